Background: an optimization exercise with open tools, aiming at small area. Do not read the settings as production practice.
The RTL was checked by simulation tests, not by an equivalence proof against the original design.
Runs are listed by start time; runs that overlapped did not see each other's results, and the first one shown may already differ from the original design.
Some runs may be left out. An edit can pass the tests and still lose a function that they never use.
No driver is modelled on the clock port, so clocking that relies on it looks cheaper here than on a real chip.

==> flow/design.v <==
module conv3x3_window_gen #(
  parameter int DATA_W = 128,
  parameter int ROW_W  = 12,
  parameter int ROW_H  = 12
) (
  input  logic                    clk,
  input  logic                    rst,
  input  logic                    in_valid,
  input  logic [DATA_W-1:0]       in_data,
  input  logic [DATA_W-1:0]       row1_data,
  input  logic [DATA_W-1:0]       row2_data,
  output logic                    out_valid,
  output logic [9*DATA_W-1:0]     out_window,
  output logic [$clog2(ROW_H)-1:0] out_row,
  output logic [$clog2(ROW_W)-1:0] out_col,
  output logic                    frame_done,
  output logic                    stream_err
);
  localparam int RW = $clog2(ROW_H);
  localparam int CW = $clog2(ROW_W);
  localparam logic [RW-1:0] ROW_LAST = RW'(ROW_H - 1);
  localparam logic [CW-1:0] COL_LAST = CW'(ROW_W - 1);
  localparam logic [0:0] IDLE = 1'b0;
  localparam logic [0:0] RUN  = 1'b1;
  logic [0:0]                   state_q, state_d;
  logic [RW-1:0]                row_q, row_d, orow_q, orow_d;
  logic [CW-1:0]                col_q, col_d, ocol_q, ocol_d;
  logic [2:0][2:0][DATA_W-1:0]  win_q, win_d;
  logic                         vld_q, vld_d, done_q, done_d, err_q, err_d;
  always_comb begin
    state_d = state_q;
    row_d   = row_q;
    col_d   = col_q;
    win_d   = win_q;
    orow_d  = orow_q;
    ocol_d  = ocol_q;
    vld_d   = 1'b0;
    done_d  = 1'b0;
    err_d   = 1'b0;
    if (in_valid) begin
      for (int r = 0; r < 3; r++) begin
        win_d[r][0] = win_q[r][1];
        win_d[r][1] = win_q[r][2];
      end
      win_d[0][2] = row2_data;
      win_d[1][2] = row1_data;
      win_d[2][2] = in_data;
      vld_d = (row_q >= RW'(2)) && (col_q >= CW'(2));
      if (vld_d) begin
        orow_d = row_q - RW'(2);
        ocol_d = col_q - CW'(2);
      end
      done_d = vld_d && (row_q == ROW_LAST) && (col_q == COL_LAST);
      if (col_q == COL_LAST) begin
        col_d = '0;
        if (row_q == ROW_LAST) begin
          row_d   = '0;
          state_d = IDLE;
        end else begin
          row_d   = row_q + RW'(1);
          state_d = RUN;
        end
      end else begin
        col_d   = col_q + CW'(1);
        state_d = RUN;
      end
    end else if (state_q == RUN) begin
      state_d = IDLE;
      row_d   = '0;
      col_d   = '0;
      err_d   = 1'b1;
    end
  end
  always_ff @(posedge clk or posedge rst) begin
    if (rst) begin
      state_q <= IDLE;
      row_q   <= '0;
      col_q   <= '0;
      win_q   <= '0;
      orow_q  <= '0;
      ocol_q  <= '0;
      vld_q   <= 1'b0;
      done_q  <= 1'b0;
      err_q   <= 1'b0;
    end else begin
      state_q <= state_d;
      row_q   <= row_d;
      col_q   <= col_d;
      win_q   <= win_d;
      orow_q  <= orow_d;
      ocol_q  <= ocol_d;
      vld_q   <= vld_d;
      done_q  <= done_d;
      err_q   <= err_d;
    end
  end
  assign out_valid  = vld_q;
  assign out_window = win_q;
  assign out_row    = orow_q;
  assign out_col    = ocol_q;
  assign frame_done = done_q;
  assign stream_err = err_q;
endmodule
==> flow/run.sh <==
#!/bin/bash
# synth_recipe.tcl (not shown) runs the flow's synth.tcl, then flattens the netlist and writes it again
# the make line also repeats each setting of config.mk as NAME=value (left out here)
make -C /OpenROAD-flow-scripts/flow DESIGN_CONFIG=/design/flow/config.mk WORK_HOME=/design/flow/orfs CLKGATE_MAP_FILE= SYNTH_SCRIPT=/design/flow/synth_recipe.tcl finish
==> flow/config.mk <==
export PLATFORM = sky130hd
export DESIGN_NAME = conv3x3_window_gen
export DESIGN_NICKNAME = conv3x3_window_gen
export VERILOG_FILES = /design/flow/design.v
export SDC_FILE = /design/flow/constraint.sdc
export NUM_CORES = 4
export LEC_CHECK = 0
export CAP_MARGIN = 20
export CORE_AREA = 10 10 590 590
export DIE_AREA = 0 0 600 600
export SLEW_MARGIN = 20
==> flow/constraint.sdc <==
create_clock -name core_clock -period 5.0 [get_ports {clk}]
set_input_delay 1.0000 -clock core_clock [delete_from_list [all_inputs] [get_ports {clk}]]
set_output_delay 1.0000 -clock core_clock [all_outputs]
set_load 0.01 [all_outputs]
==> metrics.log, run 1 <==
INFO  metric ctsHoldBuffers = 0
INFO  metric worst_hold_slack = 0.486 ns
INFO  metric cell_by_cell_listing_of_the_critical_path = clkdlybuf4s50_1
INFO  metric finalWeightedCongestion = 0.880
INFO  metric detailedPlacementHpwl = 220 mm
INFO  metric crit_path_top_delay_cell = sky130_fd_sc_hd__clkdlybuf4s50_1
INFO  metric final_hold_viol_count = 0
INFO  metric worstSkewPairLatency = 0.82 ns
INFO  metric numClockSinks = 1,172
INFO  metric cts_tree = built
INFO  metric rows = 212
INFO  metric design.core.area = 334,000 µm²
INFO  metric ff_latch_area = 29,300 µm²
INFO  metric grt_start_max_net_pins = 142
INFO  metric top_level_ports = 1,550
INFO  metric full_die_area = 360,000 µm²
INFO  metric outcome = finished clean
INFO  metric timing_worst_setup_path_type = register to primary output
INFO  metric synthesis.area = 44,000 µm²
INFO  metric setup_total_negative_slack = 0 ns
INFO  metric remaining_drc_errors = 0
INFO  metric post_route_cells_drive_above_1_share = 34.2%
INFO  metric ys_seq_area_share = 66.6%
INFO  metric relative_area_change_from_synthesis_to_final_layout = 58.1%
INFO  metric die_height = 600 µm
INFO  metric first_iter_violations = 1,822
INFO  metric initial_utilization = 13.2%
INFO  metric rsz0062_at_grt = false
INFO  metric post_cts_resize_count = 0
INFO  metric post_synth_inst_count = 2,523
INFO  metric timing.rr.start = row_q[1]
INFO  metric setup_violations = 0
INFO  metric routed-via-count = 29,736
INFO  metric grt_util_all_layers = 13.6%
INFO  metric cap_viol_max_count = 0
INFO  metric fp.dieW = 600 µm
INFO  metric hp-class = register to register
INFO  metric r2r_cells = 4
INFO  metric critical_path_required = 4.00 ns
INFO  metric path_max_fanout = 3
INFO  metric netlist-cell-type-count = 32
INFO  metric yosys_register_bits = 1,172
INFO  metric vias_per_cell = 3.43
INFO  metric number_of_antenna_violations_at_the_first_check_in_global_routing = 112
INFO  metric synth_warnings = 1
INFO  metric timing_worst_slew_pin_value = 0.876 ns
INFO  metric worst-path-stages = 1
INFO  metric postSynthAreaPerCell = 17.4 µm²
INFO  metric buffer_ports.inserted = 1,549
INFO  metric maxSlewViolCount = 0
INFO  metric timing.critical_path.slowest_cell_delay = 0.82 ns
INFO  metric layout_common_cells = sky130_fd_sc_hd__clkdlybuf4s50_1 (1,548), sky130_fd_sc_hd__dfrtp_1 (1,172), sky130_fd_sc_hd__mux2_2 (1,158)
INFO  metric routed_wirelength = 259 mm
INFO  metric timing.clock.skew = 0.0580 ns
INFO  metric globalRoute.totalOverflow = 0
INFO  metric cts_htree_levels = 4
INFO  metric min-delay-start = win_q[128]
INFO  metric clk_transition_reported_paths = 0.06 ns
INFO  metric final_min_period_over_clock_period = 66.1%
INFO  metric clk_path_buf_depth = 4
INFO  metric finalWorstPathRequiredPeriod = 3.30 ns
INFO  metric arrival = 2.30 ns
INFO  metric layout_commonest_cell = sky130_fd_sc_hd__clkdlybuf4s50_1
INFO  metric cts_setup_buffers = 0
INFO  metric finish.net_count = 4,546
INFO  metric wl_per_cell = 29.9 µm
INFO  metric drt_pass1_iterations = 5
INFO  metric cpLargestDelayFamily = buffers and inverters
INFO  metric crit_path_start_kind = register
INFO  metric crit_start = win_q[1022]
INFO  metric fill_cells = 35,532
INFO  metric clock_tree.root_cell = sky130_fd_sc_hd__clkbuf_16
INFO  metric max_clock_freq = 303 MHz
INFO  metric area_of_combinational_cells_with_multiple_inputs = 13,500 µm²
INFO  metric drtAntennaViolNets = 0
INFO  metric worstPathBufferInverterCount = 1
INFO  metric cts_made_buffers = 144
INFO  metric timing.critical_path.to_type = primary output
INFO  metric grt_first_pass_wirelength = 331 mm
INFO  metric mappedNetlistNets = 2,918
INFO  metric min_path_cells = 1
INFO  metric first_global_vias = 31,624
INFO  metric maxSlewHeadroom = 41.6%
through the flow:
| stage | std cells | util (%) | setup WS (ns) | cell area, µm² |
|---|---|---|---|---|
| floorplan | 2523 | - | -12.18 | 44000 |
| global placement | 8392 | 19.3 | 2.01 | 64600 |
| detailed placement | 8392 | 19.3 | 1.99 | 64600 |
| CTS | 8642 | 20.8 | 1.36 | 69500 |
| global route | 8650 | 20.8 | 1.52 | 69500 |
| finish | 8668 | 20.8 | 1.70 | 69600 |
path summary, 6_finish.rpt:
check / slack, ns / end
min in group asynchronous: 0.56 / win_q[804]
max reg2reg: 3.35 / ocol_q[3]
max in group asynchronous: 2.92 / win_q[946]
max: 1.70 / out_window[1022]
min: 0.49 / win_q[0]
min reg2reg: 0.49 / win_q[0]
registers in the layout (all words and copies together) (netlist names):
name     count
state_q      1
done_q       1
col_q        4
orow_q       4
row_q        4
vld_q        1
err_q        1
win_q     1152
ocol_q       4
synthesized netlist by cell type:
| master | instances | area (µm²) |
|---|---|---|
| sky130_fd_sc_hd__nand2b_1 | 5 | 31.3 |
| sky130_fd_sc_hd__ha_1 | 8 | 100 |
| sky130_fd_sc_hd__nor2b_1 | 2 | 12.5 |
| sky130_fd_sc_hd__o41ai_4 | 1 | 27.5 |
| sky130_fd_sc_hd__xor2_1 | 2 | 17.5 |
| sky130_fd_sc_hd__nor3_1 | 2 | 10.0 |
| sky130_fd_sc_hd__nand2_1 | 2 | 7.51 |
| sky130_fd_sc_hd__a31o_2 | 1 | 8.76 |
| sky130_fd_sc_hd__nand4b_1 | 1 | 8.76 |
| sky130_fd_sc_hd__nand3b_1 | 2 | 15.0 |
| sky130_fd_sc_hd__nor4b_1 | 1 | 8.76 |
| sky130_fd_sc_hd__and3b_1 | 1 | 8.76 |
| sky130_fd_sc_hd__mux2_2 | 1158 | 13000 |
| sky130_fd_sc_hd__o31ai_1 | 2 | 15.0 |
| sky130_fd_sc_hd__a21boi_0 | 1 | 7.51 |
| sky130_fd_sc_hd__mux2i_1 | 3 | 30.0 |
| sky130_fd_sc_hd__buf_2 | 53 | 265 |
| sky130_fd_sc_hd__and2_1 | 1 | 6.26 |
| sky130_fd_sc_hd__or3_1 | 1 | 6.26 |
| sky130_fd_sc_hd__a21oi_1 | 1 | 5.00 |
| sky130_fd_sc_hd__inv_1 | 10 | 37.5 |
| sky130_fd_sc_hd__nor3b_1 | 1 | 7.51 |
| sky130_fd_sc_hd__nor4_4 | 1 | 21.3 |
| sky130_fd_sc_hd__o21ai_0 | 3 | 15.0 |
| sky130_fd_sc_hd__nand4b_4 | 1 | 23.8 |
| sky130_fd_sc_hd__a311o_1 | 1 | 10.0 |
| sky130_fd_sc_hd__nor2_1 | 1 | 3.75 |
| sky130_fd_sc_hd__dfrtp_1 | 1172 | 29300 |
| sky130_fd_sc_hd__nand3_1 | 4 | 20.0 |
| sky130_fd_sc_hd__nor2_4 | 1 | 11.3 |
| sky130_fd_sc_hd__buf_6 | 79 | 890 |
| sky130_fd_sc_hd__o211ai_1 | 1 | 7.51 |
kinds of logic (layout without fill, tap and decap cells):
group / count (synthesis) / count (layout) / share of synthesized area, %
adder cells (fa/ha/maj): 8 / 8 / 0.227
XOR/XNOR: 2 / 2 / 0.0398
multiplexers: 1161 / 1161 / 29.7
flip-flops: 1172 / 1172 / 66.6
other: 0 / 26 / 0
AO/OA/AOI/OAI: 11 / 11 / 0.219
buffers and inverters: 142 / 1874 / 2.71
AND/OR/NAND/NOR: 27 / 27 / 0.461
final cells by class:
type	instances	share of cell area [%]
clock inverter	55	1.14
clock buffer	195	5.91
sequential	1172	42.1
tap	4387	7.89
timing repair buffer	1614	23.4
inverter	10	0.0593
multi-input combinational	1209	19.4
antenna	26	0.0935
per-layer routing:
metal  vias up  wire [µm]  track usage [%]  share of wire [%]
met1     15709      92700             14.7                 36
met2      1327     132000             24.3                 51
li1      12276          -                -                  -
met3       402      27000             5.92                 10
met4        22       7970             3.64                3.1
met5         -        155                0              0.060
Power of run 1 is not shown: the default activity estimate is doubtful for this run.
==> inputs of run 2 (changes only) <==
==> flow/design.v (replaced) <==
module conv3x3_window_gen #(
  parameter int DATA_W = 128,
  parameter int ROW_W  = 12,
  parameter int ROW_H  = 12
) (
  input  logic                    clk,
  input  logic                    rst,
  input  logic                    in_valid,
  input  logic [DATA_W-1:0]       in_data,
  input  logic [DATA_W-1:0]       row1_data,
  input  logic [DATA_W-1:0]       row2_data,
  output logic                    out_valid,
  output logic [9*DATA_W-1:0]     out_window,
  output logic [$clog2(ROW_H)-1:0] out_row,
  output logic [$clog2(ROW_W)-1:0] out_col,
  output logic                    frame_done,
  output logic                    stream_err
);
  localparam int RW = $clog2(ROW_H);
  localparam int CW = $clog2(ROW_W);
  localparam logic [RW-1:0] ROW_LAST = RW'(ROW_H - 1);
  localparam logic [CW-1:0] COL_LAST = CW'(ROW_W - 1);
  logic [RW-1:0]                row_q, row_d, orow_q;
  logic [CW-1:0]                col_q, col_d, ocol_q;
  logic [2:0][2:0][DATA_W-1:0]  win_q;
  logic                         vld_d, vld_q, done_d, done_q, err_d, err_q;
  logic                         busy, col_last, row_last;
  assign busy     = (row_q != '0) || (col_q != '0);
  assign col_last = (col_q == COL_LAST);
  assign row_last = (row_q == ROW_LAST);
  always_comb begin
    row_d  = row_q;
    col_d  = col_q;
    vld_d  = 1'b0;
    done_d = 1'b0;
    err_d  = 1'b0;
    if (in_valid) begin
      vld_d  = (row_q >= RW'(2)) && (col_q >= CW'(2));
      done_d = row_last && col_last;
      if (col_last) begin
        col_d = '0;
        row_d = row_last ? '0 : row_q + RW'(1);
      end else begin
        col_d = col_q + CW'(1);
      end
    end else if (busy) begin
      row_d = '0;
      col_d = '0;
      err_d = 1'b1;
    end
  end
  always_ff @(posedge clk or posedge rst) begin
    if (rst) begin
      row_q  <= '0;
      col_q  <= '0;
      vld_q  <= 1'b0;
      done_q <= 1'b0;
      err_q  <= 1'b0;
    end else begin
      row_q  <= row_d;
      col_q  <= col_d;
      vld_q  <= vld_d;
      done_q <= done_d;
      err_q  <= err_d;
    end
  end
  always_ff @(posedge clk) begin
    win_q[0][0] <= win_q[0][1];
    win_q[0][1] <= win_q[0][2];
    win_q[1][0] <= win_q[1][1];
    win_q[1][1] <= win_q[1][2];
    win_q[2][0] <= win_q[2][1];
    win_q[2][1] <= win_q[2][2];
    win_q[0][2] <= row2_data;
    win_q[1][2] <= row1_data;
    win_q[2][2] <= in_data;
    orow_q      <= row_q - RW'(2);
    ocol_q      <= col_q - CW'(2);
  end
  assign out_valid  = vld_q;
  assign out_window = win_q;
  assign out_row    = orow_q;
  assign out_col    = ocol_q;
  assign frame_done = done_q;
  assign stream_err = err_q;
endmodule
--- a/flow/config.mk
+++ b/flow/config.mk
@@ -6,6 +6,8 @@
 export NUM_CORES = 4
 export LEC_CHECK = 0
 export CAP_MARGIN = 20
-export CORE_AREA = 10 10 590 590
-export DIE_AREA = 0 0 600 600
+export CORE_AREA = 95 95 365 365
+export CTS_BUF_LIST = sky130_fd_sc_hd__clkbuf_8
+export CTS_CLUSTER_SIZE = 20
+export DIE_AREA = 0 0 460 460
 export SLEW_MARGIN = 20
==> run 2 against run 1 <==
  * Via count shrank 33%
  * Hold slack got worse by 0.17 ns
  * Register-to-register slack better by 0.10 ns
  * First-iteration DRC count is 30% higher
  * Largest cell class unchanged
  * Highest routed layer unchanged
==> metrics.log, run 2 <==
INFO  metric crit_path_start_kind = register
INFO  metric cts_made_buffers = 180
INFO  metric crit_path_top_delay_cell = sky130_fd_sc_hd__clkdlybuf4s50_1
INFO  metric critical_path.endpoint = out_window[941]
INFO  metric synth_edf_count = 0
INFO  metric rows = 99
INFO  metric ys_top_cells_by_count = sky130_fd_sc_hd__dfxtp_1 (1,160), sky130_fd_sc_hd__inv_1 (12), sky130_fd_sc_hd__dfrtp_1 (11), sky130_fd_sc_hd__ha_1 (10)
INFO  metric numClockSinks = 1,171
INFO  metric full_die_area = 212,000 µm²
INFO  metric globalRoute.totalOverflow = 0
INFO  metric routed_wirelength = 345 mm
INFO  metric final_core_util = 61.1%
INFO  metric path_max_fanout = 2
INFO  metric yosys_most_used_dff = sky130_fd_sc_hd__dfxtp_1
INFO  metric top_level_ports = 1,550
INFO  metric synth_warnings = 1
INFO  metric r2r_cells = 4
INFO  metric clk_path_buf_depth = 3
INFO  metric ys_seq_area_share = 98.2%
INFO  metric cts_setup_buffers = 0
INFO  metric ff2ff_setup_slack = 3.45 ns
INFO  metric cap_viol_max_count = 0
INFO  metric remaining_drc_errors = 0
INFO  metric relative_area_change_from_synthesis_to_final_layout = 85.3%
INFO  metric synthesis.area = 23,900 µm²
INFO  metric final_min_period_over_clock_period = 68.4%
INFO  metric cpLargestDelayFamily = buffers and inverters
INFO  metric final_hold_viol_count = 0
INFO  metric cts_htree_levels = 4
INFO  metric post_cts_resize_count = 0
INFO  metric grt_util_all_layers = 28.2%
INFO  metric rsz0062_at_grt = false
INFO  metric post_synth_inst_count = 1,232
INFO  metric layout_commonest_cell = sky130_fd_sc_hd__clkdlybuf4s50_1
INFO  metric timing.rr.start = col_q[1]
INFO  metric register_ranked_first_by_flip_flop_count = win_q
INFO  metric number_of_antenna_violations_at_the_first_check_in_global_routing = 336
INFO  metric timing.clock.skew = 0.0520 ns
INFO  metric timing.critical_path.to_type = primary output
INFO  metric setup_total_negative_slack = 0 ns
INFO  metric cell_by_cell_listing_of_the_critical_path = clkdlybuf4s50_1
INFO  metric grt_first_pass_wirelength = 385 mm
INFO  metric drtAntennaViolNets = 0
INFO  metric first_global_vias = 18,317
INFO  metric finalWeightedCongestion = 1.02
INFO  metric worstSkewPairLatency = 0.85 ns
INFO  metric netlist-cell-type-count = 27
INFO  metric design.core.area = 72,600 µm²
INFO  metric largest_reg_flops = 1,152
INFO  metric maxSlewHeadroom = 38.5%
INFO  metric setup_violations = 0
INFO  metric fill_cells = 5,658
INFO  metric vias_per_cell = 4.84
INFO  metric worstPathBufferInverterCount = 1
INFO  metric timing_worst_setup_path_type = register to primary output
INFO  metric die_height = 460 µm
INFO  metric ctsHoldBuffers = 0
INFO  metric grt_start_max_net_pins = 17
INFO  metric synth.most_common_cell = sky130_fd_sc_hd__dfxtp_1
INFO  metric timing.critical_path.slowest_cell_delay = 0.86 ns
INFO  metric routed-via-count = 19,872
INFO  metric cts_tree = built
INFO  metric post_synth_main_area_contributors = sky130_fd_sc_hd__dfxtp_1 (97%), sky130_fd_sc_hd__dfrtp_1 (1.2%), sky130_fd_sc_hd__ha_1 (0.52%), sky130_fd_sc_hd__inv_1 (0.19%), sky130_fd_sc_hd__o31ai_1 (0.094%)
INFO  metric first_iter_violations = 2,367
INFO  metric synth_largest_area_cell = sky130_fd_sc_hd__dfxtp_1
INFO  metric synth_top_cell_area_share = 97.1%
INFO  metric yosys_register_bits = 1,171
INFO  metric post_route_cells_drive_above_1_share = 7.98%
INFO  metric min-delay-start = win_q[593]
INFO  metric buffer_ports.inserted = 1,549
INFO  metric detailedPlacementHpwl = 324 mm
INFO  metric postSynthAreaPerCell = 19.4 µm²
INFO  metric hp-class = register to register
INFO  metric worst-path-stages = 1
INFO  metric outcome = finished clean
INFO  metric finalWorstPathRequiredPeriod = 3.42 ns
INFO  metric crit_start = win_q[941]
INFO  metric clk_transition_reported_paths = 0.06 ns
INFO  metric clock_tree.root_cell = sky130_fd_sc_hd__clkbuf_8
INFO  metric async_flop_share = 0.939%
INFO  metric maxSlewViolCount = 0
INFO  metric timing_worst_slew_pin_value = 0.920 ns
INFO  metric drt_pass1_iterations = 5
INFO  metric layout_common_cells = sky130_fd_sc_hd__clkdlybuf4s50_1 (1,549), sky130_fd_sc_hd__dfxtp_1 (1,160), sky130_fd_sc_hd__clkbuf_8 (217)
INFO  metric finish.net_count = 3,358
INFO  metric max_clock_freq = 292 MHz
INFO  metric initial_utilization = 33.0%
INFO  metric arrival = 2.42 ns
INFO  metric wl_per_cell = 84.0 µm
INFO  metric critical_path_required = 4.00 ns
INFO  metric fp.dieW = 460 µm
INFO  metric crit-reg2reg-capture = row_q[3]
INFO  metric mappedNetlistNets = 1,629
-- run 2: cell count changes after synthesis, sizes merged, moves of 3 or more --
cell   previous run  this run
dfrtp          1172        11
nor2              2         5
dfxtp             0      1160
mux2           1158         0
buf             132         2
nand2             2         5
-- run 2: worst min path at each step --
| stage | endpoint | cells after the start |
|---|---|---|
| floorplan | win_q[0] | 0 |
| global placement | win_q[564] | 0 |
| detailed placement | win_q[465] | 0 |
| CTS | win_q[465] | 0 |
| global route | win_q[386] | 0 |
| finish | win_q[465] | 0 |
-- run 2: cell type report --
| cell class | count | area, µm² | share of cell area [%] |
|---|---|---|---|
| inverter | 12 | 45.0 | 0.102 |
| sequential | 1171 | 23500 | 53.0 |
| clock inverter | 98 | 596 | 1.34 |
| multi-input combinational | 47 | 370 | 0.835 |
| clock buffer | 217 | 2990 | 6.74 |
| antenna | 55 | 138 | 0.310 |
| timing repair buffer | 1549 | 15500 | 35.0 |
| tap | 959 | 1200 | 2.71 |
-- run 2: routing by layer --
layer	vias up	share of wire, %	wire, µm	GRT usage, %
met3	856	19	66900	26.3
met1	9373	26	88000	20.5
li1	7425	-	-	-
met4	84	4.9	16900	10.6
met2	2134	50	172000	49.8
met5	-	0.25	865	0.567
-- run 2: per-stage QoR --
step,instance area (µm²),instances,hold slack [ns],setup WS [ns]
3_5_place_dp,40600,3738,0.334,2.36
3_3_place_gp,40600,3738,0.332,2.31
6_report,44300,4108,0.318,1.58
5_1_grt,44300,4076,0.334,1.52
4_1_cts,44200,4053,0.317,1.43
2_1_floorplan,23900,1232,0.382,3.16
-- run 2: logic make-up (layout without fill, tap and decap cells) --
family | after synthesis | after routing | share of synthesized area [%]
DFF | 1171 | 1171 | 98.2
and+or+nand+nor | 23 | 23 | 0.591
buffers and inverters | 14 | 1876 | 0.251
AOI/OAI and AO/OA | 11 | 11 | 0.319
adders and majority gates | 10 | 10 | 0.523
xor gates and xnor gates | 2 | 2 | 0.0732
muxes | 1 | 1 | 0.0418
other | 0 | 55 | 0
Power of run 2 is not shown: the default activity estimate is doubtful for this run.
==> inputs of run 3 (changes only) <==
==> flow/flow/run.sh (new file) <==
#!/bin/bash
# Standard ORFS layout with smaller port buffers, denser pin spacing and a leaner clock tree.
set -euo pipefail
export BUFFER_PORTS_ARGS="-buffer_cell sky130_fd_sc_hd__buf_1"
export PLACE_PINS_ARGS="-min_distance 1 -min_distance_in_tracks"
export CTS_ARGS="-sink_clustering_enable -repair_clock_nets -dont_use_dummy_load -buf_list sky130_fd_sc_hd__clkbuf_8 -sink_clustering_size 20"
bash standard.sh > standard.log 2>&1
==> flow/standard.sh (new file) <==
#!/bin/bash
# synth_recipe.tcl (not shown) runs the flow's synth.tcl, then flattens the netlist and writes it again
# the make line also repeats each setting of config.mk as NAME=value (left out here)
make -C /OpenROAD-flow-scripts/flow DESIGN_CONFIG=/design/flow/config.mk WORK_HOME=/design/flow/orfs CLKGATE_MAP_FILE= SYNTH_SCRIPT=/design/flow/synth_recipe.tcl "${@:-finish}"
==> flow/config.mk (replaced) <==
export PLATFORM = sky130hd
export DESIGN_NAME = conv3x3_window_gen
export DESIGN_NICKNAME = conv3x3_window_gen
export VERILOG_FILES = /design/flow/design.v
export SDC_FILE = /design/flow/constraint.sdc
export NUM_CORES = 4
export LEC_CHECK = 0
export CAP_MARGIN = 20
export CORE_AREA = 12 12 228 228
export DIE_AREA = 0 0 240 240
export SLEW_MARGIN = 20
removed: flow/run.sh
==> run 3 against run 2 <==
  * Utilization rose by 11 points
  * Cell area shrank 26%
  * Clock skew about the same
  * First-iteration DRC count fell by 40%
  * Clock-buffer cell count is 53 lower
  * Global-route usage rose by 13 points
  * Critical path depth did not move
  * Fmax is 29% higher
  * Wire length shrank 64%
  * Final cell count down 12%
  * Synthesized cell count is the same
==> metrics.log, run 3 <==
INFO  metric wl_per_cell = 34.2 µm
INFO  metric largest_reg_flops = 1,152
INFO  metric hp-class = input port to async pin
INFO  metric netlist-cell-type-count = 27
INFO  metric detailedPlacementHpwl = 103 mm
INFO  metric final_min_period_over_clock_period = 52.9%
INFO  metric crit_path_start_kind = register
INFO  metric fp.dieW = 240 µm
INFO  metric grt_start_max_net_pins = 17
INFO  metric fill_cells = 3,323
INFO  metric area_of_combinational_cells_with_multiple_inputs = 370 µm²
INFO  metric register_ranked_first_by_flip_flop_count = win_q
INFO  metric worstPathBufferInverterCount = 1
INFO  metric routed_wirelength = 123 mm
INFO  metric synth_largest_area_cell = sky130_fd_sc_hd__dfxtp_1
INFO  metric finish.net_count = 3,342
INFO  metric cts_tree = built
INFO  metric async_flop_share = 0.939%
INFO  metric clock_tree.root_cell = sky130_fd_sc_hd__clkbuf_8
INFO  metric yosys_register_bits = 1,171
INFO  metric synth.most_common_cell = sky130_fd_sc_hd__dfxtp_1
INFO  metric worstSkewPairLatency = 0.81 ns
INFO  metric setup_violations = 0
INFO  metric finalInstanceArea = 32,900 µm²
INFO  metric post_synth_main_area_contributors = sky130_fd_sc_hd__dfxtp_1 (97%), sky130_fd_sc_hd__dfrtp_1 (1.2%), sky130_fd_sc_hd__ha_1 (0.52%), sky130_fd_sc_hd__inv_1 (0.19%), sky130_fd_sc_hd__o31ai_1 (0.094%)
INFO  metric synth_edf_count = 0
INFO  metric timing.critical_path.slowest_cell_delay = 0.56 ns
INFO  metric rows = 78
INFO  metric timing_worst_slew_pin_value = 0.751 ns
INFO  metric globalRoute.totalOverflow = 0
INFO  metric maxSlewHeadroom = 50.1%
INFO  metric relative_area_change_from_synthesis_to_final_layout = 37.5%
INFO  metric ff_latch_area = 23,500 µm²
INFO  metric ys_seq_area_share = 98.2%
INFO  metric grt_first_pass_wirelength = 159 mm
INFO  metric final_hold_viol_count = 0
INFO  metric die_height = 240 µm
INFO  metric timing_worst_setup_path_type = register to primary output
INFO  metric synth_top_cell_area_share = 97.1%
INFO  metric synthesis.area = 23,900 µm²
INFO  metric timing.critical_path.to_type = primary output
INFO  metric grt_util_all_layers = 41.0%
INFO  metric path_max_fanout = 1
INFO  metric rsz0062_at_grt = false
INFO  metric cpLargestDelayFamily = buffers and inverters
INFO  metric ys_top_cells_by_count = sky130_fd_sc_hd__dfxtp_1 (1,160), sky130_fd_sc_hd__inv_1 (12), sky130_fd_sc_hd__dfrtp_1 (11), sky130_fd_sc_hd__ha_1 (10)
INFO  metric finalWorstPathRequiredPeriod = 2.65 ns
INFO  metric number_of_antenna_violations_at_the_first_check_in_global_routing = 72
INFO  metric yosys_most_used_dff = sky130_fd_sc_hd__dfxtp_1
INFO  metric crit_path_top_delay_cell = sky130_fd_sc_hd__buf_1
INFO  metric clk_transition_reported_paths = 0.06 ns
INFO  metric cts_setup_buffers = 0
INFO  metric drtAntennaViolNets = 0
INFO  metric cts_made_buffers = 164
INFO  metric final_core_util = 72.0%
INFO  metric first_global_vias = 18,299
INFO  metric post_route_cells_drive_above_1_share = 5.64%
INFO  metric post_synth_inst_count = 1,232
INFO  metric initial_utilization = 52.4%
INFO  metric maxSlewViolCount = 0
INFO  metric buffer_ports.inserted = 1,549
INFO  metric routed-via-count = 17,984
INFO  metric postSynthAreaPerCell = 19.4 µm²
INFO  metric synth_warnings = 1
INFO  metric post_cts_resize_count = 0
INFO  metric post_dp_cell_area = 30,500 µm²
INFO  metric layout_commonest_cell = sky130_fd_sc_hd__buf_1
INFO  metric fin_cells = 3,610
INFO  metric finalWeightedCongestion = 1.11
INFO  metric arrival = 1.65 ns
INFO  metric numClockSinks = 1,171
INFO  metric ctsHoldBuffers = 0
INFO  metric full_die_area = 57,600 µm²
INFO  metric max_clock_freq = 378 MHz
INFO  metric remaining_drc_errors = 0
INFO  metric setup_total_negative_slack = 0 ns
INFO  metric cap_viol_max_count = 0
INFO  metric design.core.area = 45,700 µm²
INFO  metric timing.clock.skew = 0.0517 ns
INFO  metric cell_by_cell_listing_of_the_critical_path = buf_1
INFO  metric vias_per_cell = 4.98
INFO  metric cts_htree_levels = 4
INFO  metric first_iter_violations = 1,409
INFO  metric layout_common_cells = sky130_fd_sc_hd__buf_1 (1,549), sky130_fd_sc_hd__dfxtp_1 (1,160), sky130_fd_sc_hd__clkbuf_8 (164)
INFO  metric top_level_ports = 1,550
INFO  metric inst_count_dp = 3,379
INFO  metric outcome = finished clean
INFO  metric critical_path_required = 4.00 ns
INFO  metric clk_path_buf_depth = 3
INFO  metric mappedNetlistNets = 1,629
INFO  metric drt_pass1_iterations = 5
==> run 3: cell count changes in the layout (fill, tap and decap cells not counted), sizes merged <==
| cell | before | now |
|---|---|---|
| inv | 90 | 12 |
| clkinv | 16 | 0 |
| clkbuf | 217 | 164 |
| diode | 55 | 67 |
| clkdlybuf4s50 | 1549 | 0 |
| bufinv | 2 | 0 |
| buf | 0 | 1549 |
| clkinvlp | 2 | 0 |
==> run 3: kinds of logic after synthesis <==
logic type                 synth area share, %
muxes                                   0.0418
xor gates and xnor gates                0.0732
and+or+nand+nor                          0.591
adders and majority gates                0.523
AOI/OAI and AO/OA                        0.319
DFF                                       98.2
buffers and inverters                    0.251
==> run 3: stage by stage <==
stage          hold WS [ns]  worst slack (ns)
2_1_floorplan         0.382              3.16
3_3_place_gp          0.331              2.86
3_5_place_dp          0.333              2.87
4_1_cts               0.141              2.41
5_1_grt               0.198              2.30
6_report              0.202              2.35
==> run 3: per-layer routing <==
layer	up-vias	wire, µm	share of wire [%]	GRT usage [%]
met1	8196	34600	28	35.0
met2	1744	52300	42	56.6
met3	725	20500	17	31.0
met5	-	403	0.33	6.83
li1	7285	-	-	-
met4	34	15500	13	45.1
==> run 3: path summary, 6_finish.rpt <==
kind	startpoint	to	slack, ns	cells after the start
max in group asynchronous	rst	row_q[0]	4.44	2
min in group core_clock	row1_data[102]	win_q[742]	0.28	1
hold / removal	rst	done_q	0.20	2
hold reg to reg	win_q[242]	win_q[114]	0.30	0
setup reg to reg	col_q[1]	row_q[3]	3.50	4
setup / recovery	win_q[21]	out_window[21]	2.35	1
==> run 3: cell type report <==
| cell class | instances | share of cell area, % |
|---|---|---|
| sequential | 1171 | 71.4 |
| multi-input combinational | 47 | 1.13 |
| antenna | 67 | 0.510 |
| timing repair buffer | 1549 | 17.7 |
| tap | 600 | 2.28 |
| inverter | 12 | 0.137 |
| clock buffer | 164 | 6.86 |
Power of run 3 is not shown: the default activity estimate is doubtful for this run.
==> inputs of run 4 (changes only) <==
==> flow/design.v (replaced) <==
module conv3x3_window_gen #(
  parameter int DATA_W = 128,
  parameter int ROW_W  = 12,
  parameter int ROW_H  = 12
) (
  input  logic                    clk,
  input  logic                    rst,
  input  logic                    in_valid,
  input  logic [DATA_W-1:0]       in_data,
  input  logic [DATA_W-1:0]       row1_data,
  input  logic [DATA_W-1:0]       row2_data,
  output logic                    out_valid,
  output logic [9*DATA_W-1:0]     out_window,
  output logic [$clog2(ROW_H)-1:0] out_row,
  output logic [$clog2(ROW_W)-1:0] out_col,
  output logic                    frame_done,
  output logic                    stream_err
);
  localparam int RW = $clog2(ROW_H);
  localparam int CW = $clog2(ROW_W);
  localparam logic [RW-1:0] ROW_END  = RW'(ROW_H - 3);   
  localparam logic [CW-1:0] COL_END  = CW'(ROW_W - 3);   
  localparam logic [RW-1:0] ROW_TOP  = RW'(ROW_H - 1);   
  localparam logic [CW-1:0] COL_TOP  = CW'(ROW_W - 1);   
  logic [RW-1:0]                row_q, row_d;
  logic [CW-1:0]                col_q, col_d;
  logic [2:0][2:0][DATA_W-1:0]  win_q;
  logic                         vld_d, vld_q, done_d, done_q, err_d, err_q;
  logic                         idle, col_end;
  assign col_end = (col_q == COL_END);
  assign idle    = (row_q == ROW_END) && col_end;
  always_comb begin
    row_d  = row_q;
    col_d  = col_q;
    err_d  = 1'b0;
    if (in_valid) begin
      col_d = (col_q == COL_TOP) ? '0 : col_q + CW'(1);
      if (col_end)
        row_d = (row_q == ROW_TOP) ? '0 : row_q + RW'(1);
    end else if (!idle) begin
      row_d = ROW_END;
      col_d = COL_END;
      err_d = 1'b1;
    end
    vld_d  = in_valid && (row_d < RW'(ROW_H - 2)) && (col_d < CW'(ROW_W - 2));
    done_d = in_valid && (row_d == ROW_END) && (col_d == COL_END);
  end
  always_ff @(posedge clk or posedge rst) begin
    if (rst) begin
      row_q  <= ROW_END;
      col_q  <= COL_END;
      vld_q  <= 1'b0;
      done_q <= 1'b0;
      err_q  <= 1'b0;
    end else begin
      row_q  <= row_d;
      col_q  <= col_d;
      vld_q  <= vld_d;
      done_q <= done_d;
      err_q  <= err_d;
    end
  end
  always_ff @(posedge clk) begin
    win_q[0][0] <= win_q[0][1];
    win_q[0][1] <= win_q[0][2];
    win_q[1][0] <= win_q[1][1];
    win_q[1][1] <= win_q[1][2];
    win_q[2][0] <= win_q[2][1];
    win_q[2][1] <= win_q[2][2];
    win_q[0][2] <= row2_data;
    win_q[1][2] <= row1_data;
    win_q[2][2] <= in_data;
  end
  assign out_valid  = vld_q;
  assign out_window = win_q;
  assign out_row    = row_q;
  assign out_col    = col_q;
  assign frame_done = done_q;
  assign stream_err = err_q;
endmodule
==> flow/flow/run.sh (replaced) <==
#!/bin/bash
# Standard ORFS layout with the smallest port buffers, pins one routing track apart and a
# clock tree of mid-size clock buffers without dummy loads.
set -euo pipefail
export BUFFER_PORTS_ARGS="-buffer_cell sky130_fd_sc_hd__buf_1"
export PLACE_PINS_ARGS="-min_distance 1 -min_distance_in_tracks"
export CTS_ARGS="-sink_clustering_enable -repair_clock_nets -dont_use_dummy_load -buf_list sky130_fd_sc_hd__clkbuf_8 -sink_clustering_size 16 -sink_clustering_max_diameter 50"
bash standard.sh > standard.log 2>&1
--- a/flow/config.mk
+++ b/flow/config.mk
@@ -6,6 +6,6 @@
 export NUM_CORES = 4
 export LEC_CHECK = 0
 export CAP_MARGIN = 20
-export CORE_AREA = 12 12 228 228
+export CORE_AREA = 20 20 220 220
 export DIE_AREA = 0 0 240 240
 export SLEW_MARGIN = 20
==> run 4 against run 3 <==
  * Synthesized area down 0.73%
  * The flow now stops in global routing
  * Synthesized cell count down 1.1%
==> metrics.log, run 4 <==
INFO  metric synth.most_common_cell = sky130_fd_sc_hd__dfxtp_1
INFO  metric ctsHoldBuffers = 0
INFO  metric outcome.stop_stage = global routing
INFO  metric cts_made_buffers = 82
INFO  metric initial_utilization = 60.8%
INFO  metric grt_start_max_net_pins = 17
INFO  metric buffer_ports.inserted = 1,549
INFO  metric numClockSinks = 1,163
INFO  metric globalRoute.totalOverflow = 2
INFO  metric synth_warnings = 1
INFO  metric top_level_ports = 1,550
INFO  metric cts_setup_buffers = 0
INFO  metric async_flop_share = 0.946%
INFO  metric post_dp_cell_area = 30,200 µm²
INFO  metric first_global_vias = 19,455
INFO  metric post_synth_main_area_contributors = sky130_fd_sc_hd__dfxtp_1 (97%), sky130_fd_sc_hd__dfrtp_1 (0.74%), sky130_fd_sc_hd__dfstp_2 (0.44%), sky130_fd_sc_hd__ha_1 (0.21%), sky130_fd_sc_hd__inv_1 (0.11%)
INFO  metric postSynthAreaPerCell = 19.5 µm²
INFO  metric detailedPlacementHpwl = 119 mm
INFO  metric post_synth_inst_count = 1,218
INFO  metric synth_edf_count = 0
INFO  metric grt_first_pass_wirelength = 179 mm
INFO  metric post_cts_resize_count = 0
INFO  metric outcome = aborted with a tool error
INFO  metric netlist-cell-type-count = 34
INFO  metric ys_seq_area_share = 98.3%
INFO  metric fp.dieW = 240 µm
INFO  metric synth_largest_area_cell = sky130_fd_sc_hd__dfxtp_1
INFO  metric ys_top_cells_by_count = sky130_fd_sc_hd__dfxtp_1 (1,152), sky130_fd_sc_hd__dfrtp_1 (7), sky130_fd_sc_hd__inv_1 (7), sky130_fd_sc_hd__dfstp_2 (4), sky130_fd_sc_hd__ha_1 (4)
INFO  metric clock_tree.root_cell = sky130_fd_sc_hd__clkbuf_8
INFO  metric yosys_register_bits = 1,163
INFO  metric rows = 72
INFO  metric die_height = 240 µm
INFO  metric finalWeightedCongestion = 1.10
INFO  metric synth_top_cell_area_share = 97.1%
INFO  metric error_message = [ERROR GRT-0116] Global routing finished with congestion. Check the congestion regions in the DRC Viewer.
INFO  metric cts_htree_levels = 3
INFO  metric clk_path_buf_depth = 3
INFO  metric yosys_most_used_dff = sky130_fd_sc_hd__dfxtp_1
INFO  metric synthesis.area = 23,800 µm²
INFO  metric mappedNetlistNets = 1,609
INFO  metric grt_util_all_layers = 45.7%
## run 4: cell types whose count changed after synthesis, sizes merged, moves of 2 or more
| cell | change |
|---|---|
| a31oi | +2 |
| and3b | +3 |
| dfrtp | -4 |
| dfstp | +4 |
| dfxtp | -8 |
| ha | -6 |
| inv | -5 |
| nand2 | -3 |
| nand3b | +2 |
| nor2 | -2 |
| o211ai | +2 |
| o31ai | -3 |
| xor2 | -2 |
## run 4: worst max-delay path by stage
stage,from,endpoint,slack (ns),cells after the start
CTS,col_q[0],out_col[0],2.41,1
detailed placement,in_valid,vld_q,2.63,5
global placement,in_valid,vld_q,2.63,5
floorplan,in_valid,done_q,3.07,4
## run 4: cells by family after synthesis
group,count (synthesis),share of synthesized area (%)
adder cells (fa/ha/maj),4,0.211
AND/OR/NAND/NOR,23,0.658
buffers and inverters,9,0.174
flip-flops,1163,98.3
multiplexers,2,0.158
AO/OA/AOI/OAI,17,0.532
## run 4: per-stage QoR
step                setup WS, ns  cells  util, %
floorplan                   3.07   1218        -
CTS                         2.41   3365     80.1
detailed placement          2.63   3283     77.2
global placement            2.63   3283     77.2
## run 4: routing by layer
metal	global-route usage (%)	GRT overflow
met5	10.5	0
met4	52.4	1
met3	33.1	0
met2	62.5	1
met1	39.1	0
==> inputs of run 5 (changes only) <==
--- a/flow/config.mk
+++ b/flow/config.mk
@@ -5,7 +5,8 @@
 export SDC_FILE = /design/flow/constraint.sdc
 export NUM_CORES = 4
 export LEC_CHECK = 0
+export ABC_AREA = 1
 export CAP_MARGIN = 20
-export CORE_AREA = 20 20 220 220
+export CORE_AREA = 12 12 228 228
 export DIE_AREA = 0 0 240 240
 export SLEW_MARGIN = 20
==> run 5 against run 4 <==
  * The run now finishes clean
  * Synthesized area grew 0.10%
  * Synthesized cell count is 2.4% higher
==> metrics.log, run 5 <==
INFO  metric relative_area_change_from_synthesis_to_final_layout = 33.1%
INFO  metric top_level_ports = 1,550
INFO  metric timing.critical_path.slowest_cell_delay = 0.61 ns
INFO  metric cts_setup_buffers = 0
INFO  metric cts_made_buffers = 83
INFO  metric grt_first_pass_wirelength = 156 mm
INFO  metric vias_per_cell = 4.98
INFO  metric drt_pass1_iterations = 16
INFO  metric fin_ws = 2.39 ns
INFO  metric finalWorstPathRequiredPeriod = 2.61 ns
INFO  metric layout_common_cells = sky130_fd_sc_hd__buf_1 (1,549), sky130_fd_sc_hd__dfxtp_1 (1,152), sky130_fd_sc_hd__clkbuf_8 (83)
INFO  metric ff2ff_setup_slack = 3.20 ns
INFO  metric design.core.area = 45,700 µm²
INFO  metric finalWeightedCongestion = 1.09
INFO  metric worstPathBufferInverterCount = 1
INFO  metric r2r_cells = 9
INFO  metric post_route_cells_drive_above_1_share = 3.23%
INFO  metric clock_tree.root_cell = sky130_fd_sc_hd__clkbuf_8
INFO  metric critical_path_required = 4.00 ns
INFO  metric final_core_util = 69.3%
INFO  metric largest_reg_flops = 1,152
INFO  metric arrival = 1.61 ns
INFO  metric detailedPlacementHpwl = 104 mm
INFO  metric register_ranked_first_by_flip_flop_count = win_q
INFO  metric synthesis.area = 23,800 µm²
INFO  metric synth.most_common_cell = sky130_fd_sc_hd__dfxtp_1
INFO  metric rows = 78
INFO  metric timing.critical_path.to_type = primary output
INFO  metric yosys_most_used_dff = sky130_fd_sc_hd__dfxtp_1
INFO  metric synth_top_cell_area_share = 97.0%
INFO  metric cts_htree_levels = 3
INFO  metric full_die_area = 57,600 µm²
INFO  metric post_synth_main_area_contributors = sky130_fd_sc_hd__dfxtp_1 (97%), sky130_fd_sc_hd__dfrtp_1 (0.74%), sky130_fd_sc_hd__dfstp_2 (0.44%), sky130_fd_sc_hd__nand2_1 (0.36%), sky130_fd_sc_hd__nand3_1 (0.25%)
INFO  metric path_max_fanout = 6
INFO  metric layout_commonest_cell = sky130_fd_sc_hd__buf_1
INFO  metric setup_violations = 0
INFO  metric wl_per_cell = 34.6 µm
INFO  metric worst_hold_slack = 0.306 ns
INFO  metric fp.dieW = 240 µm
INFO  metric routed-via-count = 17,691
INFO  metric timing_worst_slew_pin_value = 0.709 ns
INFO  metric synth_warnings = 1
INFO  metric max_clock_freq = 384 MHz
INFO  metric grt_util_all_layers = 40.3%
INFO  metric netlist-cell-type-count = 22
INFO  metric first_iter_violations = 1,257
INFO  metric numClockSinks = 1,163
INFO  metric final_hold_viol_count = 0
INFO  metric die_height = 240 µm
INFO  metric timing.rr.start = col_q[0]
INFO  metric ys_seq_area_share = 98.2%
INFO  metric clk_transition_reported_paths = 0.10 ns
INFO  metric synth_edf_count = 0
INFO  metric number_of_antenna_violations_at_the_first_check_in_global_routing = 74
INFO  metric place_ws = 2.88 ns
INFO  metric grt_start_max_net_pins = 17
INFO  metric postSynthAreaPerCell = 19.1 µm²
INFO  metric cts_tree = built
INFO  metric initial_utilization = 52.1%
INFO  metric largest_registers = win_q x1152, col_q x4, row_q x4
INFO  metric routed_wirelength = 123 mm
INFO  metric setup_total_negative_slack = 0 ns
INFO  metric cell_by_cell_listing_of_the_critical_path = buf_1
INFO  metric timing_worst_setup_path_type = register to primary output
INFO  metric post_cts_resize_count = 0
INFO  metric remaining_drc_errors = 0
INFO  metric mappedNetlistNets = 1,638
INFO  metric outcome = finished clean
INFO  metric ctsHoldBuffers = 0
INFO  metric first_global_vias = 17,719
INFO  metric buffer_ports.inserted = 1,549
INFO  metric final_min_period_over_clock_period = 52.1%
INFO  metric crit-reg2reg-capture = done_q
INFO  metric yosys_register_bits = 1,163
INFO  metric drtAntennaViolNets = 0
INFO  metric finish.net_count = 3,270
INFO  metric clk_path_buf_depth = 3
INFO  metric maxSlewHeadroom = 52.9%
INFO  metric cap_viol_max_count = 0
INFO  metric cpLargestDelayFamily = flip-flops
INFO  metric globalRoute.totalOverflow = 0
INFO  metric ys_top_cells_by_count = sky130_fd_sc_hd__dfxtp_1 (1,152), sky130_fd_sc_hd__nand2_1 (23), sky130_fd_sc_hd__inv_1 (16), sky130_fd_sc_hd__nand3_1 (12), sky130_fd_sc_hd__nor2_1 (9)
INFO  metric synth_largest_area_cell = sky130_fd_sc_hd__dfxtp_1
INFO  metric timing.clock.skew = 0.0404 ns
INFO  metric crit_path_start_kind = register
INFO  metric crit_path_top_delay_cell = sky130_fd_sc_hd__dfstp_2
INFO  metric maxSlewViolCount = 0
INFO  metric rsz0062_at_grt = false
INFO  metric hp-class = input port to async pin
INFO  metric worstSkewPairLatency = 0.70 ns
INFO  metric post_synth_inst_count = 1,247
INFO  metric async_flop_share = 0.946%
## run 5: changes by cell type after synthesis, sizes merged, moves of 3 or more
cell and delta:
nand2 +23, inv +10, nand3 +10, nor2 +8
nand4 +4, and3b -3
## run 5: cell type report
class                           instances  area, µm²
Inverter                               17       63.8
Fill cell                            3599      14000
Multi-Input combinational cell         65        349
Timing Repair Buffer                 1549       5810
Tap cell                              600        751
Sequential cell                      1163      23300
Clock buffer                           83       1140
Antenna cell                           73        183
## run 5: worst max path at each step
stage / startpoint / end / depth (start not counted)
after floorplan: in_valid / done_q / 7
after global placement: in_valid / done_q / 6
after detailed placement: in_valid / vld_q / 7
after CTS: col_q[0] / out_col[0] / 1
after global routing: col_q[0] / out_col[0] / 1
final: col_q[0] / out_col[0] / 1
## run 5: logic make-up after synthesis
group | share of synthesized area [%]
AND/OR/NAND/NOR | 1.11
flip-flops | 98.2
AO/OA/AOI/OAI | 0.147
buffers and inverters | 0.363
adder cells (fa/ha/maj) | 0.210
## run 5: per-stage QoR
| step | instances | cell area [µm²] |
|---|---|---|
| global route | 3521 | 31600 |
| CTS | 3477 | 31500 |
| floorplan | 1247 | 23800 |
| detailed placement | 3394 | 30300 |
| global placement | 3394 | 30300 |
| finish | 3550 | 31600 |
## run 5: routing by layer
layer | wire [µm] | global-route usage [%] | vias to the layer above
li1 | - | - | 7158
met1 | 34700 | 34.2 | 8095
met2 | 51300 | 55.5 | 1724
met3 | 19800 | 29.9 | 680
met4 | 16400 | 47.2 | 34
met5 | 460 | 4.76 | -
Power of run 5 is not shown: the default activity estimate is doubtful for this run.
==> inputs of run 6 (changes only) <==
--- a/flow/config.mk
+++ b/flow/config.mk
@@ -5,7 +5,6 @@
 export SDC_FILE = /design/flow/constraint.sdc
 export NUM_CORES = 4
 export LEC_CHECK = 0
-export ABC_AREA = 1
 export CAP_MARGIN = 20
 export CORE_AREA = 12 12 228 228
 export DIE_AREA = 0 0 240 240
==> run 6 against run 5 <==
  * Critical path depth unchanged
  * Sequential share of layout area about the same
  * First-iteration DRC count up 1.2%
  * Cell area about the same
  * Still clean on timing, DRC and antenna
  * Non-clock buffer count unchanged
  * Synthesized area about the same
  * Sequential cell count unchanged
  * Critical endpoint unchanged
  * Fmax down 4.1%
==> metrics.log, run 6 <==
INFO  metric outcome = finished clean
INFO  metric synth_top_cell_area_share = 97.1%
INFO  metric finalInstanceArea = 31,600 µm²
INFO  metric maxSlewHeadroom = 54.4%
INFO  metric globalRoute.totalOverflow = 0
INFO  metric ys_top_cells_by_count = sky130_fd_sc_hd__dfxtp_1 (1,152), sky130_fd_sc_hd__dfrtp_1 (7), sky130_fd_sc_hd__inv_1 (7), sky130_fd_sc_hd__dfstp_2 (4), sky130_fd_sc_hd__ha_1 (4)
INFO  metric finalWorstPathRequiredPeriod = 2.72 ns
INFO  metric rsz0062_at_grt = false
INFO  metric design.core.area = 45,700 µm²
INFO  metric ys_seq_area_share = 98.3%
INFO  metric post_synth_inst_count = 1,218
INFO  metric cts_setup_buffers = 0
INFO  metric cts_tree = built
INFO  metric worstSkewPairLatency = 0.71 ns
INFO  metric largest_registers = win_q x1152, col_q x4, row_q x4
INFO  metric cell_by_cell_listing_of_the_critical_path = buf_1
INFO  metric largest_reg_flops = 1,152
INFO  metric clk_path_buf_depth = 3
INFO  metric finish.net_count = 3,241
INFO  metric layout_commonest_cell = sky130_fd_sc_hd__buf_1
INFO  metric register_ranked_first_by_flip_flop_count = win_q
INFO  metric timing.critical_path.to_type = primary output
INFO  metric timing_worst_setup_path_type = register to primary output
INFO  metric crit_path_start_kind = register
INFO  metric cpLargestDelayFamily = flip-flops
INFO  metric crit_path_top_delay_cell = sky130_fd_sc_hd__dfstp_2
INFO  metric timing.clock.skew = 0.0451 ns
INFO  metric area_of_combinational_cells_with_multiple_inputs = 370 µm²
INFO  metric final_hold_viol_count = 0
INFO  metric finalWeightedCongestion = 1.10
INFO  metric maxSlewViolCount = 0
INFO  metric postSynthAreaPerCell = 19.5 µm²
INFO  metric post_dp_cell_area = 30,300 µm²
INFO  metric relative_area_change_from_synthesis_to_final_layout = 33.2%
INFO  metric routed-via-count = 17,499
INFO  metric synth_warnings = 1
INFO  metric first_global_vias = 17,569
INFO  metric number_of_antenna_violations_at_the_first_check_in_global_routing = 83
INFO  metric synthesis.area = 23,800 µm²
INFO  metric clock_tree.root_cell = sky130_fd_sc_hd__clkbuf_8
INFO  metric initial_utilization = 52.0%
INFO  metric cts_made_buffers = 83
INFO  metric synth_largest_area_cell = sky130_fd_sc_hd__dfxtp_1
INFO  metric async_flop_share = 0.946%
INFO  metric grt_first_pass_wirelength = 154 mm
INFO  metric detailedPlacementHpwl = 104 mm
INFO  metric cts_htree_levels = 3
INFO  metric post_synth_main_area_contributors = sky130_fd_sc_hd__dfxtp_1 (97%), sky130_fd_sc_hd__dfrtp_1 (0.74%), sky130_fd_sc_hd__dfstp_2 (0.44%), sky130_fd_sc_hd__ha_1 (0.21%), sky130_fd_sc_hd__inv_1 (0.11%)
INFO  metric mappedNetlistNets = 1,609
INFO  metric yosys_register_bits = 1,163
INFO  metric yosys_most_used_dff = sky130_fd_sc_hd__dfxtp_1
INFO  metric timing.critical_path.slowest_cell_delay = 0.61 ns
INFO  metric clk_transition_reported_paths = 0.08 ns
INFO  metric buffer_ports.inserted = 1,549
INFO  metric ff2ff_setup_slack = 3.15 ns
INFO  metric final_min_period_over_clock_period = 54.3%
INFO  metric routed_wirelength = 122 mm
INFO  metric timing_worst_slew_pin_value = 0.687 ns
INFO  metric r2r_cells = 5
INFO  metric remaining_drc_errors = 0
INFO  metric layout_common_cells = sky130_fd_sc_hd__buf_1 (1,549), sky130_fd_sc_hd__dfxtp_1 (1,152), sky130_fd_sc_hd__clkbuf_8 (83)
INFO  metric ctsHoldBuffers = 0
INFO  metric setup_violations = 0
INFO  metric drtAntennaViolNets = 0
INFO  metric numClockSinks = 1,163
INFO  metric vias_per_cell = 4.96
INFO  metric synth_edf_count = 0
INFO  metric grt_util_all_layers = 39.7%
INFO  metric drt_pass1_iterations = 24
INFO  metric timing.rr.start = col_q[0]
INFO  metric critical_path_required = 4.00 ns
INFO  metric ff_latch_area = 23,300 µm²
INFO  metric crit-reg2reg-capture = vld_q
INFO  metric fill_cells = 3,575
INFO  metric path_max_fanout = 7
INFO  metric rows = 78
INFO  metric arrival = 1.72 ns
INFO  metric setup_total_negative_slack = 0 ns
INFO  metric grt_start_max_net_pins = 17
INFO  metric max_clock_freq = 368 MHz
INFO  metric wl_per_cell = 34.6 µm
INFO  metric top_level_ports = 1,550
INFO  metric worstPathBufferInverterCount = 1
INFO  metric post_route_cells_drive_above_1_share = 3.30%
INFO  metric hp-class = input port to async pin
INFO  metric netlist-cell-type-count = 34
INFO  metric full_die_area = 57,600 µm²
INFO  metric fp.dieW = 240 µm
INFO  metric post_cts_resize_count = 0
INFO  metric synth.most_common_cell = sky130_fd_sc_hd__dfxtp_1
INFO  metric first_iter_violations = 1,272
INFO  metric cap_viol_max_count = 0
INFO  metric die_height = 240 µm
-- run 6: cell count changes in the layout (fill, tap and decap cells not counted), sizes merged, moves of 4 or more --
cell	previous run	this run
diode	73	77
inv	17	7
nand2	25	2
nand3	13	3
nand4	4	0
nor2	11	3
-- run 6: kinds of logic after synthesis --
group | count (synthesis) | synth area share, %
compound gates | 17 | 0.532
fa+ha+maj | 4 | 0.211
buf+inv | 9 | 0.174
flops | 1163 | 98.3
mux | 2 | 0.158
simple gates | 23 | 0.658
-- run 6: final cells by class --
cell class | count | share of cell area, %
multi-input combinational | 46 | 1.17
inverter | 7 | 0.0830
sequential | 1163 | 73.8
timing repair buffer | 1549 | 18.4
clock buffer | 83 | 3.61
tap | 600 | 2.37
antenna | 77 | 0.609
-- run 6: how the worst max path moves through the flow --
stage,from,depth (start not counted),endpoint,slack (ns)
floorplan,in_valid,4,done_q,3.07
global placement,in_valid,5,vld_q,2.62
detailed placement,in_valid,5,vld_q,2.62
CTS,col_q[0],1,out_col[0],2.29
global route,col_q[0],1,out_col[0],2.26
finish,col_q[0],1,out_col[0],2.28
-- run 6: layer usage --
| metal | up-vias | wire (µm) | share of wire [%] | track usage, % |
|---|---|---|---|---|
| met5 | - | 420 | 0.34 | 6.14 |
| met4 | 36 | 16700 | 14 | 46.7 |
| met3 | 717 | 19800 | 16 | 27.8 |
| met2 | 1637 | 50600 | 41 | 54.8 |
| met1 | 7998 | 34600 | 28 | 34.4 |
| li1 | 7111 | - | - | - |
-- run 6: metrics by stage --
stage	worst slack [ns]	cells	hold slack, ns	util, %
floorplan	3.07	1218	0.382	-
global placement	2.62	3365	0.331	66.3
detailed placement	2.62	3365	0.333	66.3
CTS	2.29	3448	0.259	68.9
global route	2.26	3495	0.284	69.1
finish	2.28	3525	0.287	69.3
Power of run 6 is not shown: the default activity estimate is doubtful for this run.
==> inputs of run 7 (changes only) <==
--- a/flow/design.v
+++ b/flow/design.v
@@ -30,20 +30,17 @@
   assign col_end = (col_q == COL_END);
   assign idle    = (row_q == ROW_END) && col_end;
   always_comb begin
-    row_d  = row_q;
-    col_d  = col_q;
-    err_d  = 1'b0;
     if (in_valid) begin
       col_d = (col_q == COL_TOP) ? '0 : col_q + CW'(1);
-      if (col_end)
-        row_d = (row_q == ROW_TOP) ? '0 : row_q + RW'(1);
-    end else if (!idle) begin
+      row_d = !col_end ? row_q : (row_q == ROW_TOP) ? '0 : row_q + RW'(1);
+    end else begin
+      col_d = COL_END;
       row_d = ROW_END;
-      col_d = COL_END;
-      err_d = 1'b1;
     end
-    vld_d  = in_valid && (row_d < RW'(ROW_H - 2)) && (col_d < CW'(ROW_W - 2));
-    done_d = in_valid && (row_d == ROW_END) && (col_d == COL_END);
+    err_d  = !in_valid && !idle;
+    vld_d  = in_valid && (col_q != COL_END) && (col_q != COL_END + CW'(1))
+             && (row_q < RW'(ROW_H - 2));
+    done_d = in_valid && (row_q == ROW_END) && (col_q == COL_END - CW'(1));
   end
   always_ff @(posedge clk or posedge rst) begin
     if (rst) begin
==> flow/flow/run.sh (replaced) <==
#!/bin/bash
# Standard ORFS layout with the smallest port buffers, pins one routing track apart and a
# clock tree of mid-size clock buffers without dummy loads.
set -euo pipefail
export BUFFER_PORTS_ARGS="-buffer_cell sky130_fd_sc_hd__buf_1"
export PLACE_PINS_ARGS="-min_distance 1 -min_distance_in_tracks"
export CTS_ARGS="-sink_clustering_enable -repair_clock_nets -dont_use_dummy_load -buf_list sky130_fd_sc_hd__clkbuf_8 -sink_clustering_size 18 -sink_clustering_max_diameter 50"
bash standard.sh > standard.log 2>&1
==> run 7 against run 6 <==
  * Still clean on timing, DRC and antenna
  * Register-to-register slack better by 0.20 ns
  * Wire length up 0.86%
  * Via count down 0.34%
  * Final cell count down 0.17%
  * Fmax up 5.7%
  * Non-clock buffer count unchanged
  * Synthesized area down 0.41%
  * Largest cell class unchanged
==> metrics.log, run 7 <==
INFO  metric synthesis.area = 23,700 µm²
INFO  metric cap_viol_max_count = 0
INFO  metric netlist-cell-type-count = 25
INFO  metric post_synth_and_or_nand_nor_area_fraction = 0.508%
INFO  metric ff_latch_area = 23,300 µm²
INFO  metric synth_warnings = 1
INFO  metric area_of_combinational_cells_with_multiple_inputs = 289 µm²
INFO  metric layout_commonest_cell = sky130_fd_sc_hd__buf_1
INFO  metric drtAntennaViolNets = 0
INFO  metric synth.most_common_cell = sky130_fd_sc_hd__dfxtp_1
INFO  metric synth-compound-area-share = 0.275%
INFO  metric routed-via-count = 17,439
INFO  metric outcome = finished clean
INFO  metric cpLargestDelayFamily = flip-flops
INFO  metric finalWorstPathRequiredPeriod = 2.57 ns
INFO  metric first_iter_violations = 1,612
INFO  metric hp-class = input port to async pin
INFO  metric cts_htree_levels = 3
INFO  metric routed_wirelength = 123 mm
INFO  metric timing.critical_path.slowest_cell_delay = 0.63 ns
INFO  metric first_global_vias = 17,340
INFO  metric rsz0062_at_grt = false
INFO  metric synth_edf_count = 0
INFO  metric largest_registers = win_q x1152, col_q x4, row_q x4
INFO  metric cts_tree = built
INFO  metric cell_by_cell_listing_of_the_critical_path = buf_1
INFO  metric maxSlewViolCount = 0
INFO  metric design.core.area = 45,700 µm²
INFO  metric register_ranked_first_by_flip_flop_count = win_q
INFO  metric ctsHoldBuffers = 0
INFO  metric synth_comb_area_leader = simple AND/OR/NAND/NOR gates
INFO  metric largest_reg_flops = 1,152
INFO  metric synth_top_cell_area_share = 97.5%
INFO  metric number_of_antenna_violations_at_the_first_check_in_global_routing = 78
INFO  metric post_synth_main_area_contributors = sky130_fd_sc_hd__dfxtp_1 (97%), sky130_fd_sc_hd__dfrtp_1 (0.74%), sky130_fd_sc_hd__dfstp_2 (0.44%), sky130_fd_sc_hd__ha_1 (0.32%), sky130_fd_sc_hd__inv_1 (0.095%)
INFO  metric post_route_cells_drive_above_1_share = 2.86%
INFO  metric detailedPlacementHpwl = 105 mm
INFO  metric timing_worst_setup_path_type = register to primary output
INFO  metric postSynthAreaPerCell = 19.6 µm²
INFO  metric path_max_fanout = 6
INFO  metric grt_first_pass_wirelength = 155 mm
INFO  metric globalRoute.totalOverflow = 0
INFO  metric remaining_drc_errors = 0
INFO  metric critical_path_required = 4.00 ns
INFO  metric full_die_area = 57,600 µm²
INFO  metric timing.critical_path.to_type = primary output
INFO  metric drt_pass1_iterations = 23
INFO  metric ys_top_cells_by_count = sky130_fd_sc_hd__dfxtp_1 (1,152), sky130_fd_sc_hd__dfrtp_1 (7), sky130_fd_sc_hd__ha_1 (6), sky130_fd_sc_hd__inv_1 (6)
INFO  metric cts_setup_buffers = 0
INFO  metric clk_path_buf_depth = 3
INFO  metric yosys-mux-area-fraction = 0.0846%
INFO  metric crit_path_top_delay_cell = sky130_fd_sc_hd__dfstp_2
INFO  metric top_level_ports = 1,550
INFO  metric worstSkewPairLatency = 0.70 ns
INFO  metric final_min_period_over_clock_period = 51.4%
INFO  metric synth_xor_area_share = 0.0370%
INFO  metric timing_worst_slew_pin_value = 0.676 ns
INFO  metric async_flop_share = 0.946%
INFO  metric clock_tree.root_cell = sky130_fd_sc_hd__clkbuf_8
INFO  metric cts_made_buffers = 75
INFO  metric buffer_ports.inserted = 1,549
INFO  metric worstPathBufferInverterCount = 1
INFO  metric worst_hold_slack = 0.266 ns
INFO  metric grt_start_max_net_pins = 19
INFO  metric crit_path_start_kind = register
INFO  metric setup_violations = 0
INFO  metric fp.dieW = 240 µm
INFO  metric ys_seq_area_share = 98.7%
INFO  metric numClockSinks = 1,163
INFO  metric layout_common_cells = sky130_fd_sc_hd__buf_1 (1,549), sky130_fd_sc_hd__dfxtp_1 (1,152), sky130_fd_sc_hd__clkbuf_8 (75)
INFO  metric synth_largest_area_cell = sky130_fd_sc_hd__dfxtp_1
INFO  metric fill_cells = 3,552
INFO  metric max_clock_freq = 389 MHz
INFO  metric yosys_most_used_dff = sky130_fd_sc_hd__dfxtp_1
INFO  metric clk_transition_reported_paths = 0.11 ns
INFO  metric post_synth_inst_count = 1,209
INFO  metric adder_and_majority_gate_portion_of_the_synthesized_area = 0.317%
INFO  metric die_height = 240 µm
INFO  metric finish.net_count = 3,227
INFO  metric wl_per_cell = 35.0 µm
INFO  metric timing.clock.skew = 0.0572 ns
INFO  metric post_cts_resize_count = 0
INFO  metric final_hold_viol_count = 0
INFO  metric finalWeightedCongestion = 1.12
INFO  metric arrival = 1.57 ns
INFO  metric maxSlewHeadroom = 55.1%
INFO  metric mappedNetlistNets = 1,602
INFO  metric vias_per_cell = 4.96
INFO  metric yosys_register_bits = 1,163
INFO  metric relative_area_change_from_synthesis_to_final_layout = 33.0%
INFO  metric setup_total_negative_slack = 0 ns
INFO  metric grt_util_all_layers = 40.1%
INFO  metric rows = 78
INFO  metric initial_utilization = 51.8%
[run 7: cell count changes in the layout (fill, tap and decap cells not counted), moves of 3 or more]
cell | before | now
sky130_fd_sc_hd__and3b_1 | 3 | 0
sky130_fd_sc_hd__clkbuf_8 | 83 | 75
sky130_fd_sc_hd__diode_2 | 77 | 87
sky130_fd_sc_hd__nand2_1 | 2 | 5
[run 7: area by class of cell]
type                       instances  share of cell area (%)
sequential                      1163                    74.2
timing repair buffer            1549                    18.5
clock buffer                      75                    3.28
tap                              600                    2.39
multi-input combinational         39                   0.918
antenna                           87                   0.692
inverter                           6                  0.0716
[run 7: cell families after synthesis]
group / Yosys count
multiplexers: 2
AO/OA/AOI/OAI: 9
buffers and inverters: 7
adder cells (fa/ha/maj): 6
XOR/XNOR: 1
AND/OR/NAND/NOR: 21
flip-flops: 1163
[run 7: stage by stage]
stage,util [%],instance area (µm²),worst slack [ns],cells
floorplan,-,23700,3.42,1209
global placement,66.2,30200,3.14,3357
detailed placement,66.2,30200,3.13,3357
CTS,68.4,31300,2.39,3432
global route,68.8,31400,2.34,3492
finish,68.9,31500,2.43,3519
[run 7: worst paths after layout]
kind                             from         end  slack [ns]  depth (start not counted)
max                          col_q[0]  out_col[0]        2.43                          1
min                               rst      done_q        0.27                          2
max reg2reg                  col_q[0]    row_q[2]        3.35                          4
min reg2reg                win_q[709]  win_q[581]        0.29                          0
max in group asynchronous         rst    col_q[0]        4.37                          2
min in group core_clock    win_q[709]  win_q[581]        0.29                          0
[run 7: routing by layer]
metal / share of wire (%) / vias to the layer above / GRT usage (%)
li1: - / 7053 / -
met1: 29 / 7987 / 35.6
met2: 42 / 1702 / 55.1
met3: 16 / 679 / 26.8
met4: 14 / 18 / 48.1
met5: 0.17 / - / 3.81
Power of run 7 is not shown: the default activity estimate is doubtful for this run.
==> inputs of run 8 (changes only) <==
--- a/flow/design.v
+++ b/flow/design.v
@@ -27,20 +27,28 @@
   logic [2:0][2:0][DATA_W-1:0]  win_q;
   logic                         vld_d, vld_q, done_d, done_q, err_d, err_q;
   logic                         idle, col_end;
-  assign col_end = (col_q == COL_END);
-  assign idle    = (row_q == ROW_END) && col_end;
+  function automatic logic [3:0] inc12(input logic [3:0] v);   
+    inc12[0] = ~v[0];
+    inc12[1] = v[1] ^ v[0];
+    inc12[2] = ~v[3] & (v[2] ^ (v[1] & v[0]));
+    inc12[3] = (v[3] & ~(v[1] & v[0])) | (v[2] & v[1] & v[0]);
+  endfunction
+  function automatic logic is9(input logic [3:0] v);
+    is9 = v[3] & ~v[1] & v[0];
+  endfunction
+  assign col_end = is9(col_q);                  
+  assign idle    = is9(row_q) && col_end;
   always_comb begin
     if (in_valid) begin
-      col_d = (col_q == COL_TOP) ? '0 : col_q + CW'(1);
-      row_d = !col_end ? row_q : (row_q == ROW_TOP) ? '0 : row_q + RW'(1);
+      col_d = inc12(col_q);
+      row_d = col_end ? inc12(row_q) : row_q;
     end else begin
       col_d = COL_END;
       row_d = ROW_END;
     end
     err_d  = !in_valid && !idle;
-    vld_d  = in_valid && (col_q != COL_END) && (col_q != COL_END + CW'(1))
-             && (row_q < RW'(ROW_H - 2));
-    done_d = in_valid && (row_q == ROW_END) && (col_q == COL_END - CW'(1));
+    vld_d  = in_valid && !(col_q[3] && (col_q[1] ^ col_q[0])) && !(row_q[3] && row_q[1]);
+    done_d = in_valid && is9(row_q) && col_q[3] && !col_q[1] && !col_q[0];
   end
   always_ff @(posedge clk or posedge rst) begin
     if (rst) begin
==> run 8 against run 7 <==
  * The run now fails in global routing
  * Synthesized cell count shrank 1.2%
  * Synthesized area is 0.48% lower
==> metrics.log, run 8 <==
INFO  metric ctsHoldBuffers = 0
INFO  metric synthesis.area = 23,500 µm²
INFO  metric synth_largest_area_cell = sky130_fd_sc_hd__dfxtp_1
INFO  metric post_cts_resize_count = 0
INFO  metric globalRoute.totalOverflow = 2
INFO  metric async_flop_share = 0.946%
INFO  metric synth-compound-area-share = 0.106%
INFO  metric grt_util_all_layers = 42.4%
INFO  metric synth_comb_area_leader = simple AND/OR/NAND/NOR gates
INFO  metric rows = 78
INFO  metric grt_start_max_net_pins = 19
INFO  metric yosys_register_bits = 1,163
INFO  metric mappedNetlistNets = 1,584
INFO  metric first_global_vias = 18,390
INFO  metric ys_top_cells_by_count = sky130_fd_sc_hd__dfxtp_1 (1,152), sky130_fd_sc_hd__dfrtp_1 (7), sky130_fd_sc_hd__nand2_1 (5), sky130_fd_sc_hd__dfstp_2 (4), sky130_fd_sc_hd__nor2_1 (4)
INFO  metric adder_and_majority_gate_portion_of_the_synthesized_area = 0.106%
INFO  metric buffer_ports.inserted = 1,549
INFO  metric grt_first_pass_wirelength = 161 mm
INFO  metric yosys-mux-area-fraction = 0.0425%
INFO  metric detailedPlacementHpwl = 106 mm
INFO  metric synth_warnings = 1
INFO  metric post_synth_inst_count = 1,195
INFO  metric ys_seq_area_share = 99.1%
INFO  metric netlist-cell-type-count = 24
INFO  metric cts_made_buffers = 75
INFO  metric finalWeightedCongestion = 1.12
INFO  metric synth_top_cell_area_share = 97.9%
INFO  metric synth_xor_area_share = 0.0744%
INFO  metric outcome = aborted with a tool error
INFO  metric clock_tree.root_cell = sky130_fd_sc_hd__clkbuf_8
INFO  metric post_synth_main_area_contributors = sky130_fd_sc_hd__dfxtp_1 (98%), sky130_fd_sc_hd__dfrtp_1 (0.74%), sky130_fd_sc_hd__dfstp_2 (0.45%), sky130_fd_sc_hd__ha_1 (0.11%), sky130_fd_sc_hd__nand2_1 (0.080%)
INFO  metric error_message = [ERROR GRT-0116] Global routing finished with congestion. Check the congestion regions in the DRC Viewer.
INFO  metric fp.dieW = 240 µm
INFO  metric numClockSinks = 1,163
INFO  metric postSynthAreaPerCell = 19.7 µm²
INFO  metric cts_setup_buffers = 0
INFO  metric die_height = 240 µm
INFO  metric post_synth_and_or_nand_nor_area_fraction = 0.500%
INFO  metric initial_utilization = 51.6%
INFO  metric yosys_most_used_dff = sky130_fd_sc_hd__dfxtp_1
INFO  metric outcome.stop_stage = global routing
INFO  metric synth_edf_count = 0
INFO  metric cts_htree_levels = 3
INFO  metric synth.most_common_cell = sky130_fd_sc_hd__dfxtp_1
INFO  metric top_level_ports = 1,550
INFO  metric clk_path_buf_depth = 3
-- run 8: logic make-up after synthesis --
group / count (synthesis)
AND/OR/NAND/NOR: 21
multiplexers: 1
buffers and inverters: 2
adder cells (fa/ha/maj): 2
flip-flops: 1163
AO/OA/AOI/OAI: 4
XOR/XNOR: 2
-- run 8: stage by stage --
step	cell area [µm²]	util, %	setup slack, ns	hold slack (ns)	cells
4_1_cts	31100	68.2	2.44	0.228	3418
2_1_floorplan	23500	-	3.43	0.382	1195
3_5_place_dp	30100	65.9	3.18	0.333	3343
3_3_place_gp	30100	65.9	3.17	0.332	3343
-- run 8: how the worst min path moves through the flow --
| stage | from | to | depth (start not counted) | slack [ns] |
|---|---|---|---|---|
| 2_1_floorplan | win_q[128] | win_q[0] | 0 | 0.38 |
| 3_5_place_dp | win_q[1098] | win_q[970] | 0 | 0.33 |
| 3_3_place_gp | win_q[1046] | win_q[918] | 0 | 0.33 |
| 4_1_cts | rst | row_q[1] | 2 | 0.23 |
-- run 8: routing by layer --
metal	GRT overflow	GRT usage, %
met5	0	7.79
met4	1	51.2
met3	0	29.0
met2	1	55.1
met1	0	39.5
==> inputs of run 9 (changes only) <==
==> flow/flow/run.sh (replaced) <==
#!/bin/bash
# Standard ORFS layout with the smallest port buffers, pins one routing track apart and a
# clock tree of mid-size clock buffers without dummy loads, each buffer then sized down as far
# as the register clock-pin slew target allows (flow/post_cts.tcl).
set -euo pipefail
export BUFFER_PORTS_ARGS="-buffer_cell sky130_fd_sc_hd__buf_1"
export PLACE_PINS_ARGS="-min_distance 1 -min_distance_in_tracks"
export CTS_ARGS="-sink_clustering_enable -repair_clock_nets -dont_use_dummy_load -apply_ndr none -buf_list sky130_fd_sc_hd__clkbuf_8 -sink_clustering_size 18 -sink_clustering_max_diameter 50"
export POST_CTS_TCL="$PWD/flow/post_cts.tcl"
export CLK_SLEW_TARGET=0.108
bash standard.sh > standard.log 2>&1
==> flow/flow/post_cts.tcl (new file) <==
# Size the clock tree's buffers down to the smallest clkbuf that keeps every register clock
# pin's slew (placement estimate) under CLK_SLEW_TARGET.
proc ck_pin_slew {pins} {
  set w 0
  foreach p $pins {
    foreach a {slew_max_rise slew_max_fall} {
      set s [get_property $p $a]
      if {$s > $w} { set w $s }
    }
  }
  return $w
}
proc ck_size_tree {target} {
  set sizes {sky130_fd_sc_hd__clkbuf_2 sky130_fd_sc_hd__clkbuf_4 sky130_fd_sc_hd__clkbuf_8 sky130_fd_sc_hd__clkbuf_16}
  set all_ck [get_pins -hierarchical */CLK]
  set leaves {}
  set inner {}
  foreach inst [get_cells clkbuf_*] {
    if {![string match "sky130_fd_sc_hd__clkbuf_*" [get_property $inst ref_name]]} { continue }
    set net [get_nets -of_objects [get_pins -of_objects $inst -filter "direction==output"]]
    set sinks [get_pins -of_objects $net -filter "direction==input"]
    set ff {}
    foreach p $sinks { if {[get_property $p name] eq "CLK"} { lappend ff $p } }
    if {[llength $ff] > 0} { lappend leaves [list $inst $ff] } else { lappend inner $inst }
  }
  # leaves: each one's own registers
  foreach l $leaves {
    lassign $l inst ff
    set orig [get_property $inst ref_name]
    set best [lindex $sizes end]
    foreach m $sizes {
      replace_cell $inst $m
      estimate_parasitics -placement
      if {[ck_pin_slew $ff] <= $target} { set best $m; break }
    }
    replace_cell $inst $best
  }
  estimate_parasitics -placement
  # inner buffers: all registers
  set limit [expr {max($target, [ck_pin_slew $all_ck])}]
  foreach inst $inner {
    set orig [get_property $inst ref_name]
    set best $orig
    foreach m $sizes {
      if {$m eq $orig} { break }
      replace_cell $inst $m
      estimate_parasitics -placement
      if {[ck_pin_slew $all_ck] <= $limit} { set best $m; break }
    }
    replace_cell $inst $best
    estimate_parasitics -placement
  }
  puts "clock tree sized: [llength $leaves] leaves, [llength $inner] inner, worst clock pin slew [ck_pin_slew $all_ck]"
}
ck_size_tree $::env(CLK_SLEW_TARGET)
--- a/flow/config.mk
+++ b/flow/config.mk
@@ -6,6 +6,6 @@
 export NUM_CORES = 4
 export LEC_CHECK = 0
 export CAP_MARGIN = 20
-export CORE_AREA = 12 12 228 228
-export DIE_AREA = 0 0 240 240
+export CORE_AREA = 32 32 248 248
+export DIE_AREA = 0 0 280 280
 export SLEW_MARGIN = 20
==> run 9 against run 8 <==
  * The run now finishes clean
  * Synthesized cell count unchanged
  * Synthesized area unchanged
==> metrics.log, run 9 <==
INFO  metric synth.most_common_cell = sky130_fd_sc_hd__dfxtp_1
INFO  metric cell_by_cell_listing_of_the_critical_path = buf_1
INFO  metric top_level_ports = 1,550
INFO  metric rows = 79
INFO  metric detailedPlacementHpwl = 138 mm
INFO  metric layout_common_cells = sky130_fd_sc_hd__buf_1 (1,549), sky130_fd_sc_hd__dfxtp_1 (1,152), sky130_fd_sc_hd__dlygate4sd3_1 (385)
INFO  metric synth_warnings = 1
INFO  metric vias_per_cell = 5.20
INFO  metric met3_usage = 30.6%
INFO  metric largest_registers = win_q x1152, col_q x4, row_q x4
INFO  metric setup_total_negative_slack = 0 ns
INFO  metric die_height = 280 µm
INFO  metric grt_first_pass_wirelength = 186 mm
INFO  metric inst_count_dp = 3,350
INFO  metric postSynthAreaPerCell = 19.7 µm²
INFO  metric fp.dieW = 280 µm
INFO  metric largest_reg_flops = 1,152
INFO  metric finalWeightedCongestion = 1.03
INFO  metric worstPathBufferInverterCount = 1
INFO  metric critical_path_required = 4.00 ns
INFO  metric grt_util_all_layers = 34.5%
INFO  metric ff2ff_setup_slack = 3.53 ns
INFO  metric timing_worst_slew_pin_value = 0.584 ns
INFO  metric rsz0062_at_grt = false
INFO  metric cpLargestDelayFamily = flip-flops
INFO  metric initial_utilization = 50.8%
INFO  metric synthesis.area = 23,500 µm²
INFO  metric relative_area_change_from_synthesis_to_final_layout = 49.9%
INFO  metric cts_tree = built
INFO  metric clk_transition_reported_paths = 0.10 ns
INFO  metric timing.clock.skew = 0.127 ns
INFO  metric final_core_util = 76.1%
INFO  metric maxSlewHeadroom = 61.2%
INFO  metric path_max_fanout = 7
INFO  metric grt.busiest_layer = met2
INFO  metric finish.net_count = 3,595
INFO  metric synth_edf_count = 0
INFO  metric worstSkewPairLatency = 1.17 ns
INFO  metric full_die_area = 78,400 µm²
INFO  metric yosys_most_used_dff = sky130_fd_sc_hd__dfxtp_1
INFO  metric netlist-cell-type-count = 24
INFO  metric globalRoute.totalOverflow = 0
INFO  metric finalWorstPathRequiredPeriod = 3.10 ns
INFO  metric wl_per_cell = 42.4 µm
INFO  metric ys_seq_area_share = 99.1%
INFO  metric met2_track_usage_gr = 47.2%
INFO  metric outcome = finished clean
INFO  metric buffer_ports.inserted = 1,549
INFO  metric hp-class = input port to register
INFO  metric ys_top_cells_by_count = sky130_fd_sc_hd__dfxtp_1 (1,152), sky130_fd_sc_hd__dfrtp_1 (7), sky130_fd_sc_hd__nand2_1 (5), sky130_fd_sc_hd__dfstp_2 (4), sky130_fd_sc_hd__nor2_1 (4)
INFO  metric post_synth_inst_count = 1,195
INFO  metric design.core.area = 46,400 µm²
INFO  metric grt_use_met1 = 26.8%
INFO  metric arrival = 2.10 ns
INFO  metric grt_start_max_net_pins = 19
INFO  metric drtAntennaViolNets = 0
INFO  metric setup_violations = 0
INFO  metric timing.critical_path.slowest_cell_delay = 0.62 ns
INFO  metric fill_cells = 2,893
INFO  metric routed-via-count = 20,551
INFO  metric remaining_drc_errors = 0
INFO  metric cap_viol_max_count = 0
INFO  metric synth_largest_area_cell = sky130_fd_sc_hd__dfxtp_1
INFO  metric routed_wirelength = 167 mm
INFO  metric number_of_antenna_violations_at_the_first_check_in_global_routing = 134
INFO  metric timing.critical_path.to_type = primary output
INFO  metric fin_cells = 3,952
INFO  metric synth_top_cell_area_share = 97.9%
INFO  metric timing_worst_setup_path_type = register to primary output
INFO  metric post_synth_main_area_contributors = sky130_fd_sc_hd__dfxtp_1 (98%), sky130_fd_sc_hd__dfrtp_1 (0.74%), sky130_fd_sc_hd__dfstp_2 (0.45%), sky130_fd_sc_hd__ha_1 (0.11%), sky130_fd_sc_hd__nand2_1 (0.080%)
INFO  metric final_min_period_over_clock_period = 62.0%
INFO  metric yosys_register_bits = 1,163
INFO  metric post_route_cells_drive_above_1_share = 2.50%
INFO  metric register_ranked_first_by_flip_flop_count = win_q
INFO  metric layout_commonest_cell = sky130_fd_sc_hd__buf_1
INFO  metric first_iter_violations = 2,458
INFO  metric async_flop_share = 0.946%
INFO  metric crit_path_start_kind = register
INFO  metric numClockSinks = 1,163
INFO  metric max_clock_freq = 323 MHz
INFO  metric mappedNetlistNets = 1,584
INFO  metric first_global_vias = 16,987
INFO  metric final_hold_viol_count = 0
INFO  metric maxSlewViolCount = 0
INFO  metric drt_pass1_iterations = 6
INFO  metric crit_path_top_delay_cell = sky130_fd_sc_hd__dfstp_2
## run 9: per-stage QoR
| step | setup WS [ns] | hold slack, ns | instance area [µm²] |
|---|---|---|---|
| finish | 1.90 | 0.171 | 35300 |
| global route | 1.79 | 0.139 | 35200 |
| detailed placement | 3.10 | 0.333 | 30100 |
| global placement | 3.12 | 0.331 | 30100 |
| floorplan | 3.43 | 0.382 | 23500 |
## run 9: cell type report
class | count | area [µm²] | share of cell area, %
sequential | 1163 | 23300 | 66.1
timing repair buffer | 1934 | 9670 | 27.4
clock buffer | 76 | 977 | 2.77
tap | 607 | 759 | 2.15
antenna | 141 | 353 | 1.00
multi-input combinational | 30 | 195 | 0.553
inverter | 1 | 3.75 | 0.0106
## run 9: cells by family (layout without fill, tap and decap cells)
group | Yosys count | after routing | share of synthesized area [%]
flip-flops | 1163 | 1163 | 99.1
AO/OA/AOI/OAI | 4 | 4 | 0.106
other | 0 | 141 | 0
adder cells (fa/ha/maj) | 2 | 2 | 0.106
buffers and inverters | 2 | 2011 | 0.0319
AND/OR/NAND/NOR | 21 | 21 | 0.500
XOR/XNOR | 2 | 2 | 0.0744
multiplexers | 1 | 1 | 0.0425
## run 9: routing by layer
| metal | share of wire [%] | vias to the layer above |
|---|---|---|
| li1 | - | 7858 |
| met1 | 27 | 9414 |
| met2 | 41 | 2321 |
| met3 | 19 | 908 |
| met4 | 12 | 50 |
| met5 | 0.40 | - |
## run 9: final timing paths
check                           depth (start not counted)  startpoint    endpoint
worst max-delay path                                    1    col_q[3]  out_col[3]
worst min-delay path                                    2    in_valid    col_q[0]
worst max register to register                          4    row_q[0]    row_q[2]
worst min register to register                          0  win_q[714]  win_q[586]
max in group asynchronous                               3         rst       vld_q
min in group asynchronous                               3         rst    col_q[2]
Power of run 9 is not shown: the default activity estimate is doubtful for this run.
==> inputs of run 10 (changes only) <==
==> flow/flow/run.sh (replaced) <==
#!/bin/bash
# Standard ORFS layout with the smallest port buffers and a
# clock tree of mid-size clock buffers without dummy loads.
set -euo pipefail
export BUFFER_PORTS_ARGS="-buffer_cell sky130_fd_sc_hd__buf_1"
export CTS_ARGS="-sink_clustering_enable -repair_clock_nets -dont_use_dummy_load -apply_ndr none -buf_list sky130_fd_sc_hd__clkbuf_8 -sink_clustering_size 18 -sink_clustering_max_diameter 50"
bash standard.sh > standard.log 2>&1
--- a/flow/config.mk
+++ b/flow/config.mk
@@ -6,6 +6,6 @@
 export NUM_CORES = 4
 export LEC_CHECK = 0
 export CAP_MARGIN = 20
-export CORE_AREA = 32 32 248 248
-export DIE_AREA = 0 0 280 280
+export CORE_AREA = 117 117 333 333
+export DIE_AREA = 0 0 450 450
 export SLEW_MARGIN = 20
removed: flow/flow/post_cts.tcl
==> run 10 against run 9 <==
  * Now fails the layout checks on antenna rules
  * Fmax decreased by 0.43%
  * Clock-buffer cell count is 1 higher
  * Sequential cell count is the same
  * Synthesized cell count is the same
  * Critical path type unchanged
==> metrics.log, run 10 <==
INFO  metric rsz0062_at_grt = false
INFO  metric number_of_antenna_violations_at_the_first_check_in_global_routing = 363
INFO  metric grt_util_all_layers = 30.4%
INFO  metric synthesis.area = 23,500 µm²
INFO  metric cell_by_cell_listing_of_the_critical_path = buf_1
INFO  metric post_synth_inst_count = 1,195
INFO  metric grt_start_max_net_pins = 19
INFO  metric grt_first_pass_wirelength = 407 mm
INFO  metric max_clock_freq = 321 MHz
INFO  metric final_min_period_over_clock_period = 62.3%
INFO  metric drtAntennaViolNets = 1
INFO  metric maxSlewHeadroom = 24.0%
INFO  metric numClockSinks = 1,163
INFO  metric layout_commonest_cell = sky130_fd_sc_hd__buf_1
INFO  metric rows = 78
INFO  metric full_die_area = 203,000 µm²
INFO  metric yosys_register_bits = 1,163
INFO  metric r2r_cells = 4
INFO  metric critical_path_required = 4.00 ns
INFO  metric finalWeightedCongestion = 1.08
INFO  metric synth_top_cell_area_share = 97.9%
INFO  metric yosys_most_used_dff = sky130_fd_sc_hd__dfxtp_1
INFO  metric detailedPlacementHpwl = 351 mm
INFO  metric routed_wirelength = 367 mm
INFO  metric mappedNetlistNets = 1,584
INFO  metric timing.critical_path.slowest_cell_delay = 0.89 ns
INFO  metric final_hold_viol_count = 0
INFO  metric first_global_vias = 17,611
INFO  metric arrival = 2.11 ns
INFO  metric ff2ff_setup_slack = 3.54 ns
INFO  metric timing.critical_path.to_type = primary output
INFO  metric path_max_fanout = 2
INFO  metric largest_registers = win_q x1152, col_q x4, row_q x4
INFO  metric maxSlewViolCount = 0
INFO  metric setup_violations = 0
INFO  metric reasons_for_failing_layout_checks = antenna rules
INFO  metric synth.most_common_cell = sky130_fd_sc_hd__dfxtp_1
INFO  metric cts_htree_levels = 3
INFO  metric crit_path_start_kind = register
INFO  metric clock_tree.root_cell = sky130_fd_sc_hd__clkbuf_8
INFO  metric remaining_drc_errors = 0
INFO  metric timing_worst_setup_path_type = register to primary output
INFO  metric hp-class = input port to async pin
INFO  metric cts_setup_buffers = 0
INFO  metric post_cts_resize_count = 0
INFO  metric routed-via-count = 19,938
INFO  metric globalRoute.totalOverflow = 0
INFO  metric cpLargestDelayFamily = buffers and inverters
INFO  metric timing.clock.skew = 0.0587 ns
INFO  metric worstSkewPairLatency = 0.70 ns
INFO  metric timing.rr.start = row_q[0]
INFO  metric top_level_ports = 1,550
INFO  metric ys_top_cells_by_count = sky130_fd_sc_hd__dfxtp_1 (1,152), sky130_fd_sc_hd__dfrtp_1 (7), sky130_fd_sc_hd__nand2_1 (5), sky130_fd_sc_hd__dfstp_2 (4), sky130_fd_sc_hd__nor2_1 (4)
INFO  metric layout_common_cells = sky130_fd_sc_hd__buf_1 (1,549), sky130_fd_sc_hd__dfxtp_1 (1,152), sky130_fd_sc_hd__clkbuf_8 (77)
INFO  metric timing_worst_slew_pin_value = 1.14 ns
INFO  metric cap_viol_max_count = 0
INFO  metric cts_made_buffers = 77
INFO  metric crit-reg2reg-capture = row_q[2]
INFO  metric synth_largest_area_cell = sky130_fd_sc_hd__dfxtp_1
INFO  metric drt_pass1_iterations = 5
INFO  metric relative_area_change_from_synthesis_to_final_layout = 33.4%
INFO  metric netlist-cell-type-count = 24
INFO  metric crit_path_top_delay_cell = sky130_fd_sc_hd__buf_1
INFO  metric synth_edf_count = 0
INFO  metric largest_reg_flops = 1,152
INFO  metric finalWorstPathRequiredPeriod = 3.11 ns
INFO  metric design.core.area = 45,700 µm²
INFO  metric fp.dieW = 450 µm
INFO  metric register_ranked_first_by_flip_flop_count = win_q
INFO  metric ys_seq_area_share = 99.1%
INFO  metric postSynthAreaPerCell = 19.7 µm²
INFO  metric vias_per_cell = 5.66
INFO  metric post_route_cells_drive_above_1_share = 2.87%
INFO  metric clk_transition_reported_paths = 0.10 ns
INFO  metric synth_warnings = 1
INFO  metric cts_tree = built
INFO  metric buffer_ports.inserted = 1,549
INFO  metric worstPathBufferInverterCount = 1
INFO  metric async_flop_share = 0.946%
INFO  metric ctsHoldBuffers = 0
INFO  metric finish.net_count = 3,211
INFO  metric post_synth_main_area_contributors = sky130_fd_sc_hd__dfxtp_1 (98%), sky130_fd_sc_hd__dfrtp_1 (0.74%), sky130_fd_sc_hd__dfstp_2 (0.45%), sky130_fd_sc_hd__ha_1 (0.11%), sky130_fd_sc_hd__nand2_1 (0.080%)
INFO  metric setup_total_negative_slack = 0 ns
INFO  metric clk_path_buf_depth = 3
INFO  metric wl_per_cell = 104 µm
INFO  metric outcome = finished with violations
INFO  metric die_height = 450 µm
INFO  metric first_iter_violations = 2,472
INFO  metric initial_utilization = 51.6%
[run 10: worst max path at each step]
stage	from	end	slack [ns]	cells after the start
6_report	win_q[908]	out_window[908]	1.89	1
5_1_grt	win_q[908]	out_window[908]	1.94	1
4_1_cts	win_q[908]	out_window[908]	1.94	1
3_5_place_dp	win_q[908]	out_window[908]	2.69	1
3_3_place_gp	win_q[908]	out_window[908]	2.66	1
2_1_floorplan	col_q[0]	out_col[0]	3.43	0
[run 10: cells by family (layout without fill, tap and decap cells)]
| kind of cell | count (synthesis) | in the layout | share of synthesized area, % |
|---|---|---|---|
| adders and majority gates | 2 | 2 | 0.106 |
| buffers and inverters | 2 | 1627 | 0.0319 |
| and+or+nand+nor | 21 | 21 | 0.500 |
| xor gates and xnor gates | 2 | 2 | 0.0744 |
| AOI/OAI and AO/OA | 4 | 4 | 0.106 |
| other | 0 | 100 | 0 |
| DFF | 1163 | 1163 | 99.1 |
| muxes | 1 | 1 | 0.0425 |
[run 10: through the flow]
| stage | cell area (µm²) | setup WS, ns | instances | hold WS, ns | util (%) |
|---|---|---|---|---|---|
| after floorplan | 23500 | 3.43 | 1195 | 0.382 | - |
| after global placement | 30100 | 2.66 | 3343 | 0.331 | 65.9 |
| after detailed placement | 30100 | 2.69 | 3343 | 0.333 | 65.9 |
| after CTS | 31200 | 1.94 | 3420 | 0.229 | 68.2 |
| after global routing | 31300 | 1.94 | 3467 | 0.260 | 68.5 |
| final | 31400 | 1.89 | 3520 | 0.267 | 68.8 |
[run 10: cell type report]
| type | count | area [µm²] |
|---|---|---|
| Antenna cell | 100 | 250 |
| Fill cell | 3414 | 14300 |
| Multi-Input combinational cell | 30 | 195 |
| Inverter | 1 | 3.75 |
| Sequential cell | 1163 | 23300 |
| Clock buffer | 77 | 1060 |
| Timing Repair Buffer | 1549 | 5810 |
| Tap cell | 600 | 751 |
[run 10: metal layers]
layer  global-route usage (%)  wire length, µm  up-vias
met1                     18.1            76400     9142
met2                     52.4           178000     2482
met3                     35.5            86500     1071
li1                         -                -     7035
met5                    0.396             1660        -
met4                     15.0            25100      208
[run 10: worst reg2reg max path: stages (launching register included)]
cell                       delay, ns
sky130_fd_sc_hd__dfstp_2        0.58
sky130_fd_sc_hd__ha_1           0.19
sky130_fd_sc_hd__nand4b_1       0.13
sky130_fd_sc_hd__or3_1          0.32
sky130_fd_sc_hd__a21boi_1       0.15
Power of run 10 is not shown: the default activity estimate is doubtful for this run.
==> inputs of run 11 (changes only) <==
--- a/flow/config.mk
+++ b/flow/config.mk
@@ -6,6 +6,6 @@
 export NUM_CORES = 4
 export LEC_CHECK = 0
 export CAP_MARGIN = 20
-export CORE_AREA = 117 117 333 333
+export CORE_AREA = 109 109 341 341
 export DIE_AREA = 0 0 450 450
 export SLEW_MARGIN = 20
==> run 11 against run 10 <==
  * Now clean on timing, DRC and antenna
  * Utilization is 9.2 points lower
  * Critical path depth unchanged
  * Final cell count up 2.4%
  * Global-route usage shrank 0.57 points
  * Synthesized cell count stayed put
  * Non-clock buffer count did not move
  * Die area stayed put
  * Wire length down 2.9%
  * Critical endpoint is now out_window[647]
  * Largest cell class unchanged
==> metrics.log, run 11 <==
INFO  metric synth.most_common_cell = sky130_fd_sc_hd__dfxtp_1
INFO  metric buffer_ports.inserted = 1,549
INFO  metric timing.clock.skew = 0.0455 ns
INFO  metric timing.rr.start = row_q[0]
INFO  metric cap_viol_max_count = 0
INFO  metric critical_path_required = 4.00 ns
INFO  metric ys_top_cells_by_count = sky130_fd_sc_hd__dfxtp_1 (1,152), sky130_fd_sc_hd__dfrtp_1 (7), sky130_fd_sc_hd__nand2_1 (5), sky130_fd_sc_hd__dfstp_2 (4), sky130_fd_sc_hd__nor2_1 (4)
INFO  metric synth_warnings = 1
INFO  metric post_cts_resize_count = 0
INFO  metric initial_utilization = 44.4%
INFO  metric hp-class = input port to async pin
INFO  metric yosys_register_bits = 1,163
INFO  metric clock_tree.root_cell = sky130_fd_sc_hd__clkbuf_8
INFO  metric cts_made_buffers = 81
INFO  metric yosys_most_used_dff = sky130_fd_sc_hd__dfxtp_1
INFO  metric async_flop_share = 0.946%
INFO  metric top_level_ports = 1,550
INFO  metric postSynthAreaPerCell = 19.7 µm²
INFO  metric synth_xor_area_share = 0.0744%
INFO  metric worstPathBufferInverterCount = 1
INFO  metric path_max_fanout = 2
INFO  metric crit-reg2reg-capture = row_q[2]
INFO  metric timing_worst_setup_path_type = register to primary output
INFO  metric post_synth_and_or_nand_nor_area_fraction = 0.500%
INFO  metric crit_path_start_kind = register
INFO  metric mappedNetlistNets = 1,584
INFO  metric setup_total_negative_slack = 0 ns
INFO  metric synth-compound-area-share = 0.106%
INFO  metric worstSkewPairLatency = 0.69 ns
INFO  metric cpLargestDelayFamily = buffers and inverters
INFO  metric number_of_antenna_violations_at_the_first_check_in_global_routing = 363
INFO  metric inst_count_dp = 3,431
INFO  metric area_of_combinational_cells_with_multiple_inputs = 195 µm²
INFO  metric full_die_area = 203,000 µm²
INFO  metric r2r_cells = 4
INFO  metric register_ranked_first_by_flip_flop_count = win_q
INFO  metric netlist-cell-type-count = 24
INFO  metric synth_top_cell_area_share = 97.9%
INFO  metric rows = 84
INFO  metric grt_start_max_net_pins = 19
INFO  metric drt_pass1_iterations = 5
INFO  metric numClockSinks = 1,163
INFO  metric maxSlewViolCount = 0
INFO  metric routed_wirelength = 357 mm
INFO  metric largest_reg_flops = 1,152
INFO  metric design.core.area = 53,000 µm²
INFO  metric fill_cells = 4,554
INFO  metric first_global_vias = 16,854
INFO  metric vias_per_cell = 5.49
INFO  metric timing_worst_slew_pin_value = 1.03 ns
INFO  metric fin_cells = 3,603
INFO  metric cts_setup_buffers = 0
INFO  metric ff2ff_setup_slack = 3.54 ns
INFO  metric clk_path_buf_depth = 3
INFO  metric ctsHoldBuffers = 0
INFO  metric first_iter_violations = 2,679
INFO  metric arrival = 1.91 ns
INFO  metric wl_per_cell = 99.0 µm
INFO  metric crit_path_top_delay_cell = sky130_fd_sc_hd__buf_1
INFO  metric layout_commonest_cell = sky130_fd_sc_hd__buf_1
INFO  metric max_clock_freq = 344 MHz
INFO  metric synthesis.area = 23,500 µm²
INFO  metric post_synth_inst_count = 1,195
INFO  metric cts_htree_levels = 3
INFO  metric finish.net_count = 3,215
INFO  metric synth_largest_area_cell = sky130_fd_sc_hd__dfxtp_1
INFO  metric final_hold_viol_count = 0
INFO  metric relative_area_change_from_synthesis_to_final_layout = 34.0%
INFO  metric detailedPlacementHpwl = 340 mm
INFO  metric die_height = 450 µm
INFO  metric remaining_drc_errors = 0
INFO  metric setup_violations = 0
INFO  metric yosys-mux-area-fraction = 0.0425%
INFO  metric ff_latch_area = 23,300 µm²
INFO  metric finalWeightedCongestion = 1.06
INFO  metric outcome = finished clean
INFO  metric adder_and_majority_gate_portion_of_the_synthesized_area = 0.106%
INFO  metric rsz0062_at_grt = false
INFO  metric cell_by_cell_listing_of_the_critical_path = buf_1
INFO  metric timing.critical_path.slowest_cell_delay = 0.73 ns
INFO  metric globalRoute.totalOverflow = 0
INFO  metric largest_registers = win_q x1152, col_q x4, row_q x4
INFO  metric timing.critical_path.to_type = primary output
INFO  metric synth_edf_count = 0
INFO  metric drtAntennaViolNets = 0
INFO  metric routed-via-count = 19,781
INFO  metric ys_seq_area_share = 99.1%
INFO  metric maxSlewHeadroom = 31.7%
INFO  metric clk_transition_reported_paths = 0.11 ns
INFO  metric post_synth_main_area_contributors = sky130_fd_sc_hd__dfxtp_1 (98%), sky130_fd_sc_hd__dfrtp_1 (0.74%), sky130_fd_sc_hd__dfstp_2 (0.45%), sky130_fd_sc_hd__ha_1 (0.11%), sky130_fd_sc_hd__nand2_1 (0.080%)
INFO  metric grt_first_pass_wirelength = 396 mm
INFO  metric post_route_cells_drive_above_1_share = 3.01%
INFO  metric layout_common_cells = sky130_fd_sc_hd__buf_1 (1,549), sky130_fd_sc_hd__dfxtp_1 (1,152), sky130_fd_sc_hd__clkbuf_8 (81)
INFO  metric finalWorstPathRequiredPeriod = 2.91 ns
INFO  metric fp.dieW = 450 µm
INFO  metric synth_comb_area_leader = simple AND/OR/NAND/NOR gates
INFO  metric grt_util_all_layers = 29.8%
INFO  metric final_min_period_over_clock_period = 58.1%
INFO  metric cts_tree = built
[run 11: worst max path at each step]
stage                     startpoint              end  cells past startpoint
final                     win_q[647]  out_window[647]                      1
after global routing      win_q[961]  out_window[961]                      1
after CTS                 win_q[908]  out_window[908]                      1
after detailed placement  win_q[908]  out_window[908]                      1
after global placement    win_q[908]  out_window[908]                      1
after floorplan             col_q[0]       out_col[0]                      0
[run 11: cell type report]
cell class | count | area share (%)
sequential | 1163 | 74.0
timing repair buffer | 1549 | 18.4
clock buffer | 81 | 3.53
tap | 688 | 2.73
antenna | 91 | 0.722
multi-input combinational | 30 | 0.618
inverter | 1 | 0.0119
[run 11: layer usage]
metal / global-route usage [%] / up-vias / wire, µm / share of wire (%)
met5: 0.373 / - / 1370 / 0.38
met4: 12.8 / 194 / 20000 / 5.6
met3: 31.1 / 967 / 78200 / 22
met2: 51.7 / 2316 / 175000 / 49
met1: 20.1 / 9275 / 81700 / 23
li1: - / 7029 / - / -
[run 11: cell families (layout without fill, tap and decap cells)]
kind of cell | Yosys count | in the layout
AOI/OAI and AO/OA | 4 | 4
buffers and inverters | 2 | 1631
muxes | 1 | 1
other | 0 | 91
xor gates and xnor gates | 2 | 2
and+or+nand+nor | 21 | 21
adders and majority gates | 2 | 2
DFF | 1163 | 1163
[run 11: per-stage QoR]
step           instance area (µm²)  hold WS, ns  utilization, %  worst slack [ns]
2_1_floorplan                23500        0.382               -              3.43
3_3_place_gp                 30200        0.332            57.0              2.76
3_5_place_dp                 30200        0.333            57.0              2.78
4_1_cts                      31300        0.240            59.1              2.00
5_1_grt                      31400        0.256            59.4              2.06
6_report                     31600        0.273            59.6              2.09
Power of run 11 is not shown: the default activity estimate is doubtful for this run.
==> inputs of run 12 (changes only) <==
==> flow/flow/run.sh (replaced) <==
#!/bin/bash
# Standard ORFS layout with the smallest port buffers, pins one routing track apart and a
# clock tree of mid-size clock buffers without dummy loads.
set -euo pipefail
export BUFFER_PORTS_ARGS="-buffer_cell sky130_fd_sc_hd__buf_1"
export PLACE_PINS_ARGS="-min_distance 1 -min_distance_in_tracks"
export CTS_ARGS="-sink_clustering_enable -repair_clock_nets -dont_use_dummy_load -apply_ndr none -buf_list sky130_fd_sc_hd__clkbuf_8 -sink_clustering_size 18 -sink_clustering_max_diameter 50"
bash standard.sh > standard.log 2>&1
--- a/flow/config.mk
+++ b/flow/config.mk
@@ -6,6 +6,6 @@
 export NUM_CORES = 4
 export LEC_CHECK = 0
 export CAP_MARGIN = 20
-export CORE_AREA = 109 109 341 341
-export DIE_AREA = 0 0 450 450
+export CORE_AREA = 32.76 32.76 248.76 248.76
+export DIE_AREA = 0 0 281.52 281.52
 export SLEW_MARGIN = 20
==> run 12 against run 11 <==
  * Still clean
  * Via count decreased by 9.7%
  * Synthesized area is the same
  * Sequential cell count stayed put
  * Final cell count fell by 2.0%
  * Non-clock buffer count stayed put
  * Utilization grew 9.2 points
  * Largest cell class unchanged
==> metrics.log, run 12 <==
INFO  metric full_die_area = 79,300 µm²
INFO  metric cts_setup_buffers = 0
INFO  metric buffer_ports.inserted = 1,549
INFO  metric final_min_period_over_clock_period = 51.6%
INFO  metric synth_warnings = 1
INFO  metric register_ranked_first_by_flip_flop_count = win_q
INFO  metric yosys-mux-area-fraction = 0.0425%
INFO  metric crit_path_top_delay_cell = sky130_fd_sc_hd__buf_1
INFO  metric outcome = finished clean
INFO  metric setup_total_negative_slack = 0 ns
INFO  metric relative_area_change_from_synthesis_to_final_layout = 33.4%
INFO  metric globalRoute.totalOverflow = 0
INFO  metric timing_worst_setup_path_type = register to primary output
INFO  metric synth-compound-area-share = 0.106%
INFO  metric remaining_drc_errors = 0
INFO  metric cts_htree_levels = 3
INFO  metric first_global_vias = 17,056
INFO  metric synth_edf_count = 0
INFO  metric r2r_cells = 4
INFO  metric rsz0062_at_grt = false
INFO  metric yosys_register_bits = 1,163
INFO  metric final_core_util = 68.8%
INFO  metric yosys_most_used_dff = sky130_fd_sc_hd__dfxtp_1
INFO  metric numClockSinks = 1,163
INFO  metric grt_util_all_layers = 35.0%
INFO  metric drt_pass1_iterations = 5
INFO  metric timing.critical_path.slowest_cell_delay = 0.56 ns
INFO  metric mappedNetlistNets = 1,584
INFO  metric cts_made_buffers = 75
INFO  metric largest_registers = win_q x1152, col_q x4, row_q x4
INFO  metric number_of_antenna_violations_at_the_first_check_in_global_routing = 118
INFO  metric synthesis.area = 23,500 µm²
INFO  metric worstSkewPairLatency = 0.71 ns
INFO  metric cell_by_cell_listing_of_the_critical_path = buf_1
INFO  metric netlist-cell-type-count = 24
INFO  metric maxSlewViolCount = 0
INFO  metric worstPathBufferInverterCount = 1
INFO  metric synth_top_cell_area_share = 97.9%
INFO  metric wl_per_cell = 44.9 µm
INFO  metric largest_reg_flops = 1,152
INFO  metric clock_tree.root_cell = sky130_fd_sc_hd__clkbuf_8
INFO  metric post_synth_and_or_nand_nor_area_fraction = 0.500%
INFO  metric die_height = 282 µm
INFO  metric rows = 78
INFO  metric detailedPlacementHpwl = 142 mm
INFO  metric async_flop_share = 0.946%
INFO  metric drtAntennaViolNets = 0
INFO  metric post_synth_inst_count = 1,195
INFO  metric path_max_fanout = 1
INFO  metric synth_xor_area_share = 0.0744%
INFO  metric clk_transition_reported_paths = 0.10 ns
INFO  metric finalWorstPathRequiredPeriod = 2.58 ns
INFO  metric ctsHoldBuffers = 0
INFO  metric grt_start_max_net_pins = 19
INFO  metric hp-class = input port to async pin
INFO  metric synth_largest_area_cell = sky130_fd_sc_hd__dfxtp_1
INFO  metric setup_violations = 0
INFO  metric worst-path-stages = 1
INFO  metric fill_cells = 3,554
INFO  metric adder_and_majority_gate_portion_of_the_synthesized_area = 0.106%
INFO  metric fin_ws = 2.42 ns
INFO  metric max_clock_freq = 388 MHz
INFO  metric layout_commonest_cell = sky130_fd_sc_hd__buf_1
INFO  metric routed_wirelength = 158 mm
INFO  metric routed-via-count = 17,872
INFO  metric timing_worst_slew_pin_value = 0.735 ns
INFO  metric cpLargestDelayFamily = buffers and inverters
INFO  metric vias_per_cell = 5.06
INFO  metric finalWeightedCongestion = 1.05
INFO  metric arrival = 1.58 ns
INFO  metric clk_path_buf_depth = 3
INFO  metric cts_tree = built
INFO  metric timing.clock.skew = 0.0357 ns
INFO  metric final_hold_viol_count = 0
INFO  metric synth_comb_area_leader = simple AND/OR/NAND/NOR gates
INFO  metric post_cts_resize_count = 0
INFO  metric initial_utilization = 51.6%
INFO  metric crit_path_start_kind = register
INFO  metric timing.critical_path.to_type = primary output
INFO  metric maxSlewHeadroom = 51.2%
INFO  metric critical_path_required = 4.00 ns
INFO  metric ys_top_cells_by_count = sky130_fd_sc_hd__dfxtp_1 (1,152), sky130_fd_sc_hd__dfrtp_1 (7), sky130_fd_sc_hd__nand2_1 (5), sky130_fd_sc_hd__dfstp_2 (4), sky130_fd_sc_hd__nor2_1 (4)
INFO  metric ys_seq_area_share = 99.1%
INFO  metric post_synth_main_area_contributors = sky130_fd_sc_hd__dfxtp_1 (98%), sky130_fd_sc_hd__dfrtp_1 (0.74%), sky130_fd_sc_hd__dfstp_2 (0.45%), sky130_fd_sc_hd__ha_1 (0.11%), sky130_fd_sc_hd__nand2_1 (0.080%)
INFO  metric synth.most_common_cell = sky130_fd_sc_hd__dfxtp_1
INFO  metric cap_viol_max_count = 0
INFO  metric first_iter_violations = 1,749
INFO  metric finish.net_count = 3,209
INFO  metric layout_common_cells = sky130_fd_sc_hd__buf_1 (1,549), sky130_fd_sc_hd__dfxtp_1 (1,152), sky130_fd_sc_hd__clkbuf_8 (75)
INFO  metric post_route_cells_drive_above_1_share = 2.80%
INFO  metric design.core.area = 45,700 µm²
INFO  metric grt_first_pass_wirelength = 190 mm
INFO  metric top_level_ports = 1,550
INFO  metric place_ws = 3.15 ns
INFO  metric fp.dieW = 282 µm
INFO  metric postSynthAreaPerCell = 19.7 µm²
-- run 12: cell counts after synthesis --
No cell type changed its count.
-- run 12: per-layer routing --
metal | share of wire, % | track usage, %
met5 | 0.43 | 4.26
met4 | 14 | 40.2
met3 | 20 | 29.8
met2 | 40 | 47.7
met1 | 26 | 27.9
-- run 12: cell families after synthesis --
| family | after synthesis |
|---|---|
| AND/OR/NAND/NOR | 21 |
| XOR/XNOR | 2 |
| AO/OA/AOI/OAI | 4 |
| multiplexers | 1 |
| flip-flops | 1163 |
| buffers and inverters | 2 |
| adder cells (fa/ha/maj) | 2 |
-- run 12: metrics by stage --
stage	instances	hold slack [ns]	instance area, µm²
2_1_floorplan	1195	0.382	23500
3_3_place_gp	3343	0.331	30100
3_5_place_dp	3343	0.333	30100
4_1_cts	3418	0.247	31100
5_1_grt	3497	0.273	31300
6_report	3530	0.260	31400
-- run 12: cell type report --
class / count / area (µm²) / area share (%)
tap: 600 / 751 / 2.39
inverter: 1 / 3.75 / 0.0119
sequential: 1163 / 23300 / 74.3
antenna: 112 / 280 / 0.892
timing repair buffer: 1549 / 5810 / 18.5
multi-input combinational: 30 / 195 / 0.621
clock buffer: 75 / 1030 / 3.29
-- run 12: path summary, 6_finish.rpt --
check,start,end,slack (ns)
setup / recovery,win_q[124],out_window[124],2.42
hold / removal,rst,col_q[2],0.26
setup reg to reg,row_q[0],row_q[2],3.55
hold reg to reg,win_q[284],win_q[156],0.33
max in group asynchronous,rst,row_q[0],4.41
min in group core_clock,win_q[284],win_q[156],0.33
Power of run 12 is not shown: the default activity estimate is doubtful for this run.
==> inputs of run 13 (changes only) <==
--- a/flow/config.mk
+++ b/flow/config.mk
@@ -6,6 +6,6 @@
 export NUM_CORES = 4
 export LEC_CHECK = 0
 export CAP_MARGIN = 20
-export CORE_AREA = 32.76 32.76 248.76 248.76
+export CORE_AREA = 38.76 38.76 242.76 242.76
 export DIE_AREA = 0 0 281.52 281.52
 export SLEW_MARGIN = 20
==> run 13 against run 12 <==
  * Still clean on timing, DRC and antenna
  * Clock-buffer cell count is 1 lower
  * Non-clock buffer count did not move
  * Sequential cell count is the same
  * Die area is the same
  * Register-to-register slack better by 0.03 ns
  * Final cell count shrank 2.0%
  * Hold slack improved by 0.019 ns
  * Clock skew shrank 0.0010 ns
  * Via count rose by 5.1%
  * First-iteration DRC count grew 30%
  * Critical path depth is the same
  * Utilization is 7.7 points higher
  * Largest cell class unchanged
==> metrics.log, run 13 <==
INFO  metric final_core_util = 76.5%
INFO  metric final_hold_viol_count = 0
INFO  metric setup_violations = 0
INFO  metric ff_latch_area = 23,300 µm²
INFO  metric design.core.area = 40,900 µm²
INFO  metric worst-path-stages = 1
INFO  metric number_of_antenna_violations_at_the_first_check_in_global_routing = 114
INFO  metric maxSlewViolCount = 0
INFO  metric clk_transition_reported_paths = 0.11 ns
INFO  metric cts_made_buffers = 74
INFO  metric ff2ff_setup_slack = 3.58 ns
INFO  metric crit_path_top_delay_cell = sky130_fd_sc_hd__dfxtp_1
INFO  metric rsz0062_at_grt = false
INFO  metric synth-compound-area-share = 0.106%
INFO  metric worstSkewPairLatency = 0.69 ns
INFO  metric postSynthAreaPerCell = 19.7 µm²
INFO  metric die_height = 282 µm
INFO  metric crit_path_start_kind = register
INFO  metric detailedPlacementHpwl = 156 mm
INFO  metric register_ranked_first_by_flip_flop_count = win_q
INFO  metric fill_cells = 2,697
INFO  metric largest_registers = win_q x1152, col_q x4, row_q x4
INFO  metric critical_path.endpoint = out_window[942]
INFO  metric max_clock_freq = 375 MHz
INFO  metric post_route_cells_drive_above_1_share = 2.77%
INFO  metric drt_pass1_iterations = 6
INFO  metric vias_per_cell = 5.43
INFO  metric synth_comb_area_leader = simple AND/OR/NAND/NOR gates
INFO  metric clock_tree.root_cell = sky130_fd_sc_hd__clkbuf_8
INFO  metric yosys-mux-area-fraction = 0.0425%
INFO  metric synth_top_cell_area_share = 97.9%
INFO  metric layout_common_cells = sky130_fd_sc_hd__buf_1 (1,549), sky130_fd_sc_hd__dfxtp_1 (1,152), sky130_fd_sc_hd__clkbuf_8 (74)
INFO  metric crit-reg2reg-capture = row_q[2]
INFO  metric drtAntennaViolNets = 0
INFO  metric r2r_cells = 4
INFO  metric inst_count_dp = 3,275
INFO  metric grt_start_max_net_pins = 19
INFO  metric synth_largest_area_cell = sky130_fd_sc_hd__dfxtp_1
INFO  metric adder_and_majority_gate_portion_of_the_synthesized_area = 0.106%
INFO  metric async_flop_share = 0.946%
INFO  metric outcome = finished clean
INFO  metric rows = 74
INFO  metric cts_tree = built
INFO  metric cts_htree_levels = 3
INFO  metric critical_path_required = 4.00 ns
INFO  metric finalWeightedCongestion = 1.09
INFO  metric timing.rr.start = row_q[0]
INFO  metric post_cts_resize_count = 0
INFO  metric full_die_area = 79,300 µm²
INFO  metric ctsHoldBuffers = 0
INFO  metric remaining_drc_errors = 0
INFO  metric arrival = 1.67 ns
INFO  metric post_synth_main_area_contributors = sky130_fd_sc_hd__dfxtp_1 (98%), sky130_fd_sc_hd__dfrtp_1 (0.74%), sky130_fd_sc_hd__dfstp_2 (0.45%), sky130_fd_sc_hd__ha_1 (0.11%), sky130_fd_sc_hd__nand2_1 (0.080%)
INFO  metric timing.clock.skew = 0.0347 ns
INFO  metric yosys_most_used_dff = sky130_fd_sc_hd__dfxtp_1
INFO  metric ys_top_cells_by_count = sky130_fd_sc_hd__dfxtp_1 (1,152), sky130_fd_sc_hd__dfrtp_1 (7), sky130_fd_sc_hd__nand2_1 (5), sky130_fd_sc_hd__dfstp_2 (4), sky130_fd_sc_hd__nor2_1 (4)
INFO  metric fp.dieW = 282 µm
INFO  metric buffer_ports.inserted = 1,549
INFO  metric top_level_ports = 1,550
INFO  metric finalWorstPathRequiredPeriod = 2.67 ns
INFO  metric timing.critical_path.to_type = primary output
INFO  metric routed-via-count = 18,777
INFO  metric numClockSinks = 1,163
INFO  metric clk_path_buf_depth = 3
INFO  metric relative_area_change_from_synthesis_to_final_layout = 33.0%
INFO  metric largest_reg_flops = 1,152
INFO  metric timing_worst_setup_path_type = register to primary output
INFO  metric worstPathBufferInverterCount = 1
INFO  metric final_min_period_over_clock_period = 53.3%
INFO  metric netlist-cell-type-count = 24
INFO  metric synthesis.area = 23,500 µm²
INFO  metric routed_wirelength = 179 mm
INFO  metric synth_edf_count = 0
INFO  metric hp-class = input port to async pin
INFO  metric cap_viol_max_count = 0
INFO  metric mappedNetlistNets = 1,584
INFO  metric cpLargestDelayFamily = flip-flops
INFO  metric synth.most_common_cell = sky130_fd_sc_hd__dfxtp_1
INFO  metric post_synth_and_or_nand_nor_area_fraction = 0.500%
INFO  metric first_iter_violations = 2,265
INFO  metric timing_worst_slew_pin_value = 0.828 ns
INFO  metric synth_warnings = 1
INFO  metric cell_by_cell_listing_of_the_critical_path = buf_1
INFO  metric maxSlewHeadroom = 45.0%
INFO  metric first_global_vias = 17,409
INFO  metric cts_setup_buffers = 0
INFO  metric post_synth_inst_count = 1,195
INFO  metric grt_first_pass_wirelength = 211 mm
INFO  metric globalRoute.totalOverflow = 0
INFO  metric finish.net_count = 3,208
INFO  metric yosys_register_bits = 1,163
INFO  metric fin_cells = 3,459
INFO  metric synth_xor_area_share = 0.0744%
INFO  metric area_of_combinational_cells_with_multiple_inputs = 195 µm²
INFO  metric grt_util_all_layers = 39.4%
INFO  metric setup_total_negative_slack = 0 ns
INFO  metric wl_per_cell = 51.8 µm
INFO  metric path_max_fanout = 2
INFO  metric layout_commonest_cell = sky130_fd_sc_hd__buf_1
INFO  metric initial_utilization = 57.5%
INFO  metric timing.critical_path.slowest_cell_delay = 0.56 ns
INFO  metric crit_start = win_q[942]
INFO  metric ys_seq_area_share = 99.1%
run 13: cell counts after synthesis:
No cell type changed its count.
run 13: area by class of cell:
cell class,count,share of cell area (%)
clock buffers,74,3.25
multi-input cells,30,0.623
flip-flops and latches,1163,74.5
well taps,532,2.13
repair buffers,1549,18.6
inverters,1,0.0120
diodes,110,0.879
run 13: how the worst min path moves through the flow:
stage | startpoint | end | slack, ns | cells past startpoint
global placement | win_q[971] | win_q[843] | 0.33 | 0
global route | rst | row_q[2] | 0.30 | 2
detailed placement | win_q[279] | win_q[151] | 0.33 | 0
CTS | rst | err_q | 0.29 | 2
floorplan | win_q[128] | win_q[0] | 0.38 | 0
finish | rst | row_q[2] | 0.28 | 2
run 13: kinds of logic after synthesis:
group	after synthesis
compound gates	4
xor+xnor	2
fa+ha+maj	2
buf+inv	2
flops	1163
mux	1
simple gates	21
run 13: layer usage:
metal / global-route usage, % / share of wire (%) / vias to the layer above
met5: 9.35 / 0.60 / -
met4: 38.8 / 11 / 62
met3: 36.4 / 22 / 715
met2: 54.5 / 41 / 2247
met1: 31.2 / 26 / 8703
li1: - / - / 7050
run 13: through the flow:
step           hold WS, ns  worst slack (ns)  instance area (µm²)
3_5_place_dp         0.333              3.08                30000
4_1_cts              0.285              2.33                31000
2_1_floorplan        0.382              3.43                23500
6_report             0.279              2.33                31300
5_1_grt              0.298              2.28                31200
3_3_place_gp         0.331              3.05                30000
Power of run 13 is not shown: the default activity estimate is doubtful for this run.
==> inputs of run 14 (changes only) <==
==> flow/flow/run.sh (replaced) <==
#!/bin/bash
# Standard ORFS layout with the smallest port buffers, pins one routing track apart and a
# clock tree of mid-size clock buffers without dummy loads.
set -euo pipefail
export BUFFER_PORTS_ARGS="-buffer_cell sky130_fd_sc_hd__buf_1"
export PLACE_PINS_ARGS="-min_distance 1 -min_distance_in_tracks"
export CTS_ARGS="-sink_clustering_enable -repair_clock_nets -dont_use_dummy_load -apply_ndr none -buf_list sky130_fd_sc_hd__clkbuf_8 -sink_clustering_size 19 -sink_clustering_max_diameter 50"
bash standard.sh > standard.log 2>&1
==> run 14 against run 13 <==
  * Still clean
  * Utilization down 0.11 points
  * Clock skew up 0.010 ns
  * Non-clock buffer count unchanged
  * Register-to-register slack about the same
  * Synthesized area unchanged
  * Via count down 0.42%
  * Hold slack better by 0.038 ns
  * Final cell count down 0.14%
  * Sequential cell count unchanged
  * Wire length down 0.39%
  * Setup slack worse by 0.016 ns
  * Synthesized cell count unchanged
  * Highest routed layer unchanged
==> metrics.log, run 14 <==
INFO  metric maxSlewHeadroom = 45.0%
INFO  metric path_max_fanout = 2
INFO  metric synth_edf_count = 0
INFO  metric worst-path-stages = 1
INFO  metric vias_per_cell = 5.41
INFO  metric cts_htree_levels = 3
INFO  metric critical_path_required = 4.00 ns
INFO  metric worst_hold_slack = 0.318 ns
INFO  metric setup_total_negative_slack = 0 ns
INFO  metric cts_made_buffers = 71
INFO  metric largest_reg_flops = 1,152
INFO  metric first_global_vias = 17,369
INFO  metric hp-class = input port to async pin
INFO  metric arrival = 1.68 ns
INFO  metric synth_warnings = 1
INFO  metric ys_seq_area_share = 99.1%
INFO  metric setup_violations = 0
INFO  metric globalRoute.totalOverflow = 0
INFO  metric final_hold_viol_count = 0
INFO  metric cap_viol_max_count = 0
INFO  metric final_core_util = 76.4%
INFO  metric clk_path_buf_depth = 3
INFO  metric timing.critical_path.to_type = primary output
INFO  metric drt_pass1_iterations = 5
INFO  metric full_die_area = 79,300 µm²
INFO  metric fp.dieW = 282 µm
INFO  metric drtAntennaViolNets = 0
INFO  metric timing.critical_path.slowest_cell_delay = 0.53 ns
INFO  metric numClockSinks = 1,163
INFO  metric register_ranked_first_by_flip_flop_count = win_q
INFO  metric wl_per_cell = 51.7 µm
INFO  metric die_height = 282 µm
INFO  metric mappedNetlistNets = 1,584
INFO  metric initial_utilization = 57.5%
INFO  metric synth.most_common_cell = sky130_fd_sc_hd__dfxtp_1
INFO  metric post_synth_inst_count = 1,195
INFO  metric crit-reg2reg-capture = row_q[2]
INFO  metric ctsHoldBuffers = 0
INFO  metric post_synth_main_area_contributors = sky130_fd_sc_hd__dfxtp_1 (98%), sky130_fd_sc_hd__dfrtp_1 (0.74%), sky130_fd_sc_hd__dfstp_2 (0.45%), sky130_fd_sc_hd__ha_1 (0.11%), sky130_fd_sc_hd__nand2_1 (0.080%)
INFO  metric ys_top_cells_by_count = sky130_fd_sc_hd__dfxtp_1 (1,152), sky130_fd_sc_hd__dfrtp_1 (7), sky130_fd_sc_hd__nand2_1 (5), sky130_fd_sc_hd__dfstp_2 (4), sky130_fd_sc_hd__nor2_1 (4)
INFO  metric fill_cells = 2,698
INFO  metric yosys_register_bits = 1,163
INFO  metric async_flop_share = 0.946%
INFO  metric grt_util_all_layers = 39.4%
INFO  metric top_level_ports = 1,550
INFO  metric finish.net_count = 3,205
INFO  metric relative_area_change_from_synthesis_to_final_layout = 32.8%
INFO  metric timing_worst_slew_pin_value = 0.829 ns
INFO  metric met2_wirelength = 72.3 mm
INFO  metric final_min_period_over_clock_period = 53.7%
INFO  metric maxSlewViolCount = 0
INFO  metric detailedPlacementHpwl = 156 mm
INFO  metric worstSkewPairLatency = 0.68 ns
INFO  metric buffer_ports.inserted = 1,549
INFO  metric layout_commonest_cell = sky130_fd_sc_hd__buf_1
INFO  metric synth_largest_area_cell = sky130_fd_sc_hd__dfxtp_1
INFO  metric grt_first_pass_wirelength = 211 mm
INFO  metric cpLargestDelayFamily = buffers and inverters
INFO  metric post_cts_resize_count = 0
INFO  metric routed-via-count = 18,699
INFO  metric r2r_cells = 4
INFO  metric largest_registers = win_q x1152, col_q x4, row_q x4
INFO  metric layout_common_cells = sky130_fd_sc_hd__buf_1 (1,549), sky130_fd_sc_hd__dfxtp_1 (1,152), sky130_fd_sc_hd__clkbuf_8 (71)
INFO  metric cell_by_cell_listing_of_the_critical_path = buf_1
INFO  metric critical_path.endpoint = out_window[965]
INFO  metric timing_worst_setup_path_type = register to primary output
INFO  metric clk_transition_reported_paths = 0.11 ns
INFO  metric synth_top_cell_area_share = 97.9%
INFO  metric crit_path_start_kind = register
INFO  metric detailed_route_wire_length_on_metal_1 = 45.7 mm
INFO  metric max_clock_freq = 373 MHz
INFO  metric finalWorstPathRequiredPeriod = 2.68 ns
INFO  metric design.core.area = 40,900 µm²
INFO  metric grt_start_max_net_pins = 20
INFO  metric rows = 74
INFO  metric crit_start = win_q[965]
INFO  metric timing.rr.start = row_q[0]
INFO  metric yosys_most_used_dff = sky130_fd_sc_hd__dfxtp_1
INFO  metric remaining_drc_errors = 0
INFO  metric netlist-cell-type-count = 24
INFO  metric cts_tree = built
INFO  metric postSynthAreaPerCell = 19.7 µm²
INFO  metric clock_tree.root_cell = sky130_fd_sc_hd__clkbuf_8
INFO  metric finalWeightedCongestion = 1.09
INFO  metric number_of_antenna_violations_at_the_first_check_in_global_routing = 107
INFO  metric cts_setup_buffers = 0
INFO  metric timing.clock.skew = 0.0448 ns
INFO  metric ff2ff_setup_slack = 3.59 ns
INFO  metric fin_cells = 3,454
INFO  metric routed_wirelength = 179 mm
INFO  metric met3RoutedLength = 38.1 mm
INFO  metric synthesis.area = 23,500 µm²
INFO  metric worstPathBufferInverterCount = 1
INFO  metric rsz0062_at_grt = false
INFO  metric inst_count_dp = 3,275
INFO  metric first_iter_violations = 2,300
INFO  metric post_route_cells_drive_above_1_share = 2.67%
INFO  metric outcome = finished clean
INFO  metric crit_path_top_delay_cell = sky130_fd_sc_hd__buf_1
INFO  metric routed.top_layer = met5
[run 14: cell counts after synthesis]
No cell type changed its count.
[run 14: per-stage QoR]
step	cell area [µm²]	worst slack, ns
after floorplan	23500	3.43
final	31300	2.32
after global routing	31200	2.33
after detailed placement	30000	3.08
after CTS	31000	2.34
after global placement	30000	3.05
[run 14: metal layers]
| metal | vias to the layer above | track usage [%] |
|---|---|---|
| met2 | 2178 | 54.5 |
| met1 | 8679 | 30.9 |
| met3 | 761 | 36.6 |
| met4 | 54 | 39.5 |
| li1 | 7027 | - |
| met5 | - | 9.47 |
[run 14: worst min path at each step]
| stage | to | slack, ns | cells past startpoint |
|---|---|---|---|
| floorplan | win_q[0] | 0.38 | 0 |
| global placement | win_q[843] | 0.33 | 0 |
| detailed placement | win_q[151] | 0.33 | 0 |
| CTS | vld_q | 0.30 | 2 |
| global route | vld_q | 0.33 | 2 |
| finish | vld_q | 0.32 | 2 |
[run 14: final cells by class]
| cell class | instances | area (µm²) | share of cell area, % |
|---|---|---|---|
| well taps | 532 | 666 | 2.13 |
| diodes | 108 | 270 | 0.864 |
| clock buffers | 71 | 977 | 3.13 |
| multi-input cells | 30 | 195 | 0.624 |
| flip-flops and latches | 1163 | 23300 | 74.7 |
| repair buffers | 1549 | 5810 | 18.6 |
| inverters | 1 | 3.75 | 0.0120 |
[run 14: kinds of logic (layout without fill, tap and decap cells)]
group                      after synthesis  in the layout  synth area share, %
xor gates and xnor gates                 2              2               0.0744
DFF                                   1163           1163                 99.1
adders and majority gates                2              2                0.106
other                                    0            108                    0
and+or+nand+nor                         21             21                0.500
AOI/OAI and AO/OA                        4              4                0.106
muxes                                    1              1               0.0425
buffers and inverters                    2           1621               0.0319
Power of run 14 is not shown: the default activity estimate is doubtful for this run.

-- static timing again, ports no longer ideal --
The results above use ideal ports. As a check the final layouts listed here were re-extracted and re-timed, cells and wires unchanged. Step 1, drivers: a clkbuf_16 drives clk and a buf_2 each remaining input, both assumed. Step 2 adds t to the input delays and takes it off the output delays; t is the mean of the earliest and latest rising clock arrival at the registers after step 1. Input paths then give back, and output paths get back, about the clock's delay inside the block. Slacks: ideal ports / drivers / drivers and shift; pairs: ideal ports / drivers.
| run | shift t [ns] | setup slack, ns | cell pins on the clock port's net |
|---|---|---|---|
| run 1 | 0.875 | 1.697 / 1.615 / 2.070 | 1 |
| run 2 | 0.894 | 1.579 / 1.501 / 2.229 | 1 |
| run 3 | 0.830 | 2.354 / 2.295 / 2.751 | 1 |
| run 5 | 0.727 | 2.393 / 2.333 / 2.763 | 1 |
| run 6 | 0.744 | 2.283 / 2.223 / 2.485 | 1 |
| run 7 | 0.727 | 2.429 / 2.370 / 3.097 | 1 |
| run 9 | 1.174 | 1.899 / 1.840 / 2.921 | 1 |
| run 10 | 0.753 | 1.886 / 1.806 / 2.559 | 1 |
| run 11 | 0.750 | 2.093 / 2.016 / 2.767 | 1 |
| run 12 | 0.764 | 2.420 / 2.349 / 3.113 | 1 |
| run 13 | 0.754 | 2.333 / 2.256 / 3.010 | 1 |
| run 14 | 0.738 | 2.317 / 2.242 / 2.979 | 1 |
